What follows belongs to an exercise in optimizing a design on an open flow for small area, a short achievable clock period and few clock cycles per item; a production flow would make more cautious choices. Only simulation tests tie the RTL to the original design; equivalence was not proved. The runs stand in the order in which they began. Some may have run side by side, so a run need not build on the results above it, and the first need not be the original design. Some runs may be left out. An edit can pass the tests and still lose a function that they never use. Power figures rest on the tool's default switching activity, not on a simulated workload. The flow treats the clock pin as an ideal source, which a real chip does not have.

File: flow/run.sh
#!/bin/bash
# synth_recipe.tcl (not shown) runs the flow's synth.tcl, then flattens the netlist and writes it again
# the make line also repeats each setting of config.mk as NAME=value (left out here)
make -C /OpenROAD-flow-scripts/flow DESIGN_CONFIG=/design/flow/config.mk WORK_HOME=/design/flow/orfs CLKGATE_MAP_FILE= SYNTH_SCRIPT=/design/flow/synth_recipe.tcl finish
File: flow/config.mk
export PLATFORM = sky130hd
export DESIGN_NAME = data_mem_ctrl
export DESIGN_NICKNAME = data_mem_ctrl
export VERILOG_FILES = /design/flow/design.v
export SDC_FILE = /design/flow/constraint.sdc
export NUM_CORES = 4
export LEC_CHECK = 0
export CAP_MARGIN = 20
export CORE_MARGIN = 2
export CORE_UTILIZATION = 40
export SLEW_MARGIN = 20
File: flow/constraint.sdc
create_clock -name core_clock -period 5.0 [get_ports {clk}]
set_input_delay 1.0000 -clock core_clock [delete_from_list [all_inputs] [get_ports {clk}]]
set_output_delay 1.0000 -clock core_clock [all_outputs]
set_load 0.01 [all_outputs]
File: flow/design.v
package dmem_pkg;
    localparam int DMEM_DEPTH   = 256;
    localparam int DMEM_LATENCY = 2;
endpackage
module dmem_array #(
    parameter int DWIDTH = 16,
    parameter int DEPTH  = 256,
    parameter int GS     = 16,
    localparam int IW    = (DEPTH > 1) ? $clog2(DEPTH) : 1,
    localparam int LW    = $clog2(GS),
    localparam int NG    = DEPTH / GS
) (
    input  logic              clk,
    input  logic              we,
    input  logic [IW-1:0]     widx,
    input  logic [DWIDTH-1:0] wdata,
    input  logic [IW-1:0]     ridx,
    input  logic [IW-LW-1:0]  ridx_hi,
    output logic [DWIDTH-1:0] rdata
);
    logic [DWIDTH-1:0] mem_q [DEPTH];
    logic [DWIDTH-1:0] grp_q [NG];
    always_ff @(posedge clk) begin
        if (we) begin
            mem_q[widx] <= wdata;
        end
    end
    always_ff @(posedge clk) begin
        for (int g = 0; g < NG; g++) begin
            grp_q[g] <= mem_q[g * GS + int'(ridx[LW-1:0])];
        end
    end
    assign rdata = grp_q[ridx_hi];
endmodule
import dmem_pkg::*;
module data_mem_ctrl #(
    parameter int DWIDTH  = 16,
    parameter int AWIDTH  = 16,
    parameter int DEPTH   = DMEM_DEPTH,
    parameter int LATENCY = DMEM_LATENCY
) (
    input  logic              clk,
    input  logic              rst,
    input  logic              ram_en,
    input  logic              wen,
    input  logic [AWIDTH-1:0] ram_addr,
    input  logic [DWIDTH-1:0] w_ram_data,
    output logic [DWIDTH-1:0] r_ram_data,
    output logic              ram_valid,
    output logic              busy
    ,
    output logic              addr_err
);
    localparam int IW = (DEPTH > 1) ? $clog2(DEPTH) : 1;
    localparam int GS = 16;
    localparam int LW = $clog2(GS);
    logic              in_err;
    logic              v1_q, w1_q, err1_q;
    logic [IW-1:0]     idx1_q;
    logic [DWIDTH-1:0] wd1_q;
    logic              v2_q, w2_q, err2_q;
    logic [IW-LW-1:0]  hi2_q;
    logic              v3_q, err3_q;
    logic [DWIDTH-1:0] rdata_q;
    logic [DWIDTH-1:0] arr_rdata;
    localparam logic [AWIDTH:0] DEPTH_A = (AWIDTH + 1)'(DEPTH);
    assign in_err = ({1'b0, ram_addr} >= DEPTH_A);
    always_ff @(posedge clk) begin
        v1_q   <= ram_en && !rst;
        w1_q   <= wen;
        err1_q <= in_err;
        idx1_q <= ram_addr[IW-1:0];
        wd1_q  <= w_ram_data;
    end
    always_ff @(posedge clk) begin
        v2_q   <= v1_q && !rst;
        w2_q   <= w1_q;
        err2_q <= err1_q;
        hi2_q  <= idx1_q[IW-1:LW];
    end
    always_ff @(posedge clk) begin
        if (rst) begin
            v3_q    <= 1'b0;
            err3_q  <= 1'b0;
            rdata_q <= '0;
        end else begin
            v3_q   <= v2_q;
            err3_q <= v2_q && err2_q;
            if (v2_q && !w2_q) begin
                rdata_q <= err2_q ? '0 : arr_rdata;
            end
        end
    end
    assign ram_valid  = v3_q;
    assign busy       = 1'b0;
    assign r_ram_data = rdata_q;
    assign addr_err   = err3_q;
    dmem_array #(
        .DWIDTH(DWIDTH),
        .DEPTH (DEPTH),
        .GS    (GS)
    ) u_array (
        .clk    (clk),
        .we     (v1_q && w1_q && !err1_q),
        .widx   (idx1_q),
        .wdata  (wd1_q),
        .ridx   (idx1_q),
        .ridx_hi(hi2_q),
        .rdata  (arr_rdata)
    );
endmodule
==> results of run 1 <==
critical path, delay by kind of cell, from the launching register on:
| family | cells | cell delay (ps) |
|---|---|---|
| DFF | 1 | 1110 |
| buffers and inverters | 1 | 250 |
| and+or+nand+nor | 2 | 900 |
| AOI/OAI and AO/OA | 3 | 1870 |
cell type report:
cell class                      count  area, um2  area share
Tap cell                         5428       6792     0.03630
Sequential cell                  4404     129200      0.6909
Clock inverter                    227       2444     0.01306
Multi-Input combinational cell   1903      32320      0.1728
Clock buffer                      604      12220     0.06532
Antenna cell                       23      57.56   0.0003077
Timing Repair Buffer              449       3970     0.02122
Inverter                            7      26.28   0.0001405
how the worst min path moves through the flow:
stage / endpoint / slack, ps / cells past startpoint
floorplan: err2_q / 320 / 0
global placement: w2_q / 370 / 0
detailed placement: err2_q / 360 / 0
CTS: err2_q / 370 / 0
global route: err2_q / 370 / 0
finish: err2_q / 370 / 0
per-stage QoR:
stage | hold slack (ps) | area [um2]
after detailed placement | 358.0 | 172300
after global placement | 369.5 | 172200
after global routing | 372.5 | 187000
after CTS | 366.6 | 187000
after floorplan | 322.4 | 162900
final | 370.5 | 187100
layout by cell type, fill, tap and decap left out, types with 60 or more instances in the layout:
cell type / instances
a22oi_1: 60
buf_4: 354
clkbuf_1: 108
clkbuf_16: 443
clkinv_1: 63
clkinv_2: 82
dfxtp_1: 285
edfxtp_1: 4096
mux4_2: 1280
nor2_1: 236
power by group through the flow:
| stage | Combinational (uW) | Clock, uW | Sequential (uW) |
|---|---|---|---|
| floorplan | 1710 | 0 | 41700 |
| CTS | 2910 | 33800 | 40900 |
| detailed placement | 2910 | 0 | 41700 |
| global route | 3040 | 35200 | 40900 |
| global placement | 2840 | 0 | 41700 |
| finish | 2880 | 33200 | 40900 |
layer usage:
layer  vias up  track usage  part of all wire
met5         -            0           0.00012
met4         8      0.06021             0.033
met2      3314       0.3162              0.48
met1     40683       0.2746              0.40
li1      29762            -                 -
met3       599      0.04468             0.089
registers in the layout (all words and copies together) (netlist names), 4 cells and up:
signal / flops
rdata_q: 16
wd1_q: 16
idx1_q: 8
u_array.grp_q: 256
u_array.mem_q: 4096
hi2_q: 4
kinds of logic (layout without fill, tap and decap cells):
family | after synthesis | in the layout | synth area share
flip-flops | 4404 | 4404 | 0.7930
multiplexers | 1302 | 1302 | 0.1784
other | 1 | 24 | 0.00002302
AND/OR/NAND/NOR | 417 | 417 | 0.01108
AO/OA/AOI/OAI | 183 | 183 | 0.007896
buffers and inverters | 367 | 1287 | 0.009625
==> qor.yml, run 1 <==
drt:
  drt_iter0_drc: 9147
  drt-total-wl_um: 416800
  firstDrtPassIters: 6
  vias: 74366
  drcViolationCount: 0
  avgRoutedWirePerCell_um: 31.95
  antenna_left: 0
  routed_via_density: 5.701
yosys:
  synth_seq_area_share: 0.7930
  avgSynthCellArea_um2: 24.41
  synth_warnings: 3
  syn-num-nets: 6710
  synth.top_cell.area_share: 0.7551
  synth.most_common_cell: "edfxtp_1"
  postSynthCellCount: 6674
  synthTopCellsByCount: "4,096 x edfxtp_1, 1,280 x mux4_2, 308 x dfxtp_1"
  synth_edf_count: 4096
  synthArstFlopShare: 0
  ys_ff_latch: 4404
  synth_area_leaders: "edfxtp_1 76%, mux4_2 18%, dfxtp_1 3.8%"
  syn_area_mm2: 0.1629
  ys_types: 49
  yosys.area.top_type: "edfxtp_1"
  ys.flop_type: "edfxtp_1"
worst_setup_path:
  crit_end: "rdata_q[11]"
  cp.arrival_ps: 5160
  critPathLaunch: "hi2_q[2]"
  crit_path_max_fanout: 41
  slowest_stage: "dfxtp_2"
  r2r-start: "hi2_q[2]"
  reg2reg_slack_ps: 710
  reg2reg_to: "rdata_q[11]"
  crit_chain: "nor3b_4 > buf_8 > a32oi_1 > o2111ai_1 > nor3_1 > o21ai_0"
  worstSetupPathType: "reg -> reg"
  critPathCaptureType: "register"
  reg2reg_depth: 6
  cp.required_ps: 5860
  startpoint_type: "register"
  critPathMaxStageDelay_ps: 1110
timing:
  slew_violations: 0
  finClkSkew_ps: 89.64
  fin_tns_setup_ps: 0
  grt_setup_unrepaired: "false"
  fmax_ghz: 0.2329
  worst_pin_slew_ps: 1228
  setup_viol: 0
  finalWorstSetupSlack_ps: 707.1
  layout_min_cycle_time_ps: 4293
  hold_viol: 0
  period_share: 0.8586
  relSlewSlack: 0.1816
power_and_ir_drop:
  pwr-share-clk: 0.431
  power_density_mw_per_mm2: 411.5
  pwr-share-seq: 0.532
  intPower_uw: 60810
  p_leak_uw: 0.05795
  power_uw: 76990
  p_switching_uw: 16180
  p_comb_frac: 0.037
  vdd_ir_drop_max_uv: 300.4
  swShare: 0.2101
die:
  ios: 55
  num_rows: 234
  start_util: 0.4014
  core_area_mm2: 0.4058
  die_width_um: 642.1
  dieArea_mm2: 0.4123
  die_h_um: 642.1
min_path:
  hp-class: "reg -> reg"
  hp-start: "err1_q"
cells_and_area:
  fill_cells: 33062
  final_util: 0.4610
  area_delta_synth_final_pct: 14.85
  nNetsFinal: 7239
  final_cells: 13045
  drive_gt1_frac: 0.3200
global_route:
  grt-ovfl-total: 0
  grt_max_degree: 224
  grt_pass1_vias: 75263
  grt_pass1_wl_um: 583300
  antenna_found_initial: 29
  grtUsageTotal: 0.1986
cts:
  cts-root-buf: "clkbuf_16"
  cts_hold_buf: 0
  cts_tree: "done"
  cts_max_path_buffers: 4
  worstSkewPairLatency_ps: 1000
  post_cts_resized: 0
  htreeDepth: 5
  cts_made_buffers: 438
  path_clk_slew_ps: 60
  post-cts-setup-buffer-count: 0
  clock-sinks: 4404
placed_design:
  portBuffers: 53
  dp_slack_ps: 837.6
  dp.cells: 12187
  gp_congestion: 0.8449
  dp_hpwl_um: 239100
job:
  drv_cap: 0
run_status:
  run_status: "complete, no violations"
Testbench counts, summed over its fixed seeds: cycles 24,024, items 24,000.
==> run 2: changes to the inputs <==
==> flow/design.v (replaced) <==
package dmem_pkg;
    localparam int DMEM_DEPTH   = 256;
    localparam int DMEM_LATENCY = 2;
endpackage
module dmem_array #(
    parameter int DWIDTH = 16,
    parameter int DEPTH  = 256,
    parameter int GS     = 32,
    localparam int NG    = DEPTH / GS
) (
    input  logic              clk,
    input  logic [NG-1:0]     wgsel,
    input  logic [GS-1:0]     csel,
    input  logic [DWIDTH-1:0] wdata,
    input  logic [NG-1:0]     rgsel,
    output logic [DWIDTH-1:0] rdata
);
    logic [DWIDTH-1:0] mem_q [DEPTH];
    logic [DWIDTH-1:0] grp_d [NG];
    logic [DWIDTH-1:0] grp_q [NG];
    always_ff @(posedge clk) begin
        for (int g = 0; g < NG; g++) begin
            for (int c = 0; c < GS; c++) begin
                if (wgsel[g] && csel[c]) begin
                    mem_q[g * GS + c] <= wdata;
                end
            end
        end
    end
    always_comb begin
        for (int g = 0; g < NG; g++) begin
            grp_d[g] = '0;
            for (int c = 0; c < GS; c++) begin
                grp_d[g] = grp_d[g] | (mem_q[g * GS + c] & {DWIDTH{csel[c]}});
            end
        end
    end
    always_ff @(posedge clk) begin
        for (int g = 0; g < NG; g++) begin
            grp_q[g] <= grp_d[g];
        end
    end
    always_comb begin
        rdata = '0;
        for (int g = 0; g < NG; g++) begin
            rdata = rdata | (grp_q[g] & {DWIDTH{rgsel[g]}});
        end
    end
endmodule
import dmem_pkg::*;
module data_mem_ctrl #(
    parameter int DWIDTH  = 16,
    parameter int AWIDTH  = 16,
    parameter int DEPTH   = DMEM_DEPTH,
    parameter int LATENCY = DMEM_LATENCY
) (
    input  logic              clk,
    input  logic              rst,
    input  logic              ram_en,
    input  logic              wen,
    input  logic [AWIDTH-1:0] ram_addr,
    input  logic [DWIDTH-1:0] w_ram_data,
    output logic [DWIDTH-1:0] r_ram_data,
    output logic              ram_valid,
    output logic              busy
    ,
    output logic              addr_err
);
    localparam int IW = (DEPTH > 1) ? $clog2(DEPTH) : 1;
    localparam int GS = 32;
    localparam int LW = $clog2(GS);
    localparam int NG = DEPTH / GS;
    logic              in_err;
    logic [NG-1:0]     in_gsel;
    logic [GS-1:0]     in_csel;
    logic              v1_q, w1_q, err1_q;
    logic [NG-1:0]     gsel1_q;
    logic [GS-1:0]     csel1_q;
    logic [DWIDTH-1:0] wd1_q;
    logic              v2_q, w2_q, err2_q;
    logic [NG-1:0]     gsel2_q;
    logic              v3_q, err3_q;
    logic [DWIDTH-1:0] rdata_q;
    logic [DWIDTH-1:0] arr_rdata;
    localparam logic [AWIDTH:0] DEPTH_A = (AWIDTH + 1)'(DEPTH);
    assign in_err = ({1'b0, ram_addr} >= DEPTH_A);
    always_comb begin
        for (int g = 0; g < NG; g++) in_gsel[g] = !in_err && (ram_addr[IW-1:LW] == (IW-LW)'(g));
        for (int c = 0; c < GS; c++) in_csel[c] = (ram_addr[LW-1:0] == LW'(c));
    end
    always_ff @(posedge clk) begin
        v1_q    <= ram_en && !rst;
        w1_q    <= wen;
        err1_q  <= in_err;
        gsel1_q <= in_gsel;
        csel1_q <= in_csel;
        wd1_q   <= w_ram_data;
    end
    always_ff @(posedge clk) begin
        v2_q    <= v1_q && !rst;
        w2_q    <= w1_q;
        err2_q  <= err1_q;
        gsel2_q <= gsel1_q;
    end
    always_ff @(posedge clk) begin
        if (rst) begin
            v3_q    <= 1'b0;
            err3_q  <= 1'b0;
            rdata_q <= '0;
        end else begin
            v3_q   <= v2_q;
            err3_q <= v2_q && err2_q;
            if (v2_q && !w2_q) begin
                rdata_q <= arr_rdata;
            end
        end
    end
    assign ram_valid  = v3_q;
    assign busy       = 1'b0;
    assign r_ram_data = rdata_q;
    assign addr_err   = err3_q;
    dmem_array #(
        .DWIDTH(DWIDTH),
        .DEPTH (DEPTH),
        .GS    (GS)
    ) u_array (
        .clk  (clk),
        .wgsel(gsel1_q & {NG{v1_q && w1_q}}),
        .csel (csel1_q),
        .wdata(wd1_q),
        .rgsel(gsel2_q),
        .rdata(arr_rdata)
    );
endmodule
--- a/flow/config.mk
+++ b/flow/config.mk
@@ -5,7 +5,9 @@
 export SDC_FILE = /design/flow/constraint.sdc
 export NUM_CORES = 4
 export LEC_CHECK = 0
+export ABC_CLOCK_PERIOD_IN_PS = 2500
 export CAP_MARGIN = 20
 export CORE_MARGIN = 2
-export CORE_UTILIZATION = 40
+export CORE_UTILIZATION = 50
+export SETUP_SLACK_MARGIN = 2.3
 export SLEW_MARGIN = 20
==> run 2 against run 1 <==
- global-route usage rose by 12 points
- wire length rose by 19%
- sequential share of layout area rose by 5.3 points
- die area fell by 25%
- critical path depth fell by 2
- flip-flop and latch count fell by 92
- total power fell by 3.6%
- final cell count fell by 4.8%
- core utilization rose by 11 points
- register-to-register slack improved by 1500 ps
- clock skew fell by 19 ps
- sequential power fell by 1%
- largest cell class unchanged
==> qor.yml, run 2 <==
run_status:
  run_status: "complete, no violations"  # unchanged
worst_setup_path:
  cp.arrival_ps: 3550  # was 5160 ps
  critPathCaptureType: "register"  # unchanged
  worstSetupPathType: "reg -> reg"  # unchanged
  cp.required_ps: 5780  # was 5860 ps
  crit_path_max_fanout: 40  # was 41
  slowest_stage: "or4_1"  # was dfxtp_2
  startpoint_type: "register"  # unchanged
  r2r-start: "csel1_q[11]"  # was hi2_q[2]
  critPathLaunch: "csel1_q[11]"  # was hi2_q[2]
  timing.critical_path.buf_inv: 1  # unchanged
  crit_chain: "buf_4 > a22oi_1 > nand4_1 > or4_1"  # was nor3b_4 > buf_8 > a32oi_1 > o2111ai_1 > nor3_1 > o21ai_0
  critPathMaxStageDelay_ps: 730  # was 1110 ps
  path_delay_family: "simple AND/OR/NAND/NOR gates"  # was compound AO/OA/AOI/OAI gates
timing:
  finClkSkew_ps: 70.17  # was 89.64 ps
  period_share: 0.5536  # was 0.8586
  setup_viol: 0  # unchanged
  relSlewSlack: 0.1938  # was 0.1816
  grt_setup_unrepaired: "true"  # was false
  layout_min_cycle_time_ps: 2768  # was 4293 ps
  worst_pin_slew_ps: 1209  # was 1228 ps
  hold_viol: 0  # unchanged
  slew_violations: 0  # unchanged
  fmax_ghz: 0.3613  # was 0.2329 GHz
  fin_tns_setup_ps: 0  # unchanged
cts:
  worstSkewPairLatency_ps: 990  # was 1000 ps
  path_clk_slew_ps: 70  # was 60 ps
  cts_max_path_buffers: 4  # unchanged
  cts-root-buf: "clkbuf_16"  # unchanged
  cts_made_buffers: 427  # was 438
  clock-sinks: 4312  # was 4,404
  cts_tree: "done"  # unchanged
  cts_hold_buf: 0  # unchanged
  htreeDepth: 5  # unchanged
yosys:
  syn_area_mm2: 0.1523  # was 0.1629 mm2
  synth.most_common_cell: "edfxtp_1"  # unchanged
  synth_seq_area_share: 0.8358  # was 0.7930
  avgSynthCellArea_um2: 19.15  # was 24.41 um2
  ys.flop_type: "edfxtp_1"  # unchanged
  ys_types: 30  # was 49
  synth_warnings: 5  # was 3
  synthTopCellsByCount: "4,096 x edfxtp_1, 2,018 x a22oi_1, 512 x nand4_1"  # was 4,096 x edfxtp_1, 1,280 x mux4_2, 308 x dfxtp_1
  ys_ff_latch: 4312  # was 4,404
  synthArstFlopShare: 0  # unchanged
  synth_edf_count: 4096  # unchanged
  yosys.area.top_type: "edfxtp_1"  # unchanged
  postSynthCellCount: 7957  # was 6,674
  synth.top_cell.area_share: 0.8074  # was 0.7551
  synth_area_leaders: "edfxtp_1 81%, a22oi_1 9.9%, dfxtp_1 2.8%"  # was edfxtp_1 76%, mux4_2 18%, dfxtp_1 3.8%
  syn-num-nets: 7993  # was 6,710
min_path:
  hp-start: "err1_q"  # unchanged
  hp-class: "reg -> reg"  # unchanged
die:
  start_util: 0.5027  # was 0.4014
  ios: 55  # unchanged
  num_rows: 202  # was 234
  die_width_um: 556.0  # was 642.1 um
  core_area_mm2: 0.3030  # was 0.4058 mm2
  die_h_um: 556.0  # was 642.1 um
  dieArea_mm2: 0.3091  # was 0.4123 mm2
cells_and_area:
  nNetsFinal: 8088  # was 7,239
  final-seq-area_mm2: 0.1276  # was 0.1292 mm2
  layout_common_cells: "4,096 x edfxtp_1, 2,012 x a22oi_1, 512 x nand4_1"  # was 4,096 x edfxtp_1, 1,280 x mux4_2, 443 x clkbuf_16
  fill_cells: 22597  # was 33,062
  reg.largest.list: "u_array.mem_q x4096, u_array.grp_q x128, csel1_q x32"  # was u_array.mem_q x4096, u_array.grp_q x256
  final_common_cell: "edfxtp_1"  # unchanged
  regMostFlops: "u_array.mem_q"  # unchanged
  area_delta_synth_final_pct: 12.62  # was 14.85%
  final_util: 0.5662  # was 0.4610
  largest_reg_flops: 4096  # unchanged
  drive_gt1_frac: 0.1210  # was 0.3200
  multi_input_area_mm2: 0.02263  # was 0.03232 mm2
power_and_ir_drop:
  pwr-share-clk: 0.433  # was 0.431
  vdd_ir_drop_max_uv: 371.9  # was 300.4 uV
  p_switching_uw: 15860  # was 16,180 uW
  intPower_uw: 58360  # was 60,810 uW
  pwr-share-seq: 0.542  # was 0.532
  power_density_mw_per_mm2: 432.6  # was 411.5 mW/mm2
  p_leak_uw: 0.05248  # was 0.05795 uW
  swShare: 0.2137  # was 0.2101
  p_comb_frac: 0.024  # was 0.037
placed_design:
  gp_congestion: 0.9154  # was 0.8449
  portBuffers: 53  # unchanged
  dp_hpwl_um: 294800  # was 239,100 um
global_route:
  grt_pass1_wl_um: 675000  # was 583,300 um
  antenna_found_initial: 38  # was 29
  grt-ovfl-total: 0  # unchanged
  grt_max_degree: 132  # was 224
  grtUsageTotal: 0.3152  # was 0.1986
  grt_pass1_vias: 80106  # was 75,263
drt:
  drt_iter0_drc: 13870  # was 9,147
  vias: 85595  # was 74,366
  antenna_left: 0  # unchanged
  routed_via_density: 6.896  # was 5.701
  firstDrtPassIters: 6  # unchanged
  avgRoutedWirePerCell_um: 39.98  # was 31.95 um
  drcViolationCount: 0  # unchanged
  drt-total-wl_um: 496300  # was 416,800 um
job:
  drv_cap: 0  # unchanged
run 2: cell count changes in the layout (fill, tap and decap cells not counted), sizes merged, moves of 128 or more:
| cell | delta |
|---|---|
| and2 | +244 |
| nor2 | -209 |
| or4 | +128 |
| a22oi | +1988 |
| buf | -244 |
| mux4 | -1280 |
| nand4 | +510 |
run 2: power by group through the flow:
stage / Clock (uW) / Combinational, uW / Sequential, uW
floorplan: 0 / 555 / 40800
global placement: 0 / 1740 / 41000
detailed placement: 0 / 1760 / 41000
CTS: 32300 / 1760 / 40200
global route: 33700 / 1830 / 40200
finish: 32200 / 1800 / 40300
run 2: repair_timing:
action | in CTS | in global routing
setup buffers | 0 | 1
pin swaps | 0 | 0
setup endpoints to repair | 1107 | 398
gates resized for setup | 167 | 40
gates cloned | 0 | 0
run 2: cell families (layout without fill, tap and decap cells):
logic type	count (synthesis)	count (layout)	synth area share
simple gates	986	986	0.04067
other cells	1	17	0.00002462
buf+inv	530	992	0.01702
flops	4312	4312	0.8358
compound gates	2128	2128	0.1065
run 2: metal layers:
layer	wire, um	GRT usage	vias to the layer above
met4	21840	0.1194	24
met5	175	0	-
li1	-	-	33890
met1	192600	0.4502	45034
met3	52900	0.05700	854
met2	228800	0.4860	5793
run 2: metrics by stage:
step	worst slack, ps	power (uW)	instances	hold WS [ps]	instance area (um2)
after floorplan	2518	41330	7957	309.6	152400
after global placement	1994	42730	11600	312.2	157200
after detailed placement	1970	42750	11600	317.5	157300
after CTS	2204	74290	12396	331.7	171400
after global routing	2289	75710	12399	347.7	171500
final	2232	74220	12413	329.2	171600
run 2: worst paths after layout:
path	end	slack [ps]	cells after the start
setup / recovery	u_array.grp_q[2][5]	2230	4
hold / removal	err2_q	330	0
setup reg to reg	u_array.grp_q[2][5]	2230	4
hold reg to reg	err2_q	330	0
run 2: area by class of cell:
type | instances | share of cell area
clock buffer | 549 | 0.06665
antenna | 16 | 0.0002334
timing repair buffer | 196 | 0.01345
sequential | 4312 | 0.7435
clock inverter | 247 | 0.01527
multi-input combinational | 3115 | 0.1319
tap | 3978 | 0.02901
run 2: worst register-to-register path, delay by kind of cell, from the launching register on:
family	cells	cell delay, ps
AOI/OAI and AO/OA	1	420
and+or+nand+nor	2	1120
DFF	1	560
buffers and inverters	1	460
Testbench counts for the RTL of run 2, summed over its fixed seeds: cycles 24,024, items 24,000.
==> run 3: changes to the inputs <==
==> flow/flow/run.sh (new file) <==
#!/bin/bash
# The standard layout, with plain buffers (sky130_fd_sc_hd__buf_4) instead of the default
# delay-cell buffers on the input and output ports. make's full output goes to flow_make.log.
set -euo pipefail
export BUFFER_PORTS_ARGS="-buffer_cell sky130_fd_sc_hd__buf_4"
bash standard.sh finish > flow_make.log 2>&1
==> flow/standard.sh (new file) <==
#!/bin/bash
# synth_recipe.tcl (not shown) runs the flow's synth.tcl, then flattens the netlist and writes it again
# the make line also repeats each setting of config.mk as NAME=value (left out here)
make -C /OpenROAD-flow-scripts/flow DESIGN_CONFIG=/design/flow/config.mk WORK_HOME=/design/flow/orfs CLKGATE_MAP_FILE= SYNTH_SCRIPT=/design/flow/synth_recipe.tcl "${@:-finish}"
--- a/flow/config.mk
+++ b/flow/config.mk
@@ -9,5 +9,7 @@
 export CAP_MARGIN = 20
 export CORE_MARGIN = 2
 export CORE_UTILIZATION = 50
-export SETUP_SLACK_MARGIN = 2.3
+export CTS_CLUSTER_DIAMETER = 80
+export CTS_CLUSTER_SIZE = 26
+export SETUP_SLACK_MARGIN = 2.45
 export SLEW_MARGIN = 20
removed: flow/run.sh
==> run 3 against run 2 <==
- still clean on timing, DRC and antenna
- via count is 0.95% lower
- sequential power hardly changed
- combinational power hardly changed
- total power is 17% lower
- critical path depth stayed put
- core utilization is 2.4 points lower
- critical endpoint is now u_array.grp_q[0][8]
- largest cell class unchanged
==> qor.yml, run 3 <==
timing:
  fmax_ghz: 0.3756  # was 0.3613 GHz
  layout_min_cycle_time_ps: 2663  # was 2768 ps
  grt_setup_unrepaired: "false"  # was true
  period_share: 0.5325  # was 0.5536
  fin_tns_setup_ps: 0  # unchanged
  finClkSkew_ps: 50.95  # was 70.17 ps
  worst_pin_slew_ps: 1129  # was 1209 ps
  slew_violations: 0  # unchanged
  hold_viol: 0  # unchanged
  setup_viol: 0  # unchanged
  relSlewSlack: 0.2473  # was 0.1938
power_and_ir_drop:
  p_leak_uw: 0.04881  # was 0.05248 uW
  power_density_mw_per_mm2: 374.6  # was 432.6 mW/mm2
  vdd_ir_drop_max_uv: 334.9  # was 371.9 uV
global_route:
  grtUsageTotal: 0.3190  # was 0.3152
  grt_pass1_vias: 78738  # was 80,106
  grt_max_degree: 120  # was 132
  grt_pass1_wl_um: 677900  # was 675,000 um
  antenna_found_initial: 56  # was 38
  grt-ovfl-total: 0  # unchanged
cells_and_area:
  reg.largest.list: "u_array.mem_q x4096, u_array.grp_q x128, csel1_q x32"  # unchanged
  nNetsFinal: 7872  # was 8,088
  fin_area_mm2: 0.1643  # was 0.1716 mm2
  area_delta_synth_final_pct: 7.871  # was 12.62%
  layout_common_cells: "4,096 x edfxtp_1, 2,009 x a22oi_1, 512 x nand4_1"  # was 4,096 x edfxtp_1, 2,012 x a22oi_1, 512 x nand4_1
  fill_cells: 23124  # was 22,597
  final_util: 0.5423  # was 0.5662
  largest_reg_flops: 4096  # unchanged
  regMostFlops: "u_array.mem_q"  # unchanged
  drive_gt1_frac: 0.09840  # was 0.1210
  final_common_cell: "edfxtp_1"  # unchanged
worst_setup_path:
  cp.arrival_ps: 3460  # was 3550 ps
  cp.required_ps: 5790  # was 5780 ps
  startpoint_type: "register"  # unchanged
  crit_path_max_fanout: 51  # was 40
  worstSetupPathType: "reg -> reg"  # unchanged
  critPathCaptureType: "register"  # unchanged
yosys:
  synthArstFlopShare: 0  # unchanged
  yosys.area.top_type: "edfxtp_1"  # unchanged
  syn_area_mm2: 0.1523  # unchanged
  ys_ff_latch: 4312  # unchanged
  synth_area_leaders: "edfxtp_1 81%, a22oi_1 9.9%, dfxtp_1 2.8%"  # unchanged
  avgSynthCellArea_um2: 19.15  # unchanged
  synth_edf_count: 4096  # unchanged
  syn-num-nets: 7993  # unchanged
  synth.most_common_cell: "edfxtp_1"  # unchanged
  synth_seq_area_share: 0.8358  # unchanged
  synthTopCellsByCount: "4,096 x edfxtp_1, 2,018 x a22oi_1, 512 x nand4_1"  # unchanged
  ys_types: 30  # unchanged
  synth.top_cell.area_share: 0.8074  # unchanged
  postSynthCellCount: 7957  # unchanged
  ys.flop_type: "edfxtp_1"  # unchanged
  synth_warnings: 5  # unchanged
drt:
  firstDrtPassIters: 6  # unchanged
  drt-total-wl_um: 505900  # was 496,300 um
  wl_met3_um: 56750  # was 52,900 um
  antenna_left: 0  # unchanged
  drt_iter0_drc: 15433  # was 13,870
  drcViolationCount: 0  # unchanged
  routed.top_layer: "met5"  # unchanged
  wl_met1_um: 192000  # was 192,600 um
  wl_met2_um: 233300  # was 228,800 um
  routed_via_density: 7.068  # was 6.896
  vias: 84786  # was 85,595
  avgRoutedWirePerCell_um: 42.17  # was 39.98 um
cts:
  cts_made_buffers: 197  # was 427
  htreeDepth: 4  # was 5
  cts_hold_buf: 0  # unchanged
  cts_max_path_buffers: 4  # unchanged
  cts_tree: "done"  # unchanged
  cts-root-buf: "clkbuf_16"  # unchanged
  worstSkewPairLatency_ps: 930  # was 990 ps
  clock-sinks: 4312  # unchanged
  path_clk_slew_ps: 100  # was 70 ps
die:
  die_h_um: 556.0  # unchanged
  start_util: 0.5027  # unchanged
  num_rows: 202  # unchanged
  die_width_um: 556.0  # unchanged
  core_area_mm2: 0.3030  # unchanged
  ios: 55  # unchanged
  dieArea_mm2: 0.3091  # unchanged
run_status:
  run_status: "complete, no violations"  # unchanged
min_path:
  hp-class: "in -> reg"  # was reg -> reg
placed_design:
  dp_hpwl_um: 292100  # was 294,800 um
  place_area_mm2: 0.1571  # was 0.1573 mm2
  gp_congestion: 0.9221  # was 0.9154
  portBuffers: 53  # unchanged
job:
  drv_cap: 0  # unchanged
## run 3: cell count changes in the layout (fill, tap and decap cells not counted), sizes merged
| cell | delta |
|---|---|
| clkdlybuf4s50 | -35 |
| dlygate4sd2 | -2 |
| inv | -1 |
| clkbuf | -227 |
| clkinvlp | +3 |
| clkdlybuf4s15 | -6 |
| bufinv | -34 |
| buf | +58 |
| clkinv | -177 |
| diode | +4 |
## run 3: cell type report
cell class,count,area [um2],area share
Clock buffer,323,5633,0.03428
Tap cell,3978,4977,0.03029
Clock inverter,38,523.0,0.003183
Antenna cell,20,50.05,0.0003046
Multi-Input combinational cell,3115,22770,0.1385
Timing Repair Buffer,210,2819,0.01715
Sequential cell,4312,127600,0.7763
## run 3: what timing repair did
item                                     CTS  global route
pin swaps                                  3             4
setup buffers                             16             7
hold endpoints to repair                   0             0
endpoints found under the setup margin  2816           734
resized for setup                        217            57
## run 3: path summary, 6_finish.rpt
kind / start / end / slack [ps] / cells after the start
worst max register to register: csel1_q[26] / u_array.grp_q[0][8] / 2340 / 4
worst max-delay path: csel1_q[26] / u_array.grp_q[0][8] / 2340 / 4
worst min register to register: err1_q / err2_q / 340 / 0
worst min-delay path: w_ram_data[14] / wd1_q[14] / 160 / 1
## run 3: kinds of logic after synthesis
logic type	after synthesis	share of synthesized area
buf+inv	530	0.01702
other cells	1	0.00002462
flops	4312	0.8358
compound gates	2128	0.1065
simple gates	986	0.04067
## run 3: routing by layer
layer	track usage	vias up
li1	-	33202
met1	0.4505	44776
met2	0.4948	5949
met3	0.05983	809
met4	0.1227	50
met5	0	-
## run 3: per-stage QoR
step | total power [uW] | std cells | hold slack (ps) | setup WS (ps)
after floorplan | 41330 | 7957 | 309.6 | 2518
after global placement | 42750 | 11588 | 311.0 | 1957
after detailed placement | 42760 | 11591 | 315.7 | 1924
after CTS | 61520 | 11968 | 108.2 | 2409
after global routing | 62690 | 11977 | 149.7 | 2452
final | 61550 | 11996 | 162.1 | 2337
## run 3: where the power goes
part,internal (uW),switching (uW)
combinational,413,1420
clock,8240,11300
sequential,39600,627
total,48200,13300
## run 3: worst max-delay path, stage by stage, from the launching register on
cell and delay (ps):
dfxtp_4 520, buf_8 310, a22oi_1 420, nand4_1 470, or4_1 620
==> run 4: changes to the inputs <==
==> flow/flow/run.sh (replaced) <==
#!/bin/bash
# The standard layout, with two changes: plain buffers (sky130_fd_sc_hd__buf_4) instead of the
# default delay-cell buffers on the input and output ports, and clock tree synthesis without
# dummy loads. make's full output goes to flow_make.log.
set -euo pipefail
export BUFFER_PORTS_ARGS="-buffer_cell sky130_fd_sc_hd__buf_4"
export CTS_ARGS="-sink_clustering_enable -repair_clock_nets -sink_clustering_size 26 -sink_clustering_max_diameter 80 -dont_use_dummy_load"
bash standard.sh finish > flow_make.log 2>&1
--- a/flow/config.mk
+++ b/flow/config.mk
@@ -8,7 +8,7 @@
 export ABC_CLOCK_PERIOD_IN_PS = 2500
 export CAP_MARGIN = 20
 export CORE_MARGIN = 2
-export CORE_UTILIZATION = 50
+export CORE_UTILIZATION = 60
 export CTS_CLUSTER_DIAMETER = 80
 export CTS_CLUSTER_SIZE = 26
 export SETUP_SLACK_MARGIN = 2.45
==> run 4 against run 3 <==
- die area shrank 17%
- worst hold slack gained 16 ps
- non-clock buffer count grew 20
- core utilization grew 10 points
- fmax shrank 0.21%
- clock power shrank 12%
- count of clock-buffer cells in the layout shrank 134
- combinational power grew 4%
- still clean on timing, DRC and antenna
- highest routed layer unchanged
- worst setup slack lost 5.6 ps
- wire length shrank 0.36%
==> qor.yml, run 4 <==
run_status:
  run_status: "complete, no violations"  # unchanged
yosys:
  synthMuxAreaShare: 0  # unchanged
  synth_comb_area_leader: "compound AO/OA/AOI/OAI gates"  # unchanged
  ys_types: 30  # unchanged
  synthTopCellsByCount: "4,096 x edfxtp_1, 2,018 x a22oi_1, 512 x nand4_1"  # unchanged
  synth_edf_count: 4096  # unchanged
  synth.most_common_cell: "edfxtp_1"  # unchanged
  synth_fa_ha_area_frac: 0  # unchanged
  ys.flop_type: "edfxtp_1"  # unchanged
  postSynthCellCount: 7957  # unchanged
  yosys.area_share.simple: 0.04067  # unchanged
  syn_area_mm2: 0.1523  # unchanged
  synthArstFlopShare: 0  # unchanged
  synth_xor_area_frac: 0  # unchanged
  avgSynthCellArea_um2: 19.15  # unchanged
  ys_ff_latch: 4312  # unchanged
  synth.top_cell.area_share: 0.8074  # unchanged
  yosys.area.top_type: "edfxtp_1"  # unchanged
  synth_compound_area_frac: 0.1065  # unchanged
  synth_warnings: 5  # unchanged
  synth_seq_area_share: 0.8358  # unchanged
  syn-num-nets: 7993  # unchanged
  synth_area_leaders: "edfxtp_1 81%, a22oi_1 9.9%, dfxtp_1 2.8%"  # unchanged
cts:
  worstSkewPairLatency_ps: 920  # was 930 ps
  cts_made_buffers: 189  # was 197
  clock-sinks: 4312  # unchanged
  cts-root-buf: "clkbuf_16"  # unchanged
  cts_max_path_buffers: 3  # was 4
  htreeDepth: 4  # unchanged
  path_clk_slew_ps: 100  # about the same
  cts_tree: "done"  # unchanged
timing:
  layout_min_cycle_time_ps: 2668  # was 2663 ps
  worst_pin_slew_ps: 1256  # was 1129 ps
  finClkSkew_ps: 72.37  # was 50.95 ps
  period_share: 0.5337  # was 0.5325
  fmax_ghz: 0.3748  # was 0.3756 GHz
  setup_viol: 0  # unchanged
  finalWorstSetupSlack_ps: 2332  # was 2337 ps
  slew_violations: 0  # unchanged
  grt_setup_unrepaired: "true"  # was false
  fin_tns_setup_ps: 0  # unchanged
  relSlewSlack: 0.1618  # was 0.2473
  hold_viol: 0  # unchanged
  hold_slack_ps: 178.6  # was 162.1 ps
die:
  start_util: 0.6049  # was 0.5027
  core_area_mm2: 0.2519  # was 0.3030 mm2
  ios: 55  # unchanged
  die_h_um: 507.9  # was 556.0 um
  die_width_um: 507.9  # was 556.0 um
  dieArea_mm2: 0.2579  # was 0.3091 mm2
  num_rows: 184  # was 202
cells_and_area:
  reg.largest.list: "u_array.mem_q x4096, u_array.grp_q x128, csel1_q x32"  # unchanged
  nNetsFinal: 7884  # was 7,872
  final_util: 0.6438  # was 0.5423
  regMostFlops: "u_array.mem_q"  # unchanged
  largest_reg_flops: 4096  # unchanged
  area_delta_synth_final_pct: 6.435  # was 7.871%
  layout_common_cells: "4,096 x edfxtp_1, 2,012 x a22oi_1, 512 x nand4_1"  # was 4,096 x edfxtp_1, 2,009 x a22oi_1, 512 x nand4_1
  drive_gt1_frac: 0.09138  # was 0.09840
  final_common_cell: "edfxtp_1"  # unchanged
global_route:
  grt-ovfl-total: 0  # unchanged
  grt_pass1_wl_um: 675800  # was 677,900 um
  antenna_found_initial: 51  # was 56
  grtUsageTotal: 0.3857  # was 0.3190
  grt_pass1_vias: 78124  # was 78,738
  grt_max_degree: 118  # was 120
power_and_ir_drop:
  intPower_uw: 46790  # was 48,250 uW
  power_uw: 59210  # was 61,550 uW
  p_comb_frac: 0.032  # was 0.030
  pwr-share-seq: 0.677  # was 0.654
  vdd_ir_drop_max_uv: 370.0  # was 334.9 uV
  swShare: 0.2098  # was 0.2162
  power_density_mw_per_mm2: 365.2  # was 374.6 mW/mm2
  p_switching_uw: 12430  # was 13,310 uW
  p_leak_uw: 0.04829  # was 0.04881 uW
  pwr-share-clk: 0.291  # was 0.317
worst_setup_path:
  reg2reg_depth: 4  # unchanged
  critPathLaunch: "csel1_q[27]"  # was csel1_q[26]
  crit_chain: "buf_12 > a22oi_2 > nand4_1 > or4_1"  # was buf_8 > a22oi_1 > nand4_1 > or4_1
  reg2reg_slack_ps: 2330  # was 2340 ps
  r2r-start: "csel1_q[27]"  # was csel1_q[26]
  worstSetupPathType: "reg -> reg"  # unchanged
  crit_end: "u_array.grp_q[6][11]"  # was u_array.grp_q[0][8]
  cp.required_ps: 5700  # was 5790 ps
  crit_path_max_fanout: 85  # was 51
  critPathMaxStageDelay_ps: 670  # was 620 ps
  cp.arrival_ps: 3370  # was 3460 ps
  startpoint_type: "register"  # unchanged
  reg2reg_to: "u_array.grp_q[6][11]"  # was u_array.grp_q[0][8]
  critPathCaptureType: "register"  # unchanged
  slowest_stage: "or4_1"  # unchanged
placed_design:
  dp_slack_ps: 1923  # was 1924 ps
  portBuffers: 53  # unchanged
  gp_congestion: 0.9308  # was 0.9221
  dp_hpwl_um: 298600  # was 292,100 um
drt:
  firstDrtPassIters: 9  # was 6
  vias: 85251  # was 84,786
  drt_iter0_drc: 17212  # was 15,433
  routed_via_density: 7.602  # was 7.068
  drt-total-wl_um: 504100  # was 505,900 um
  antenna_left: 0  # unchanged
  avgRoutedWirePerCell_um: 44.95  # was 42.17 um
  drcViolationCount: 0  # unchanged
min_path:
  hp-class: "in -> reg"  # unchanged
job:
  drv_cap: 0  # unchanged
==> run 4: per-stage QoR <==
step	area [um2]	instances
after floorplan	152400	7957
after global placement	156600	10984
after detailed placement	156600	10985
after CTS	161800	11186
after global routing	162100	11197
final	162100	11214
==> run 4: worst min path at each step <==
stage,cells past startpoint,slack (ps),to,from
floorplan,0,310,err2_q,err1_q
global placement,0,310,err2_q,err1_q
detailed placement,0,310,err2_q,err1_q
CTS,1,120,wd1_q[14],w_ram_data[14]
global route,1,140,wd1_q[14],w_ram_data[14]
finish,1,180,wd1_q[1],w_ram_data[1]
==> run 4: layer usage <==
layer / up-vias / track usage / wire (um)
met5: - / 0 / 205
met4: 32 / 0.1524 / 24760
met1: 44794 / 0.5534 / 185900
met2: 6506 / 0.5956 / 234400
met3: 863 / 0.07045 / 58760
li1: 33056 / - / -
==> run 4: cells by family after synthesis <==
| logic type | Yosys count |
|---|---|
| flip-flops | 4312 |
| AO/OA/AOI/OAI | 2128 |
| AND/OR/NAND/NOR | 986 |
| buffers and inverters | 530 |
| other | 1 |
==> run 4: critical path, delay by kind of cell (launching register included) <==
family                 cells  cell delay (ps)
flip-flops                 1              520
AO/OA/AOI/OAI              1              540
buffers and inverters      1              290
AND/OR/NAND/NOR            2              890
==> run 4: area by class of cell <==
| cell class | instances | area, um2 |
|---|---|---|
| multi-input cells | 3115 | 22700 |
| flip-flops and latches | 4312 | 127500 |
| repair buffers | 230 | 2933 |
| fillers | 17143 | 89720 |
| well taps | 3348 | 4189 |
| clock buffers | 189 | 4730 |
| diodes | 20 | 50.05 |
==> run 4: what timing repair did <==
item	CTS	global route
pin swaps	4	2
setup buffers	11	7
gates resized for setup	150	71
endpoints found under the setup margin	2418	982
cloned	1	0
hold buffers	0	0
==> run 4: power groups by stage <==
| stage | clock (uW) | combinational, uW | sequential [uW] |
|---|---|---|---|
| 6_report | 17200 | 1900 | 40100 |
| 5_1_grt | 18300 | 1910 | 40100 |
| 3_5_place_dp | 0 | 1800 | 40900 |
| 3_3_place_gp | 0 | 1780 | 40900 |
| 2_1_floorplan | 0 | 555 | 40800 |
| 4_1_cts | 17200 | 1830 | 40100 |
==> run 5: changes to the inputs <==
--- a/flow/config.mk
+++ b/flow/config.mk
@@ -11,5 +11,5 @@
 export CORE_UTILIZATION = 60
 export CTS_CLUSTER_DIAMETER = 80
 export CTS_CLUSTER_SIZE = 26
-export SETUP_SLACK_MARGIN = 2.45
+export SETUP_SLACK_MARGIN = 2.65
 export SLEW_MARGIN = 20
==> run 5 against run 4 <==
- area after synthesis stayed put
- core utilization increased by 0.57 points
- final cell count grew 0.68%
- wire length grew 4.3%
==> qor.yml, run 5 <==
cts:
  clock-sinks: 4312  # unchanged
  cts_max_path_buffers: 3  # unchanged
  cts_made_buffers: 189  # unchanged
  cts-root-buf: "clkbuf_16"  # unchanged
  worstSkewPairLatency_ps: 900  # was 920 ps
  cts_tree: "done"  # unchanged
  htreeDepth: 4  # unchanged
  cts_hold_buf: 0  # unchanged
  path_clk_slew_ps: 100  # about the same
yosys:
  synthArstFlopShare: 0  # unchanged
  syn-num-nets: 7993  # unchanged
  synth.most_common_cell: "edfxtp_1"  # unchanged
  synth_edf_count: 4096  # unchanged
  syn_area_mm2: 0.1523  # unchanged
  synth_warnings: 5  # unchanged
  yosys.area.top_type: "edfxtp_1"  # unchanged
  synth.top_cell.area_share: 0.8074  # unchanged
  synthTopCellsByCount: "4,096 x edfxtp_1, 2,018 x a22oi_1, 512 x nand4_1"  # unchanged
  ys_types: 30  # unchanged
  synth_seq_area_share: 0.8358  # unchanged
  synth_area_leaders: "edfxtp_1 81%, a22oi_1 9.9%, dfxtp_1 2.8%"  # unchanged
  avgSynthCellArea_um2: 19.15  # unchanged
  postSynthCellCount: 7957  # unchanged
  ys_ff_latch: 4312  # unchanged
  ys.flop_type: "edfxtp_1"  # unchanged
power_and_ir_drop:
  p_leak_uw: 0.04885  # was 0.04829 uW
  power_density_mw_per_mm2: 362.9  # was 365.2 mW/mm2
  power_uw: 59360  # was 59,210 uW
  vdd_ir_drop_max_uv: 355.5  # was 370.0 uV
worst_setup_path:
  crit_path_max_fanout: 52  # was 85
  startpoint_type: "register"  # unchanged
  cp.arrival_ps: 3230  # was 3370 ps
  timing.critical_path.buf_inv: 1  # unchanged
  path_delay_family: "simple AND/OR/NAND/NOR gates"  # unchanged
  reg2reg_depth: 4  # unchanged
  critPathCaptureType: "register"  # unchanged
  slowest_stage: "or4_4"  # was or4_1
  cp.depth: 4  # unchanged
  crit_chain: "buf_12 > a22oi_1 > nand4_1 > or4_4"  # was buf_12 > a22oi_2 > nand4_1 > or4_1
  critPathMaxStageDelay_ps: 610  # was 670 ps
  cp.required_ps: 5720  # was 5700 ps
  worstSetupPathType: "reg -> reg"  # unchanged
timing:
  hold_viol: 0  # unchanged
  setup_viol: 0  # unchanged
  grt_setup_unrepaired: "true"  # unchanged
  fmax_ghz: 0.3995  # was 0.3748 GHz
  hold_slack_ps: 192.3  # was 178.6 ps
  relSlewSlack: 0.03786  # was 0.1618
  slew_violations: 0  # unchanged
  fin_tns_setup_ps: 0  # unchanged
  worst_pin_slew_ps: 1438  # was 1256 ps
  layout_min_cycle_time_ps: 2503  # was 2668 ps
  period_share: 0.5007  # was 0.5337
  finClkSkew_ps: 55.50  # was 72.37 ps
die:
  num_rows: 184  # unchanged
  ios: 55  # unchanged
  core_area_mm2: 0.2519  # unchanged
  dieArea_mm2: 0.2579  # unchanged
  start_util: 0.6049  # unchanged
  die_h_um: 507.9  # unchanged
  die_width_um: 507.9  # unchanged
cells_and_area:
  reg.largest.list: "u_array.mem_q x4096, u_array.grp_q x128, csel1_q x32"  # unchanged
  final-seq-area_mm2: 0.1276  # was 0.1275 mm2
  final_common_cell: "edfxtp_1"  # unchanged
  fin_area_mm2: 0.1636  # was 0.1621 mm2
  multi_input_area_mm2: 0.02300  # was 0.02270 mm2
  drive_gt1_frac: 0.1110  # was 0.09138
  nNetsFinal: 7948  # was 7,884
  fill_cells: 16944  # was 17,143
  regMostFlops: "u_array.mem_q"  # unchanged
  largest_reg_flops: 4096  # unchanged
  area_delta_synth_final_pct: 7.380  # was 6.435%
  layout_common_cells: "4,096 x edfxtp_1, 1,977 x a22oi_1, 512 x nand4_1"  # was 4,096 x edfxtp_1, 2,012 x a22oi_1, 512 x nand4_1
placed_design:
  place_area_mm2: 0.1563  # was 0.1566 mm2
  dp_hpwl_um: 296100  # was 298,600 um
  gp_congestion: 0.9555  # was 0.9308
  portBuffers: 53  # unchanged
drt:
  avgRoutedWirePerCell_um: 46.58  # was 44.95 um
  wl_met2_um: 238000  # was 234,400 um
  firstDrtPassIters: 8  # was 9
  drt-total-wl_um: 525900  # was 504,100 um
  routed.top_layer: "met5"  # unchanged
  drt_iter0_drc: 16901  # was 17,212
  vias: 86876  # was 85,251
  antenna_left: 0  # unchanged
  wl_met1_um: 193500  # was 185,900 um
  wl_met3_um: 69630  # was 58,760 um
  routed_via_density: 7.695  # was 7.602
  drcViolationCount: 0  # unchanged
global_route:
  grt_pass1_vias: 78775  # was 78,124
  grt_pass1_wl_um: 699100  # was 675,800 um
  antenna_found_initial: 45  # was 51
  grt-ovfl-total: 0  # unchanged
  grt_max_degree: 134  # was 118
  grtUsageTotal: 0.4025  # was 0.3857
job:
  drv_cap: 0  # unchanged
min_path:
  hold_depth: 1  # unchanged
  hp-class: "in -> reg"  # unchanged
run_status:
  run_status: "complete, no violations"  # unchanged
## run 5: path summary, 6_finish.rpt
check	startpoint	endpoint	slack (ps)
worst max-delay path	csel1_q[12]	u_array.grp_q[0][0]	2500
worst min-delay path	w_ram_data[14]	wd1_q[14]	190
worst max register to register	csel1_q[12]	u_array.grp_q[0][0]	2500
worst min register to register	gsel1_q[1]	gsel2_q[1]	320
## run 5: repair_timing
item	4_1_cts	5_1_grt
cloned	7	1
setup buffers	71	15
endpoints found under the hold margin	0	0
endpoints found under the setup margin	3987	1341
resized for setup	313	71
pin swaps	16	18
## run 5: worst reg2reg max path: cells and delay by family (launching register included)
family	cells	cell delay [ps]
AOI/OAI and AO/OA	1	650
buffers and inverters	1	330
DFF	1	540
and+or+nand+nor	2	830
## run 5: metal layers
metal,global-route usage,up-vias
met2,0.6022,7124
met3,0.09235,864
met4,0.1545,28
li1,-,33224
met5,0,-
met1,0.5842,45636
## run 5: cell families after synthesis
group | synth area share
flops | 0.8358
simple gates | 0.04067
compound gates | 0.1065
other cells | 0.00002462
buf+inv | 0.01702
## run 5: power by group
| group | leakage [uW] | total [uW] | internal (uW) | switching, uW |
|---|---|---|---|---|
| registers | 0.0386 | 40200 | 39600 | 585 |
| logic | 0.00788 | 1930 | 442 | 1490 |
| clock network | 0.00233 | 17200 | 6770 | 10500 |
| total | 0.0489 | 59400 | 46800 | 12500 |
## run 5: stage by stage
| stage | cells | setup slack, ps | utilization |
|---|---|---|---|
| after floorplan | 7957 | 3195 | - |
| after global placement | 10973 | 2066 | 0.6206 |
| after detailed placement | 10975 | 2018 | 0.6208 |
| after CTS | 11242 | 2515 | 0.6476 |
| after global routing | 11271 | 2509 | 0.6493 |
| final | 11290 | 2497 | 0.6495 |
## run 5: final cells by class
| class | instances | share of cell area |
|---|---|---|
| multi-input cells | 3115 | 0.1406 |
| diodes | 32 | 0.0004895 |
| flip-flops and latches | 4312 | 0.7798 |
| repair buffers | 294 | 0.02454 |
| clock buffers | 189 | 0.02891 |
| well taps | 3348 | 0.02561 |
==> run 6: changes to the inputs <==
==> flow/flow/run.sh (replaced) <==
#!/bin/bash
# The standard layout, with two changes: plain buffers (sky130_fd_sc_hd__buf_4) instead of the
# default delay-cell buffers on the input and output ports, and clock tree synthesis without
# dummy loads. make's full output goes to flow_make.log.
set -euo pipefail
export BUFFER_PORTS_ARGS="-buffer_cell sky130_fd_sc_hd__buf_4"
export CTS_ARGS="-sink_clustering_enable -repair_clock_nets -sink_clustering_size 28 -sink_clustering_max_diameter 100 -dont_use_dummy_load"
bash standard.sh finish > flow_make.log 2>&1
--- a/flow/config.mk
+++ b/flow/config.mk
@@ -9,7 +9,7 @@
 export CAP_MARGIN = 20
 export CORE_MARGIN = 2
 export CORE_UTILIZATION = 60
-export CTS_CLUSTER_DIAMETER = 80
-export CTS_CLUSTER_SIZE = 26
+export CTS_CLUSTER_DIAMETER = 100
+export CTS_CLUSTER_SIZE = 28
 export SETUP_SLACK_MARGIN = 2.65
 export SLEW_MARGIN = 20
==> run 6 against run 5 <==
- worst hold slack improved by 24 ps
- via count decreased by 0.42%
- final area about the same
- wire length decreased by 0.22%
- sequential share of layout area about the same
- critical path type unchanged
- critical endpoint is now u_array.grp_q[3][2]
- largest power group unchanged
==> qor.yml, run 6 <==
timing:
  finClkSkew_ps: 47.60  # was 55.50 ps
  worst_pin_slew_ps: 1414  # was 1438 ps
  period_share: 0.5069  # was 0.5007
  layout_min_cycle_time_ps: 2534  # was 2503 ps
  hold_slack_ps: 215.8  # was 192.3 ps
  fin_tns_setup_ps: 0  # unchanged
  setup_viol: 0  # unchanged
  grt_setup_unrepaired: "true"  # unchanged
  fmax_ghz: 0.3946  # was 0.3995 GHz
  relSlewSlack: 0.05368  # was 0.03786
  hold_viol: 0  # unchanged
  slew_violations: 0  # unchanged
min_path:
  hold_depth: 1  # unchanged
  hp-class: "in -> reg"  # unchanged
  hp-start: "w_ram_data[15]"  # was w_ram_data[14]
yosys:
  synth_seq_area_share: 0.8358  # unchanged
  synth_comb_area_leader: "compound AO/OA/AOI/OAI gates"  # unchanged
  synthMuxAreaShare: 0  # unchanged
  synth.top_cell.area_share: 0.8074  # unchanged
  synth_fa_ha_area_frac: 0  # unchanged
  yosys.area.top_type: "edfxtp_1"  # unchanged
  synth_area_leaders: "edfxtp_1 81%, a22oi_1 9.9%, dfxtp_1 2.8%"  # unchanged
  synth_warnings: 5  # unchanged
  ys_ff_latch: 4312  # unchanged
  ys.flop_type: "edfxtp_1"  # unchanged
  syn-num-nets: 7993  # unchanged
  synth_edf_count: 4096  # unchanged
  avgSynthCellArea_um2: 19.15  # unchanged
  synthArstFlopShare: 0  # unchanged
  synth_xor_area_frac: 0  # unchanged
  yosys.area_share.simple: 0.04067  # unchanged
  ys_types: 30  # unchanged
  synth.most_common_cell: "edfxtp_1"  # unchanged
  synth_compound_area_frac: 0.1065  # unchanged
  synthTopCellsByCount: "4,096 x edfxtp_1, 2,018 x a22oi_1, 512 x nand4_1"  # unchanged
  syn_area_mm2: 0.1523  # unchanged
  postSynthCellCount: 7957  # unchanged
drt:
  antenna_left: 0  # unchanged
  drcViolationCount: 0  # unchanged
  drt_iter0_drc: 16871  # was 16,901
  drt-total-wl_um: 524800  # was 525,900 um
  routed_via_density: 7.653  # was 7.695
  vias: 86513  # was 86,876
  avgRoutedWirePerCell_um: 46.42  # was 46.58 um
  firstDrtPassIters: 6  # was 8
worst_setup_path:
  crit_path_max_fanout: 86  # was 52
  crit_chain: "buf_12 > a22oi_2 > nand4_1 > or4_1"  # was buf_12 > a22oi_1 > nand4_1 > or4_4
  critPathMaxStageDelay_ps: 640  # was 610 ps
  cp.required_ps: 5770  # was 5720 ps
  r2r-start: "csel1_q[18]"  # was csel1_q[12]
  startpoint_type: "register"  # unchanged
  slowest_stage: "or4_1"  # was or4_4
  timing.critical_path.buf_inv: 1  # unchanged
  worstSetupPathType: "reg -> reg"  # unchanged
  critPathLaunch: "csel1_q[18]"  # was csel1_q[12]
  reg2reg_slack_ps: 2470  # was 2500 ps
  critPathCaptureType: "register"  # unchanged
  cp.arrival_ps: 3300  # was 3230 ps
  path_delay_family: "simple AND/OR/NAND/NOR gates"  # unchanged
  reg2reg_depth: 4  # unchanged
  cp.depth: 4  # unchanged
power_and_ir_drop:
  power_density_mw_per_mm2: 358.6  # was 362.9 mW/mm2
  vdd_ir_drop_max_uv: 391.5  # was 355.5 uV
  p_leak_uw: 0.04882  # was 0.04885 uW
global_route:
  grt_pass1_wl_um: 699700  # was 699,100 um
  grt_max_degree: 134  # unchanged
  antenna_found_initial: 50  # was 45
  grtUsageTotal: 0.4024  # was 0.4025
  grt_pass1_vias: 78890  # was 78,775
  grt-ovfl-total: 0  # unchanged
cells_and_area:
  largest_reg_flops: 4096  # unchanged
  regMostFlops: "u_array.mem_q"  # unchanged
  area_delta_synth_final_pct: 7.342  # was 7.380%
  layout_common_cells: "4,096 x edfxtp_1, 1,966 x a22oi_1, 512 x nand4_1"  # was 4,096 x edfxtp_1, 1,977 x a22oi_1, 512 x nand4_1
  final_common_cell: "edfxtp_1"  # unchanged
  drive_gt1_frac: 0.1147  # was 0.1110
  nNetsFinal: 7960  # was 7,948
  fin_area_mm2: 0.1635  # was 0.1636 mm2
  reg.largest.list: "u_array.mem_q x4096, u_array.grp_q x128, csel1_q x32"  # unchanged
run_status:
  run_status: "complete, no violations"  # unchanged
placed_design:
  dp_hpwl_um: 296100  # unchanged
  gp_congestion: 0.9555  # unchanged
  place_area_mm2: 0.1563  # unchanged
  portBuffers: 53  # unchanged
cts:
  cts-root-buf: "clkbuf_16"  # unchanged
  path_clk_slew_ps: 110  # was 100 ps
  cts_made_buffers: 171  # was 189
  cts_tree: "done"  # unchanged
  htreeDepth: 4  # unchanged
  cts_max_path_buffers: 3  # unchanged
  clock-sinks: 4312  # unchanged
  worstSkewPairLatency_ps: 900  # about the same
die:
  die_h_um: 507.9  # unchanged
  die_width_um: 507.9  # unchanged
  num_rows: 184  # unchanged
  ios: 55  # unchanged
  core_area_mm2: 0.2519  # unchanged
  dieArea_mm2: 0.2579  # unchanged
  start_util: 0.6049  # unchanged
job:
  drv_cap: 0  # unchanged
[run 6: power breakdown]
part | switching [uW] | leakage, uW | internal (uW)
Combinational | 1500 | 0.00807 | 449
Clock | 10300 | 0.00211 | 6170
Sequential | 574 | 0.0386 | 39600
[run 6: layer usage]
layer  vias up  track usage  share of wire
met1     45538       0.5813           0.37
met4        28       0.1581          0.048
met5         -            0        0.00039
met2      6858       0.6032           0.45
li1      33228            -              -
met3       861      0.09263           0.13
[run 6: logic make-up after synthesis]
logic type	after synthesis
other	1
flip-flops	4312
buffers and inverters	530
AND/OR/NAND/NOR	986
AO/OA/AOI/OAI	2128
[run 6: stage by stage]
stage | instances | power, uW | utilization | worst slack (ps)
2_1_floorplan | 7957 | 41300 | - | 3195
6_report | 11304 | 58650 | 0.6493 | 2466
3_3_place_gp | 10973 | 42700 | 0.6206 | 2066
5_1_grt | 11282 | 59670 | 0.6490 | 2523
4_1_cts | 11241 | 58450 | 0.6471 | 2531
3_5_place_dp | 10975 | 42710 | 0.6208 | 2018
[run 6: cell type report]
cell class,instances,area (um2)
clock buffers,171,4279
repair buffers,324,4338
diodes,34,85.08
well taps,3348,4189
fillers,16971,88340
multi-input cells,3115,23070
flip-flops and latches,4312,127600
[run 6: final timing paths]
kind                         endpoint
hold / removal              wd1_q[15]
setup reg to reg  u_array.grp_q[3][2]
hold reg to reg                err2_q
setup / recovery  u_array.grp_q[3][2]
[run 6: what timing repair did]
item	4_1_cts	5_1_grt
setup buffers	90	28
hold buffers	0	0
setup endpoints to repair	4008	1278
resized for setup	337	68
cloned	5	1
pin swaps	22	18
==> run 7: changes to the inputs <==
--- a/flow/design.v
+++ b/flow/design.v
@@ -6,22 +6,25 @@
     parameter int DWIDTH = 16,
     parameter int DEPTH  = 256,
     parameter int GS     = 32,
+    parameter int NH     = 2,
     localparam int NG    = DEPTH / GS
 ) (
     input  logic              clk,
     input  logic [NG-1:0]     wgsel,
-    input  logic [GS-1:0]     csel,
+    input  logic [GS-1:0]     wcsel,
     input  logic [DWIDTH-1:0] wdata,
+    input  logic [NH*GS-1:0]  rcsel,
     input  logic [NG-1:0]     rgsel,
     output logic [DWIDTH-1:0] rdata
 );
+    localparam int GPH = NG / NH;
     logic [DWIDTH-1:0] mem_q [DEPTH];
     logic [DWIDTH-1:0] grp_d [NG];
     logic [DWIDTH-1:0] grp_q [NG];
     always_ff @(posedge clk) begin
         for (int g = 0; g < NG; g++) begin
             for (int c = 0; c < GS; c++) begin
-                if (wgsel[g] && csel[c]) begin
+                if (wgsel[g] && wcsel[c]) begin
                     mem_q[g * GS + c] <= wdata;
                 end
             end
@@ -31,7 +34,7 @@
         for (int g = 0; g < NG; g++) begin
             grp_d[g] = '0;
             for (int c = 0; c < GS; c++) begin
-                grp_d[g] = grp_d[g] | (mem_q[g * GS + c] & {DWIDTH{csel[c]}});
+                grp_d[g] = grp_d[g] | (mem_q[g * GS + c] & {DWIDTH{rcsel[(g / GPH) * GS + c]}});
             end
         end
     end
@@ -70,12 +73,18 @@
     localparam int GS = 32;
     localparam int LW = $clog2(GS);
     localparam int NG = DEPTH / GS;
+    localparam int NH = 2;
+    localparam int HW = $clog2(NH);
     logic              in_err;
+    logic              in_we;
     logic [NG-1:0]     in_gsel;
     logic [GS-1:0]     in_csel;
+    logic [NH*GS-1:0]  in_rcsel;
     logic              v1_q, w1_q, err1_q;
     logic [NG-1:0]     gsel1_q;
-    logic [GS-1:0]     csel1_q;
+    logic [NH*GS-1:0]  rcsel1_q;
+    logic [NG-1:0]     wgsel1_q;
+    logic [GS-1:0]     wcsel1_q;
     logic [DWIDTH-1:0] wd1_q;
     logic              v2_q, w2_q, err2_q;
     logic [NG-1:0]     gsel2_q;
@@ -84,17 +93,25 @@
     logic [DWIDTH-1:0] arr_rdata;
     localparam logic [AWIDTH:0] DEPTH_A = (AWIDTH + 1)'(DEPTH);
     assign in_err = ({1'b0, ram_addr} >= DEPTH_A);
+    assign in_we = ram_en && wen && !rst;
     always_comb begin
         for (int g = 0; g < NG; g++) in_gsel[g] = !in_err && (ram_addr[IW-1:LW] == (IW-LW)'(g));
         for (int c = 0; c < GS; c++) in_csel[c] = (ram_addr[LW-1:0] == LW'(c));
+        for (int h = 0; h < NH; h++) begin
+            for (int c = 0; c < GS; c++) begin
+                in_rcsel[h * GS + c] = in_csel[c] && (ram_addr[IW-1:IW-HW] == HW'(h));
+            end
+        end
     end
     always_ff @(posedge clk) begin
-        v1_q    <= ram_en && !rst;
-        w1_q    <= wen;
-        err1_q  <= in_err;
-        gsel1_q <= in_gsel;
-        csel1_q <= in_csel;
-        wd1_q   <= w_ram_data;
+        v1_q     <= ram_en && !rst;
+        w1_q     <= wen;
+        err1_q   <= in_err;
+        gsel1_q  <= in_gsel;
+        rcsel1_q <= in_rcsel;
+        wgsel1_q <= in_gsel & {NG{in_we}};
+        wcsel1_q <= in_csel & {GS{in_we}};
+        wd1_q    <= w_ram_data;
     end
     always_ff @(posedge clk) begin
         v2_q    <= v1_q && !rst;
@@ -122,12 +139,14 @@
     dmem_array #(
         .DWIDTH(DWIDTH),
         .DEPTH (DEPTH),
-        .GS    (GS)
+        .GS    (GS),
+        .NH    (NH)
     ) u_array (
         .clk  (clk),
-        .wgsel(gsel1_q & {NG{v1_q && w1_q}}),
-        .csel (csel1_q),
+        .wgsel(wgsel1_q),
+        .wcsel(wcsel1_q),
         .wdata(wd1_q),
+        .rcsel(rcsel1_q),
         .rgsel(gsel2_q),
         .rdata(arr_rdata)
     );
==> flow/flow/run.sh (replaced) <==
#!/bin/bash
# The standard layout, with two changes: plain buffers (sky130_fd_sc_hd__buf_4) instead of the
# default delay-cell buffers on the input and output ports, and clock tree synthesis without
# dummy loads. make's full output goes to flow_make.log.
set -euo pipefail
export BUFFER_PORTS_ARGS="-buffer_cell sky130_fd_sc_hd__buf_4"
export CTS_ARGS="-sink_clustering_enable -repair_clock_nets -sink_clustering_size 26 -sink_clustering_max_diameter 80 -dont_use_dummy_load"
bash standard.sh finish > flow_make.log 2>&1
--- a/flow/config.mk
+++ b/flow/config.mk
@@ -9,7 +9,7 @@
 export CAP_MARGIN = 20
 export CORE_MARGIN = 2
 export CORE_UTILIZATION = 60
-export CTS_CLUSTER_DIAMETER = 100
-export CTS_CLUSTER_SIZE = 28
-export SETUP_SLACK_MARGIN = 2.65
+export CTS_CLUSTER_DIAMETER = 80
+export CTS_CLUSTER_SIZE = 26
+export SETUP_SLACK_MARGIN = 2.7
 export SLEW_MARGIN = 20
==> run 7 against run 6 <==
- non-clock buffer count down 17
- clock power up 6%
- count of clock-buffer cells in the layout up 19
- via count up 0.37%
- core utilization down 0.79 points
- first-iteration DRC count down 7.1%
- fmax up 3.4%
- critical endpoint is now r_ram_data[1]
- flip-flop and latch count up 72
- worst hold slack worse by 21 ps
- largest power group unchanged
==> qor.yml, run 7 <==
worst_setup_path:
  crit_chain: "buf_6"  # was buf_12 > a22oi_2 > nand4_1 > or4_1
  startpoint_type: "register"  # unchanged
  critPathMaxStageDelay_ps: 440  # was 640 ps
  worstSetupPathType: "reg -> out"  # was reg -> reg
  reg2reg_slack_ps: 2610  # was 2470 ps
  crit_path_max_fanout: 2  # was 86
  cp.required_ps: 4000  # was 5770 ps
  critPathCaptureType: "output pin"  # was register
  slowest_stage: "dfxtp_4"  # was or4_1
  path_delay_family: "flip-flops"  # was simple AND/OR/NAND/NOR gates
  cp.arrival_ps: 1450  # was 3300 ps
  timing.critical_path.buf_inv: 1  # unchanged
placed_design:
  portBuffers: 53  # unchanged
  place_area_mm2: 0.1586  # was 0.1563 mm2
  dp_slack_ps: 2154  # was 2018 ps
  dp.cells: 11236  # was 10,975
  dp_hpwl_um: 295600  # was 296,100 um
  gp_congestion: 0.8950  # was 0.9555
cells_and_area:
  area_delta_synth_final_pct: 6.148  # was 7.342%
  layout_common_cells: "4,096 x edfxtp_1, 1,991 x a22oi_1, 512 x nand4_1"  # was 4,096 x edfxtp_1, 1,966 x a22oi_1, 512 x nand4_1
  regMostFlops: "u_array.mem_q"  # unchanged
  drive_gt1_frac: 0.1001  # was 0.1147
  fin_area_mm2: 0.1651  # was 0.1635 mm2
  final_cells: 11538  # was 11,304
  largest_reg_flops: 4096  # unchanged
  nNetsFinal: 8130  # was 7,960
  fill_cells: 17668  # was 16,971
  reg.largest.list: "u_array.mem_q x4096, u_array.grp_q x128, rcsel1_q x64"  # was u_array.mem_q x4096, u_array.grp_q x128, csel1_q x32
  final_common_cell: "edfxtp_1"  # unchanged
timing:
  fmax_ghz: 0.4081  # was 0.3946 GHz
  hold_viol: 0  # unchanged
  slew_violations: 0  # unchanged
  finalWorstSetupSlack_ps: 2550  # was 2466 ps
  worst_pin_slew_ps: 1359  # was 1414 ps
  setup_viol: 0  # unchanged
  relSlewSlack: 0.09395  # was 0.05368
  grt_setup_unrepaired: "true"  # unchanged
  layout_min_cycle_time_ps: 2450  # was 2534 ps
  fin_tns_setup_ps: 0  # unchanged
  period_share: 0.4901  # was 0.5069
  finClkSkew_ps: 64.77  # was 47.60 ps
drt:
  avgRoutedWirePerCell_um: 45.38  # was 46.42 um
  firstDrtPassIters: 12  # was 6
  routed_via_density: 7.526  # was 7.653
  vias: 86832  # was 86,513
  antenna_left: 0  # unchanged
  drt_iter0_drc: 15675  # was 16,871
  drt-total-wl_um: 523600  # was 524,800 um
  drcViolationCount: 0  # unchanged
yosys:
  synth_area_leaders: "edfxtp_1 79%, a22oi_1 9.6%, dfxtp_1 3.7%"  # was edfxtp_1 81%, a22oi_1 9.9%, dfxtp_1 2.8%
  synth_warnings: 5  # unchanged
  ys_types: 28  # was 30
  syn-num-nets: 8145  # was 7,993
  synth.top_cell.area_share: 0.7909  # was 0.8074
  postSynthCellCount: 8109  # was 7,957
  yosys.area.top_type: "edfxtp_1"  # unchanged
  synthTopCellsByCount: "4,096 x edfxtp_1, 1,998 x a22oi_1, 512 x nand4_1"  # was 4,096 x edfxtp_1, 2,018 x a22oi_1, 512 x nand4_1
  synth.most_common_cell: "edfxtp_1"  # unchanged
  synth_seq_area_share: 0.8279  # was 0.8358
  avgSynthCellArea_um2: 19.18  # was 19.15 um2
  syn_area_mm2: 0.1555  # was 0.1523 mm2
  ys_ff_latch: 4384  # was 4,312
  ys.flop_type: "edfxtp_1"  # unchanged
  synthArstFlopShare: 0  # unchanged
  synth_edf_count: 4096  # unchanged
cts:
  cts_made_buffers: 190  # was 171
  cts-root-buf: "clkbuf_16"  # unchanged
  cts_tree: "done"  # unchanged
  path_clk_slew_ps: 100  # was 110 ps
  worstSkewPairLatency_ps: 900  # about the same
  htreeDepth: 4  # unchanged
  cts_max_path_buffers: 3  # unchanged
  cts_hold_buf: 0  # unchanged
  clock-sinks: 4384  # was 4,312
global_route:
  top_usage_layer: "met2"  # unchanged
  grt_max_degree: 182  # was 134
  grt_pass1_vias: 79746  # was 78,890
  grt_pass1_wl_um: 689100  # was 699,700 um
  antenna_found_initial: 70  # was 50
  grt_util_met3: 0.08708  # was 0.09263
  use_met1: 0.5317  # was 0.5813
  met2_usage: 0.5976  # was 0.6032
  grtUsageTotal: 0.3866  # was 0.4024
  grt-ovfl-total: 0  # unchanged
job:
  drv_cap: 0  # unchanged
die:
  num_rows: 186  # was 184
  die_h_um: 513.1  # was 507.9 um
  core_area_mm2: 0.2574  # was 0.2519 mm2
  ios: 55  # unchanged
  die_width_um: 513.1  # was 507.9 um
  dieArea_mm2: 0.2633  # was 0.2579 mm2
  start_util: 0.6042  # was 0.6049
power_and_ir_drop:
  p_switching_uw: 12200  # was 12,420 uW
  intPower_uw: 47220  # was 46,220 uW
  p_leak_uw: 0.04967  # was 0.04882 uW
  pwr-share-seq: 0.683  # was 0.685
  power_density_mw_per_mm2: 360.0  # was 358.6 mW/mm2
  vdd_ir_drop_max_uv: 429.9  # was 391.5 uV
  p_comb_frac: 0.023  # was 0.033
  swShare: 0.2053  # was 0.2118
  pwr-share-clk: 0.294  # was 0.282
  power_uw: 59430  # was 58,650 uW
run_status:
  run_status: "complete, no violations"  # unchanged
min_path:
  hp-class: "in -> reg"  # unchanged
-- run 7: cell count changes after synthesis, moves of 6 or more --
cell      previous run  this run
a22oi_1           2018      1998
a22oi_2             30        50
and3_1               8        33
buf_1               93        13
buf_2              101       114
buf_4                5        48
buf_6               61       207
clkbuf_1           270       132
dfxtp_1            216       288
nand2_1              3        35
nor2_1              55        87
nor3_1               3         9
-- run 7: area by class of cell --
cell class,count,area (um2),area share
Timing Repair Buffer,307,3600,0.02181
Multi-Input combinational cell,3211,23210,0.1406
Antenna cell,62,155.1,0.0009398
Clock buffer,190,4755,0.02880
Tap cell,3384,4234,0.02565
Sequential cell,4384,129100,0.7822
-- run 7: through the flow --
stage | utilization | hold WS (ps)
floorplan | - | 309.6
global placement | 0.6155 | 311.1
detailed placement | 0.6161 | 312.1
CTS | 0.6382 | 150.5
global route | 0.6409 | 157.3
finish | 0.6414 | 195.3
-- run 7: power by group through the flow --
stage | Combinational, uW | Clock [uW] | Sequential (uW)
2_1_floorplan | 399 | 0 | 41300
3_3_place_gp | 1220 | 0 | 41400
3_5_place_dp | 1250 | 0 | 41400
4_1_cts | 1290 | 17400 | 40600
5_1_grt | 1390 | 18500 | 40600
6_report | 1360 | 17500 | 40600
-- run 7: cell families after synthesis --
group / synth area share
other: 0.00002411
DFF: 0.8279
AOI/OAI and AO/OA: 0.1050
and+or+nand+nor: 0.04259
buffers and inverters: 0.02447
-- run 7: final timing paths --
path | start | endpoint | cells after the start
worst max-delay path | rdata_q[1] | r_ram_data[1] | 1
worst min register to register | gsel1_q[1] | gsel2_q[1] | 0
worst min-delay path | w_ram_data[13] | wd1_q[13] | 1
worst max register to register | rcsel1_q[59] | u_array.grp_q[4][7] | 4
-- run 7: timing repair --
action,4_1_cts,5_1_grt
endpoints found under the setup margin,1163,206
setup buffers,21,27
gates cloned,0,1
resized for setup,201,42
pin swaps,13,18
-- run 7: layer usage --
layer	routed length (um)	vias up
met5	222	-
met4	28020	32
met3	65290	1034
met2	243400	6521
met1	186600	45477
li1	-	33768
Testbench counts for the RTL of run 7, summed over its fixed seeds: cycles 24,024, items 24,000.
==> run 8: changes to the inputs <==
==> flow/design.v: back to that of run 2 <==
--- a/flow/config.mk
+++ b/flow/config.mk
@@ -8,8 +8,8 @@
 export ABC_CLOCK_PERIOD_IN_PS = 2500
 export CAP_MARGIN = 20
 export CORE_MARGIN = 2
-export CORE_UTILIZATION = 60
+export CORE_UTILIZATION = 70
 export CTS_CLUSTER_DIAMETER = 80
 export CTS_CLUSTER_SIZE = 26
-export SETUP_SLACK_MARGIN = 2.7
+export SETUP_SLACK_MARGIN = 2.65
 export SLEW_MARGIN = 20
==> run 8 against run 7 <==
- still clean
- area after synthesis shrank 2.0%
- final cell count fell by 6.5%
- clock power shrank 4%
- sequential power fell by 1%
- global-route usage rose by 5.2 points
- fmax shrank 9.9%
- critical endpoint is now u_array.grp_q[3][2]
- largest cell class unchanged
- highest routed layer unchanged
==> qor.yml, run 8 <==
timing:
  setup_viol: 0  # unchanged
  slew_violations: 0  # unchanged
  fmax_ghz: 0.3676  # was 0.4081 GHz
  hold_viol: 0  # unchanged
  worst_pin_slew_ps: 1234  # was 1359 ps
  grt_setup_unrepaired: "true"  # unchanged
  finClkSkew_ps: 61.60  # was 64.77 ps
  fin_tns_setup_ps: 0  # unchanged
  hold_slack_ps: 225.4  # was 195.3 ps
  relSlewSlack: 0.1771  # was 0.09395
  layout_min_cycle_time_ps: 2721  # was 2450 ps
  period_share: 0.5441  # was 0.4901
cells_and_area:
  layout_common_cells: "4,096 x edfxtp_1, 1,969 x a22oi_1, 512 x nand4_1"  # was 4,096 x edfxtp_1, 1,991 x a22oi_1, 512 x nand4_1
  fill_cells: 12094  # was 17,668
  reg.largest.list: "u_array.mem_q x4096, u_array.grp_q x128, csel1_q x32"  # was u_array.mem_q x4096, u_array.grp_q x128, rcsel1_q x64
  final_common_cell: "edfxtp_1"  # unchanged
  nNetsFinal: 7945  # was 8,130
  fin_area_mm2: 0.1630  # was 0.1651 mm2
  largest_reg_flops: 4096  # unchanged
  area_delta_synth_final_pct: 6.984  # was 6.148%
  drive_gt1_frac: 0.1123  # was 0.1001
  regMostFlops: "u_array.mem_q"  # unchanged
die:
  die_h_um: 470.5  # was 513.1 um
  start_util: 0.7029  # was 0.6042
  core_area_mm2: 0.2167  # was 0.2574 mm2
  ios: 55  # unchanged
  dieArea_mm2: 0.2214  # was 0.2633 mm2
  num_rows: 171  # was 186
  die_width_um: 470.5  # was 513.1 um
yosys:
  yosys.area_share.simple: 0.04067  # was 0.04259
  ys_types: 30  # was 28
  avgSynthCellArea_um2: 19.15  # was 19.18 um2
  yosys.area.top_type: "edfxtp_1"  # unchanged
  syn_area_mm2: 0.1523  # was 0.1555 mm2
  syn-num-nets: 7993  # was 8,145
  synth.most_common_cell: "edfxtp_1"  # unchanged
  synth_compound_area_frac: 0.1065  # was 0.1050
  synth_warnings: 5  # unchanged
  ys_ff_latch: 4312  # was 4,384
  synth_seq_area_share: 0.8358  # was 0.8279
  synth.top_cell.area_share: 0.8074  # was 0.7909
  synth_xor_area_frac: 0  # unchanged
  synth_area_leaders: "edfxtp_1 81%, a22oi_1 9.9%, dfxtp_1 2.8%"  # was edfxtp_1 79%, a22oi_1 9.6%, dfxtp_1 3.7%
  synth_edf_count: 4096  # unchanged
  synthMuxAreaShare: 0  # unchanged
  synth_fa_ha_area_frac: 0  # unchanged
  ys.flop_type: "edfxtp_1"  # unchanged
  synth_comb_area_leader: "compound AO/OA/AOI/OAI gates"  # unchanged
  synthArstFlopShare: 0  # unchanged
  postSynthCellCount: 7957  # was 8,109
  synthTopCellsByCount: "4,096 x edfxtp_1, 2,018 x a22oi_1, 512 x nand4_1"  # was 4,096 x edfxtp_1, 1,998 x a22oi_1, 512 x nand4_1
placed_design:
  portBuffers: 53  # unchanged
  gp_congestion: 1.001  # was 0.8950
  dp_hpwl_um: 279100  # was 295,600 um
  place_area_mm2: 0.1557  # was 0.1586 mm2
worst_setup_path:
  r2r-start: "csel1_q[15]"  # was rcsel1_q[59]
  reg2reg_to: "u_array.grp_q[3][2]"  # was u_array.grp_q[4][7]
  critPathCaptureType: "register"  # was output pin
  reg2reg_depth: 4  # unchanged
  cp.required_ps: 5750  # was 4000 ps
  cp.arrival_ps: 3470  # was 1450 ps
  crit_chain: "buf_16 > a22oi_2 > nand4_1 > or4_1"  # was buf_6
  path_delay_family: "simple AND/OR/NAND/NOR gates"  # was flip-flops
  startpoint_type: "register"  # unchanged
  worstSetupPathType: "reg -> reg"  # was reg -> out
  slowest_stage: "or4_1"  # was dfxtp_4
  timing.critical_path.buf_inv: 1  # unchanged
  critPathMaxStageDelay_ps: 550  # was 440 ps
  crit_path_max_fanout: 93  # was 2
  reg2reg_slack_ps: 2280  # was 2610 ps
drt:
  drcViolationCount: 0  # unchanged
  avgRoutedWirePerCell_um: 46.04  # was 45.38 um
  drt-total-wl_um: 496700  # was 523,600 um
  antenna_left: 0  # unchanged
  routed_via_density: 8.104  # was 7.526
  drt_iter0_drc: 19305  # was 15,675
  firstDrtPassIters: 8  # was 12
  vias: 87431  # was 86,832
global_route:
  antenna_found_initial: 45  # was 70
  grt_max_degree: 137  # was 182
  grtUsageTotal: 0.4386  # was 0.3866
  grt_pass1_wl_um: 660200  # was 689,100 um
  grt-ovfl-total: 0  # unchanged
  grt_pass1_vias: 79272  # was 79,746
cts:
  cts_max_path_buffers: 3  # unchanged
  worstSkewPairLatency_ps: 890  # was 900 ps
  cts_hold_buf: 0  # unchanged
  path_clk_slew_ps: 100  # about the same
  clock-sinks: 4312  # was 4,384
  htreeDepth: 4  # unchanged
  cts-root-buf: "clkbuf_16"  # unchanged
  cts_tree: "done"  # unchanged
  cts_made_buffers: 185  # was 190
run_status:
  run_status: "complete, no violations"  # unchanged
power_and_ir_drop:
  p_leak_uw: 0.04882  # was 0.04967 uW
  vdd_ir_drop_max_uv: 438.3  # was 429.9 uV
  power_density_mw_per_mm2: 361.9  # was 360.0 mW/mm2
min_path:
  hp-start: "w_ram_data[1]"  # was w_ram_data[13]
  hold_depth: 1  # unchanged
  min_to: "wd1_q[1]"  # was wd1_q[13]
  hp-class: "in -> reg"  # unchanged
job:
  drv_cap: 0  # unchanged
-- run 8: changes by cell type after synthesis, sizes merged, moves of 6 or more --
cell    before  now
buf        382  260
nand2       35    3
clkbuf     132  270
nor2        87   55
nor3         9    3
and3        33    8
dfxtp      288  216
-- run 8: worst register-to-register path, stage by stage (launching register included) --
cell	delay (ps)
dfxtp_4	420
buf_16	210
a22oi_2	930
nand4_1	470
or4_1	560
-- run 8: metal layers --
metal	GRT usage	routed length, um
met1	0.6174	163000
met2	0.6462	220400
met3	0.1189	80030
met4	0.2182	32970
met5	0	279
-- run 8: cell type report --
type,count,area [um2],area share
Sequential cell,4312,127600,0.7827
Antenna cell,28,70.07,0.0004299
Tap cell,2854,3571,0.02191
Multi-Input combinational cell,3115,23050,0.1414
Clock buffer,185,4629,0.02840
Timing Repair Buffer,295,4096,0.02513
-- run 8: cells by family (layout without fill, tap and decap cells) --
kind of cell / after synthesis / after routing
compound gates: 2128 / 2128
buf+inv: 530 / 480
flops: 4312 / 4312
other cells: 1 / 29
simple gates: 986 / 986
-- run 8: worst max-delay path by stage --
| stage | from | endpoint | slack, ps | depth (start not counted) |
|---|---|---|---|---|
| after global placement | csel1_q[28] | u_array.mem_q[252][14] | 2070 | 2 |
| after global routing | csel1_q[15] | u_array.grp_q[3][2] | 2470 | 4 |
| after detailed placement | csel1_q[16] | u_array.mem_q[240][11] | 2130 | 2 |
| after floorplan | ram_addr[15] | gsel1_q[4] | 3190 | 3 |
| after CTS | rdata_q[14] | r_ram_data[14] | 2520 | 1 |
| final | csel1_q[15] | u_array.grp_q[3][2] | 2280 | 4 |
-- run 8: per-stage QoR --
step | std cells | util | setup slack, ps | power [uW]
after CTS | 10687 | 0.7462 | 2520 | 58630
final | 10789 | 0.7520 | 2279 | 58980
after global placement | 10459 | 0.7180 | 2075 | 42650
after global routing | 10764 | 0.7517 | 2468 | 59870
after detailed placement | 10463 | 0.7183 | 2134 | 42670
after floorplan | 7957 | - | 3195 | 41300
-- run 8: timing repair --
| action | in CTS | in global routing |
|---|---|---|
| pin swaps | 10 | 30 |
| endpoints found under the setup margin | 3875 | 818 |
| gates cloned | 3 | 4 |
| gates resized for setup | 299 | 85 |
| setup buffers | 36 | 70 |
-- run 8: report_power, final --
group          internal (uW)  total [uW]  switching (uW)
Clock                   6630       16800           10200
Combinational            455        1940            1480
Sequential             39600       40200             590
Testbench counts for the RTL of run 8, summed over its fixed seeds: cycles 24,024, items 24,000.
==> run 9: changes to the inputs <==
--- a/flow/design.v
+++ b/flow/design.v
@@ -6,22 +6,25 @@
     parameter int DWIDTH = 16,
     parameter int DEPTH  = 256,
     parameter int GS     = 32,
+    parameter int NH     = 2,
     localparam int NG    = DEPTH / GS
 ) (
     input  logic              clk,
     input  logic [NG-1:0]     wgsel,
-    input  logic [GS-1:0]     csel,
+    input  logic [GS-1:0]     wcsel,
     input  logic [DWIDTH-1:0] wdata,
+    input  logic [NH*GS-1:0]  rcsel,
     input  logic [NG-1:0]     rgsel,
     output logic [DWIDTH-1:0] rdata
 );
+    localparam int GPH = NG / NH;
     logic [DWIDTH-1:0] mem_q [DEPTH];
     logic [DWIDTH-1:0] grp_d [NG];
     logic [DWIDTH-1:0] grp_q [NG];
     always_ff @(posedge clk) begin
         for (int g = 0; g < NG; g++) begin
             for (int c = 0; c < GS; c++) begin
-                if (wgsel[g] && csel[c]) begin
+                if (wgsel[g] && wcsel[c]) begin
                     mem_q[g * GS + c] <= wdata;
                 end
             end
@@ -31,7 +34,7 @@
         for (int g = 0; g < NG; g++) begin
             grp_d[g] = '0;
             for (int c = 0; c < GS; c++) begin
-                grp_d[g] = grp_d[g] | (mem_q[g * GS + c] & {DWIDTH{csel[c]}});
+                grp_d[g] = grp_d[g] | (mem_q[g * GS + c] & {DWIDTH{rcsel[(g / GPH) * GS + c]}});
             end
         end
     end
@@ -70,12 +73,18 @@
     localparam int GS = 32;
     localparam int LW = $clog2(GS);
     localparam int NG = DEPTH / GS;
+    localparam int NH = 2;
+    localparam int HW = $clog2(NH);
     logic              in_err;
+    logic              in_we;
     logic [NG-1:0]     in_gsel;
     logic [GS-1:0]     in_csel;
+    logic [NH*GS-1:0]  in_rcsel;
     logic              v1_q, w1_q, err1_q;
     logic [NG-1:0]     gsel1_q;
-    logic [GS-1:0]     csel1_q;
+    logic [NH*GS-1:0]  rcsel1_q;
+    logic [NG-1:0]     wgsel1_n_q;
+    logic [GS-1:0]     wcsel1_n_q;
     logic [DWIDTH-1:0] wd1_q;
     logic              v2_q, w2_q, err2_q;
     logic [NG-1:0]     gsel2_q;
@@ -84,17 +93,25 @@
     logic [DWIDTH-1:0] arr_rdata;
     localparam logic [AWIDTH:0] DEPTH_A = (AWIDTH + 1)'(DEPTH);
     assign in_err = ({1'b0, ram_addr} >= DEPTH_A);
+    assign in_we = ram_en && wen && !rst;
     always_comb begin
         for (int g = 0; g < NG; g++) in_gsel[g] = !in_err && (ram_addr[IW-1:LW] == (IW-LW)'(g));
         for (int c = 0; c < GS; c++) in_csel[c] = (ram_addr[LW-1:0] == LW'(c));
+        for (int h = 0; h < NH; h++) begin
+            for (int c = 0; c < GS; c++) begin
+                in_rcsel[h * GS + c] = in_csel[c] && (ram_addr[IW-1:IW-HW] == HW'(h));
+            end
+        end
     end
     always_ff @(posedge clk) begin
-        v1_q    <= ram_en && !rst;
-        w1_q    <= wen;
-        err1_q  <= in_err;
-        gsel1_q <= in_gsel;
-        csel1_q <= in_csel;
-        wd1_q   <= w_ram_data;
+        v1_q     <= ram_en && !rst;
+        w1_q     <= wen;
+        err1_q   <= in_err;
+        gsel1_q  <= in_gsel;
+        rcsel1_q <= in_rcsel;
+        wgsel1_n_q <= ~(in_gsel & {NG{in_we}});
+        wcsel1_n_q <= ~(in_csel & {GS{in_we}});
+        wd1_q    <= w_ram_data;
     end
     always_ff @(posedge clk) begin
         v2_q    <= v1_q && !rst;
@@ -122,12 +139,14 @@
     dmem_array #(
         .DWIDTH(DWIDTH),
         .DEPTH (DEPTH),
-        .GS    (GS)
+        .GS    (GS),
+        .NH    (NH)
     ) u_array (
         .clk  (clk),
-        .wgsel(gsel1_q & {NG{v1_q && w1_q}}),
-        .csel (csel1_q),
+        .wgsel(~wgsel1_n_q),
+        .wcsel(~wcsel1_n_q),
         .wdata(wd1_q),
+        .rcsel(rcsel1_q),
         .rgsel(gsel2_q),
         .rdata(arr_rdata)
     );
--- a/flow/config.mk
+++ b/flow/config.mk
@@ -8,8 +8,8 @@
 export ABC_CLOCK_PERIOD_IN_PS = 2500
 export CAP_MARGIN = 20
 export CORE_MARGIN = 2
-export CORE_UTILIZATION = 70
+export CORE_UTILIZATION = 60
 export CTS_CLUSTER_DIAMETER = 80
 export CTS_CLUSTER_SIZE = 26
-export SETUP_SLACK_MARGIN = 2.65
+export SETUP_SLACK_MARGIN = 2.7
 export SLEW_MARGIN = 20
==> run 9 against run 8 <==
- worst setup slack better by 250 ps
- critical path depth is 3 lower
- register-to-register slack better by 260 ps
- worst hold slack worse by 43 ps
- first-iteration DRC count is 13% lower
- via count is 0.67% higher
- count of clock-buffer cells in the layout is 6 higher
- clock power is 4% higher
- flip-flop and latch count is 72 higher
- sequential share of layout area is 0.28 points lower
- area after synthesis is 1.6% higher
- global-route usage is 4.7 points lower
- critical endpoint is now r_ram_data[1]
- largest power group unchanged
==> qor.yml, run 9 <==
run_status:
  run_status: "complete, no violations"  # unchanged
placed_design:
  gp_congestion: 0.9044  # was 1.001
  place_area_mm2: 0.1597  # was 0.1557 mm2
  dp_hpwl_um: 285800  # was 279,100 um
  portBuffers: 53  # unchanged
  dp_slack_ps: 2445  # was 2134 ps
worst_setup_path:
  cp.required_ps: 4000  # was 5750 ps
  reg2reg_slack_ps: 2540  # was 2280 ps
  critPathCaptureType: "output pin"  # was register
  timing.critical_path.buf_inv: 1  # unchanged
  startpoint_type: "register"  # unchanged
  crit_end: "r_ram_data[1]"  # was u_array.grp_q[3][2]
  critPathMaxStageDelay_ps: 460  # was 550 ps
  crit_chain: "buf_6"  # was buf_16 > a22oi_2 > nand4_1 > or4_1
  cp.arrival_ps: 1470  # was 3470 ps
  r2r-start: "rcsel1_q[32]"  # was csel1_q[15]
  reg2reg_depth: 4  # unchanged
  slowest_stage: "dfxtp_4"  # was or4_1
  critPathLaunch: "rdata_q[1]"  # was csel1_q[15]
  reg2reg_to: "u_array.grp_q[5][2]"  # was u_array.grp_q[3][2]
  crit_path_max_fanout: 2  # was 93
  cp.depth: 1  # was 4
  worstSetupPathType: "reg -> out"  # was reg -> reg
  path_delay_family: "flip-flops"  # was simple AND/OR/NAND/NOR gates
timing:
  grt_setup_unrepaired: "true"  # unchanged
  hold_viol: 0  # unchanged
  fmax_ghz: 0.4054  # was 0.3676 GHz
  relSlewSlack: 0.1009  # was 0.1771
  slew_violations: 0  # unchanged
  worst_pin_slew_ps: 1349  # was 1234 ps
  setup_viol: 0  # unchanged
  layout_min_cycle_time_ps: 2467  # was 2721 ps
  finalWorstSetupSlack_ps: 2533  # was 2279 ps
  finClkSkew_ps: 68.29  # was 61.60 ps
  period_share: 0.4934  # was 0.5441
  fin_tns_setup_ps: 0  # unchanged
cells_and_area:
  nNetsFinal: 8255  # was 7,945
  layout_common_cells: "4,096 x edfxtp_1, 2,045 x a22oi_1, 512 x nand4_1"  # was 4,096 x edfxtp_1, 1,969 x a22oi_1, 512 x nand4_1
  final_util: 0.6451  # was 0.7520
  reg.largest.list: "u_array.mem_q x4096, u_array.grp_q x128, rcsel1_q x64"  # was u_array.mem_q x4096, u_array.grp_q x128, csel1_q x32
  largest_reg_flops: 4096  # unchanged
  fin_area_mm2: 0.1656  # was 0.1630 mm2
  final-seq-area_mm2: 0.1291  # was 0.1276 mm2
  multi_input_area_mm2: 0.02306  # was 0.02305 mm2
  area_delta_synth_final_pct: 6.934  # was 6.984%
  regMostFlops: "u_array.mem_q"  # unchanged
  drive_gt1_frac: 0.1201  # was 0.1123
  fill_cells: 17500  # was 12,094
  final_common_cell: "edfxtp_1"  # unchanged
global_route:
  grt-ovfl-total: 0  # unchanged
  grt_max_degree: 185  # was 137
  grt_pass1_wl_um: 694400  # was 660,200 um
  grt_pass1_vias: 81037  # was 79,272
  grtUsageTotal: 0.3913  # was 0.4386
  antenna_found_initial: 33  # was 45
cts:
  cts_max_path_buffers: 3  # unchanged
  worstSkewPairLatency_ps: 910  # was 890 ps
  path_clk_slew_ps: 100  # about the same
  cts_made_buffers: 191  # was 185
  cts-root-buf: "clkbuf_16"  # unchanged
  htreeDepth: 4  # unchanged
  clock-sinks: 4384  # was 4,312
  cts_tree: "done"  # unchanged
  cts_hold_buf: 0  # unchanged
yosys:
  ys.flop_type: "edfxtp_1"  # unchanged
  avgSynthCellArea_um2: 19.03  # was 19.15 um2
  syn-num-nets: 8172  # was 7,993
  postSynthCellCount: 8136  # was 7,957
  synth_edf_count: 4096  # unchanged
  yosys.area.top_type: "edfxtp_1"  # unchanged
  synthTopCellsByCount: "4,096 x edfxtp_1, 2,048 x a22oi_1, 512 x nand4_1"  # was 4,096 x edfxtp_1, 2,018 x a22oi_1, 512 x nand4_1
  ys_types: 33  # was 30
  synthArstFlopShare: 0  # unchanged
  syn_area_mm2: 0.1548  # was 0.1523 mm2
  synth_warnings: 5  # unchanged
  synth.most_common_cell: "edfxtp_1"  # unchanged
  ys_ff_latch: 4384  # was 4,312
  synth.top_cell.area_share: 0.7943  # was 0.8074
  synth_area_leaders: "edfxtp_1 79%, a22oi_1 9.9%, dfxtp_1 3.7%"  # was edfxtp_1 81%, a22oi_1 9.9%, dfxtp_1 2.8%
  synth_seq_area_share: 0.8316  # was 0.8358
drt:
  drt_iter0_drc: 16729  # was 19,305
  vias: 88015  # was 87,431
  firstDrtPassIters: 6  # was 8
  drt-total-wl_um: 528400  # was 496,700 um
  routed_via_density: 7.576  # was 8.104
  drcViolationCount: 0  # unchanged
  antenna_left: 0  # unchanged
  avgRoutedWirePerCell_um: 45.48  # was 46.04 um
power_and_ir_drop:
  power_density_mw_per_mm2: 358.3  # was 361.9 mW/mm2
  p_leak_uw: 0.04947  # was 0.04882 uW
  vdd_ir_drop_max_uv: 405.7  # was 438.3 uV
die:
  dieArea_mm2: 0.2622  # was 0.2214 mm2
  die_width_um: 512.0  # was 470.5 um
  ios: 55  # unchanged
  num_rows: 186  # was 171
  core_area_mm2: 0.2567  # was 0.2167 mm2
  die_h_um: 512.0  # was 470.5 um
  start_util: 0.6032  # was 0.7029
min_path:
  hp-class: "in -> reg"  # unchanged
  hold_depth: 1  # unchanged
job:
  drv_cap: 0  # unchanged
run 9: what timing repair did:
item,CTS,global route
resized for setup,83,30
endpoints found under the setup margin,79,125
pin swaps,7,8
setup buffers,12,18
hold endpoints to repair,0,0
run 9: cell families after synthesis:
group / after synthesis / synth area share
flops: 4384 / 0.8316
compound gates: 2128 / 0.1038
simple gates: 1069 / 0.03911
buf+inv: 554 / 0.02549
other cells: 1 / 0.00002422
run 9: report_power, final:
part	total, uW	internal (uW)	switching (uW)
clock network	17500	6840	10600
registers	40600	40100	513
logic	1230	284	942
total	59300	47200	12100
run 9: worst min-delay path by stage:
| stage | start | endpoint | slack, ps |
|---|---|---|---|
| finish | w_ram_data[9] | wd1_q[9] | 180 |
| global route | w_ram_data[7] | wd1_q[7] | 150 |
| CTS | w_ram_data[9] | wd1_q[9] | 130 |
| detailed placement | gsel1_q[7] | gsel2_q[7] | 310 |
| global placement | err1_q | err2_q | 310 |
| floorplan | err1_q | err2_q | 310 |
run 9: cell type report:
cell class	instances	area share
flip-flops and latches	4384	0.7799
multi-input cells	3198	0.1393
clock buffers	191	0.02887
repair buffers	444	0.02612
well taps	3384	0.02557
diodes	17	0.0002569
run 9: metrics by stage:
stage          power (uW)  hold WS (ps)  instances
2_1_floorplan       41690         309.6       8136
4_1_cts             59160         127.7      11580
3_3_place_gp        42540         310.2      11376
6_report            59320         182.5      11618
3_5_place_dp        42580         312.1      11377
5_1_grt             60410         146.6      11609
run 9: metal layers:
layer | up-vias | GRT usage | share of wire
li1 | 34032 | - | -
met1 | 45958 | 0.5469 | 0.35
met5 | - | 0 | 0.00065
met3 | 1132 | 0.08245 | 0.13
met4 | 30 | 0.1997 | 0.063
met2 | 6863 | 0.5897 | 0.45
Testbench counts for the RTL of run 9, summed over its fixed seeds: cycles 24,024, items 24,000.
==> run 10: changes to the inputs <==
--- a/flow/config.mk
+++ b/flow/config.mk
@@ -8,7 +8,7 @@
 export ABC_CLOCK_PERIOD_IN_PS = 2500
 export CAP_MARGIN = 20
 export CORE_MARGIN = 2
-export CORE_UTILIZATION = 60
+export CORE_UTILIZATION = 55
 export CTS_CLUSTER_DIAMETER = 80
 export CTS_CLUSTER_SIZE = 26
 export SETUP_SLACK_MARGIN = 2.7
==> run 10 against run 9 <==
- critical path type unchanged
- core utilization shrank 4.9 points
- via count up 0.62%
- flip-flop and latch count unchanged
- largest power group unchanged
- final area is 0.72% higher
- still clean
- register-to-register slack gained 70 ps
- first-iteration DRC count fell by 7.9%
- worst hold slack worse by 26 ps
- non-clock buffer count is 36 higher
- sequential share of layout area shrank 0.54 points
==> qor.yml, run 10 <==
run_status:
  run_status: "complete, no violations"  # unchanged
cts:
  worstSkewPairLatency_ps: 940  # was 910 ps
  cts_made_buffers: 198  # was 191
  cts_tree: "done"  # unchanged
  htreeDepth: 4  # unchanged
  path_clk_slew_ps: 100  # about the same
  cts_max_path_buffers: 4  # was 3
  cts-root-buf: "clkbuf_16"  # unchanged
  clock-sinks: 4384  # unchanged
  cts_hold_buf: 0  # unchanged
worst_setup_path:
  r2r-start: "rcsel1_q[62]"  # was rcsel1_q[32]
  path_delay_family: "flip-flops"  # unchanged
  worstSetupPathType: "reg -> out"  # unchanged
  reg2reg_slack_ps: 2610  # was 2540 ps
  timing.critical_path.buf_inv: 1  # unchanged
  reg2reg_to: "u_array.grp_q[5][0]"  # was u_array.grp_q[5][2]
  critPathMaxStageDelay_ps: 470  # was 460 ps
  cp.required_ps: 4000  # about the same
  crit_chain: "buf_6"  # unchanged
  crit_end: "r_ram_data[4]"  # was r_ram_data[1]
  crit_path_max_fanout: 2  # unchanged
  critPathCaptureType: "output pin"  # unchanged
  slowest_stage: "dfxtp_4"  # unchanged
  critPathLaunch: "rdata_q[4]"  # was rdata_q[1]
  startpoint_type: "register"  # unchanged
  cp.depth: 1  # unchanged
  reg2reg_depth: 4  # unchanged
  cp.arrival_ps: 1520  # was 1470 ps
cells_and_area:
  multi_input_area_mm2: 0.02305  # was 0.02306 mm2
  nNetsFinal: 8298  # was 8,255
  area_delta_synth_final_pct: 7.706  # was 6.934%
  fin_area_mm2: 0.1668  # was 0.1656 mm2
  reg.largest.list: "u_array.mem_q x4096, u_array.grp_q x128, rcsel1_q x64"  # unchanged
  final_common_cell: "edfxtp_1"  # unchanged
  regMostFlops: "u_array.mem_q"  # unchanged
  final-seq-area_mm2: 0.1292  # was 0.1291 mm2
  largest_reg_flops: 4096  # unchanged
  fill_cells: 20172  # was 17,500
  drive_gt1_frac: 0.1286  # was 0.1201
  layout_common_cells: "4,096 x edfxtp_1, 2,045 x a22oi_1, 512 x nand4_1"  # unchanged
drt:
  vias: 88561  # was 88,015
  firstDrtPassIters: 6  # unchanged
  antenna_left: 0  # unchanged
  drcViolationCount: 0  # unchanged
  routed_via_density: 7.375  # was 7.576
  drt_iter0_drc: 15415  # was 16,729
  drt-total-wl_um: 540500  # was 528,400 um
  avgRoutedWirePerCell_um: 45.01  # was 45.48 um
timing:
  fmax_ghz: 0.3962  # was 0.4054 GHz
  worst_pin_slew_ps: 1307  # was 1349 ps
  setup_viol: 0  # unchanged
  grt_setup_unrepaired: "true"  # unchanged
  relSlewSlack: 0.1284  # was 0.1009
  slew_violations: 0  # unchanged
  fin_tns_setup_ps: 0  # unchanged
  hold_viol: 0  # unchanged
  layout_min_cycle_time_ps: 2524  # was 2467 ps
  period_share: 0.5048  # was 0.4934
  finClkSkew_ps: 78.85  # was 68.29 ps
  hold_slack_ps: 156.8  # was 182.5 ps
yosys:
  synth.most_common_cell: "edfxtp_1"  # unchanged
  synthMuxAreaShare: 0  # unchanged
  ys_types: 33  # unchanged
  yosys.area.top_type: "edfxtp_1"  # unchanged
  syn_area_mm2: 0.1548  # unchanged
  synth_fa_ha_area_frac: 0  # unchanged
  yosys.area_share.simple: 0.03911  # unchanged
  synth_warnings: 5  # unchanged
  syn-num-nets: 8172  # unchanged
  avgSynthCellArea_um2: 19.03  # unchanged
  synth_seq_area_share: 0.8316  # unchanged
  ys_ff_latch: 4384  # unchanged
  postSynthCellCount: 8136  # unchanged
  synth_edf_count: 4096  # unchanged
  synth_comb_area_leader: "compound AO/OA/AOI/OAI gates"  # unchanged
  synth_area_leaders: "edfxtp_1 79%, a22oi_1 9.9%, dfxtp_1 3.7%"  # unchanged
  synth.top_cell.area_share: 0.7943  # unchanged
  synth_compound_area_frac: 0.1038  # unchanged
  ys.flop_type: "edfxtp_1"  # unchanged
  synthTopCellsByCount: "4,096 x edfxtp_1, 2,048 x a22oi_1, 512 x nand4_1"  # unchanged
  synth_xor_area_frac: 0  # unchanged
  synthArstFlopShare: 0  # unchanged
placed_design:
  dp_hpwl_um: 294500  # was 285,800 um
  portBuffers: 53  # unchanged
  gp_congestion: 0.8946  # was 0.9044
  place_area_mm2: 0.1600  # was 0.1597 mm2
power_and_ir_drop:
  p_switching_uw: 12270  # was 12,080 uW
  power_uw: 59790  # was 59,320 uW
  p_leak_uw: 0.04984  # was 0.04947 uW
  pwr-share-clk: 0.298  # was 0.294
  intPower_uw: 47520  # was 47,240 uW
  power_density_mw_per_mm2: 358.5  # was 358.3 mW/mm2
  pwr-share-seq: 0.681  # was 0.685
  p_comb_frac: 0.021  # about the same
  vdd_ir_drop_max_uv: 343.7  # was 405.7 uV
  swShare: 0.2052  # was 0.2036
global_route:
  antenna_found_initial: 39  # was 33
  grt_max_degree: 193  # was 185
  grt_pass1_vias: 81671  # was 81,037
  grt-ovfl-total: 0  # unchanged
  grtUsageTotal: 0.3713  # was 0.3913
  grt_pass1_wl_um: 715000  # was 694,400 um
die:
  die_h_um: 534.6  # was 512.0 um
  ios: 55  # unchanged
  start_util: 0.5538  # was 0.6032
  dieArea_mm2: 0.2858  # was 0.2622 mm2
  num_rows: 194  # was 186
  die_width_um: 534.6  # was 512.0 um
  core_area_mm2: 0.2796  # was 0.2567 mm2
min_path:
  hp-class: "in -> reg"  # unchanged
job:
  drv_cap: 0  # unchanged
==> run 10: cell types whose count changed in the layout (fill, tap and decap cells not counted), sizes merged <==
cell and delta:
buf +36, clkbuf +7, diode +7
==> run 10: routing by layer <==
metal  share of wire  vias up  track usage
met2            0.45     6937       0.5654
met1            0.35    46110       0.4886
met4           0.074       24       0.2235
met5         0.00030        -            0
li1                -    34128            -
met3            0.13     1362      0.09056
==> run 10: layout make-up <==
cell class              instances  area share
well taps                    3724     0.02794
multi-input cells            3198      0.1382
repair buffers                480     0.02927
diodes                         24   0.0003601
clock buffers                 198     0.02971
flip-flops and latches       4384      0.7745
==> run 10: kinds of logic after synthesis <==
| group | Yosys count |
|---|---|
| simple gates | 1069 |
| compound gates | 2128 |
| buf+inv | 554 |
| flops | 4384 |
| other cells | 1 |
==> run 10: repair_timing <==
item,4_1_cts,5_1_grt
pin swaps,15,10
gates resized for setup,131,11
endpoints found under the setup margin,127,125
setup buffers,65,16
==> run 10: worst min path at each step <==
| stage | startpoint | end | slack (ps) | cells after the start |
|---|---|---|---|---|
| 2_1_floorplan | err1_q | err2_q | 310 | 0 |
| 3_3_place_gp | err1_q | err2_q | 310 | 0 |
| 3_5_place_dp | w1_q | w2_q | 310 | 0 |
| 4_1_cts | w_ram_data[14] | wd1_q[14] | 110 | 1 |
| 5_1_grt | w_ram_data[14] | wd1_q[14] | 130 | 1 |
| 6_report | w_ram_data[14] | wd1_q[14] | 160 | 1 |
==> run 10: through the flow <==
| step | utilization | setup WS (ps) | instances |
|---|---|---|---|
| 3_5_place_dp | 0.5723 | 2416 | 11701 |
| 3_3_place_gp | 0.5721 | 2415 | 11700 |
| 6_report | 0.5964 | 2476 | 12008 |
| 4_1_cts | 0.5950 | 2436 | 11964 |
| 5_1_grt | 0.5963 | 2461 | 11989 |
| 2_1_floorplan | - | 3008 | 8136 |
==> run 10: power groups by stage <==
stage	Combinational (uW)	Sequential, uW	Clock [uW]
6_report	1280	40700	17800
5_1_grt	1310	40700	18900
4_1_cts	1200	40700	17700
3_5_place_dp	1140	41500	0
3_3_place_gp	1100	41500	0
2_1_floorplan	409	41300	0
==> run 11: changes to the inputs <==
--- a/flow/design.v
+++ b/flow/design.v
@@ -83,8 +83,8 @@
     logic              v1_q, w1_q, err1_q;
     logic [NG-1:0]     gsel1_q;
     logic [NH*GS-1:0]  rcsel1_q;
-    logic [NG-1:0]     wgsel1_n_q;
-    logic [GS-1:0]     wcsel1_n_q;
+    logic [NG-1:0]     wgsel1_q;
+    logic [GS-1:0]     wcsel1_q;
     logic [DWIDTH-1:0] wd1_q;
     logic              v2_q, w2_q, err2_q;
     logic [NG-1:0]     gsel2_q;
@@ -109,8 +109,8 @@
         err1_q   <= in_err;
         gsel1_q  <= in_gsel;
         rcsel1_q <= in_rcsel;
-        wgsel1_n_q <= ~(in_gsel & {NG{in_we}});
-        wcsel1_n_q <= ~(in_csel & {GS{in_we}});
+        wgsel1_q <= in_gsel & {NG{in_we}};
+        wcsel1_q <= in_csel & {GS{in_we}};
         wd1_q    <= w_ram_data;
     end
     always_ff @(posedge clk) begin
@@ -143,8 +143,8 @@
         .NH    (NH)
     ) u_array (
         .clk  (clk),
-        .wgsel(~wgsel1_n_q),
-        .wcsel(~wcsel1_n_q),
+        .wgsel(wgsel1_q),
+        .wcsel(wcsel1_q),
         .wdata(wd1_q),
         .rcsel(rcsel1_q),
         .rgsel(gsel2_q),
--- a/flow/config.mk
+++ b/flow/config.mk
@@ -8,8 +8,8 @@
 export ABC_CLOCK_PERIOD_IN_PS = 2500
 export CAP_MARGIN = 20
 export CORE_MARGIN = 2
-export CORE_UTILIZATION = 55
+export CORE_UTILIZATION = 60
 export CTS_CLUSTER_DIAMETER = 80
 export CTS_CLUSTER_SIZE = 26
-export SETUP_SLACK_MARGIN = 2.7
+export SETUP_SLACK_MARGIN = 2.6
 export SLEW_MARGIN = 20
==> run 11 against run 10 <==
- non-clock buffer count shrank 209
- global-route usage grew 1.0 points
- worst setup slack gained 17 ps
- count of clock-buffer cells in the layout shrank 8
- combinational power is essentially flat
- critical path depth grew 3
- sequential share of layout area grew 1.2 points
- final area shrank 1.6%
- die area shrank 7.9%
- sequential power is essentially flat
- total power shrank 0.71%
==> qor.yml, run 11 <==
worst_setup_path:
  worstSetupPathType: "reg -> reg"  # was reg -> out
  crit_path_max_fanout: 38  # was 2
  crit_chain: "buf_6 > a22oi_1 > nand4_1 > or4_1"  # was buf_6
  critPathCaptureType: "register"  # was output pin
  critPathMaxStageDelay_ps: 670  # was 470 ps
  cp.required_ps: 5770  # was 4000 ps
  startpoint_type: "register"  # unchanged
  timing.critical_path.buf_inv: 1  # unchanged
  slowest_stage: "or4_1"  # was dfxtp_4
  cp.arrival_ps: 3280  # was 1520 ps
  path_delay_family: "simple AND/OR/NAND/NOR gates"  # was flip-flops
placed_design:
  dp_slack_ps: 2154  # was 2416 ps
  portBuffers: 53  # unchanged
  dp.cells: 11236  # was 11,701
  dp_hpwl_um: 295600  # was 294,500 um
  gp_congestion: 0.8950  # was 0.8946
cells_and_area:
  final-seq-area_mm2: 0.1291  # was 0.1292 mm2
  nNetsFinal: 8094  # was 8,298
  drive_gt1_frac: 0.09223  # was 0.1286
  largest_reg_flops: 4096  # unchanged
  final_cells: 11497  # was 12,008
  layout_common_cells: "4,096 x edfxtp_1, 1,996 x a22oi_1, 512 x nand4_1"  # was 4,096 x edfxtp_1, 2,045 x a22oi_1, 512 x nand4_1
  multi_input_area_mm2: 0.02315  # was 0.02305 mm2
  final_common_cell: "edfxtp_1"  # unchanged
  regMostFlops: "u_array.mem_q"  # unchanged
  fill_cells: 17760  # was 20,172
  reg.largest.list: "u_array.mem_q x4096, u_array.grp_q x128, rcsel1_q x64"  # unchanged
  area_delta_synth_final_pct: 5.566  # was 7.706%
drt:
  vias: 86028  # was 88,561
  routed_via_density: 7.483  # was 7.375
  drcViolationCount: 0  # unchanged
  drt_iter0_drc: 14972  # was 15,415
  drt-total-wl_um: 511100  # was 540,500 um
  antenna_left: 0  # unchanged
  firstDrtPassIters: 6  # unchanged
  avgRoutedWirePerCell_um: 44.46  # was 45.01 um
die:
  num_rows: 186  # was 194
  die_width_um: 513.1  # was 534.6 um
  core_area_mm2: 0.2574  # was 0.2796 mm2
  die_h_um: 513.1  # was 534.6 um
  ios: 55  # unchanged
  dieArea_mm2: 0.2633  # was 0.2858 mm2
  start_util: 0.6042  # was 0.5538
global_route:
  grtUsageTotal: 0.3815  # was 0.3713
  grt_pass1_wl_um: 681600  # was 715,000 um
  grt-ovfl-total: 0  # unchanged
  grt_max_degree: 182  # was 193
  grt_pass1_vias: 79619  # was 81,671
  antenna_found_initial: 65  # was 39
power_and_ir_drop:
  power_density_mw_per_mm2: 361.6  # was 358.5 mW/mm2
  p_comb_frac: 0.022  # was 0.021
  pwr-share-seq: 0.684  # was 0.681
  vdd_ir_drop_max_uv: 428.7  # was 343.7 uV
  p_switching_uw: 12160  # was 12,270 uW
  p_leak_uw: 0.04932  # was 0.04984 uW
  swShare: 0.2048  # was 0.2052
  pwr-share-clk: 0.294  # was 0.298
  intPower_uw: 47210  # was 47,520 uW
  power_uw: 59370  # was 59,790 uW
yosys:
  ys_types: 28  # was 33
  ys_ff_latch: 4384  # unchanged
  synth.top_cell.area_share: 0.7909  # was 0.7943
  postSynthCellCount: 8109  # was 8,136
  synth_area_leaders: "edfxtp_1 79%, a22oi_1 9.6%, dfxtp_1 3.7%"  # was edfxtp_1 79%, a22oi_1 9.9%, dfxtp_1 3.7%
  syn_area_mm2: 0.1555  # was 0.1548 mm2
  yosys.area.top_type: "edfxtp_1"  # unchanged
  synth.most_common_cell: "edfxtp_1"  # unchanged
  synth_edf_count: 4096  # unchanged
  synth_warnings: 5  # unchanged
  ys.flop_type: "edfxtp_1"  # unchanged
  avgSynthCellArea_um2: 19.18  # was 19.03 um2
  synth_seq_area_share: 0.8279  # was 0.8316
  syn-num-nets: 8145  # was 8,172
  synthArstFlopShare: 0  # unchanged
  synthTopCellsByCount: "4,096 x edfxtp_1, 1,998 x a22oi_1, 512 x nand4_1"  # was 4,096 x edfxtp_1, 2,048 x a22oi_1, 512 x nand4_1
timing:
  finClkSkew_ps: 63.45  # was 78.85 ps
  slew_violations: 0  # unchanged
  grt_setup_unrepaired: "true"  # unchanged
  hold_viol: 0  # unchanged
  setup_viol: 0  # unchanged
  relSlewSlack: 0.09842  # was 0.1284
  fin_tns_setup_ps: 0  # unchanged
  hold_slack_ps: 176.1  # was 156.8 ps
  fmax_ghz: 0.3988  # was 0.3962 GHz
  finalWorstSetupSlack_ps: 2493  # was 2476 ps
  layout_min_cycle_time_ps: 2507  # was 2524 ps
  period_share: 0.5015  # was 0.5048
  worst_pin_slew_ps: 1352  # was 1307 ps
run_status:
  run_status: "complete, no violations"  # unchanged
cts:
  path_clk_slew_ps: 100  # about the same
  clock-sinks: 4384  # unchanged
  cts_hold_buf: 0  # unchanged
  cts_max_path_buffers: 3  # was 4
  cts_made_buffers: 190  # was 198
  cts_tree: "done"  # unchanged
  htreeDepth: 4  # unchanged
  worstSkewPairLatency_ps: 920  # was 940 ps
  cts-root-buf: "clkbuf_16"  # unchanged
job:
  drv_cap: 0  # unchanged
min_path:
  hp-class: "in -> reg"  # unchanged
[run 11: cell families (layout without fill, tap and decap cells)]
logic type	after synthesis	count (layout)	synth area share
buffers and inverters	514	461	0.02447
AOI/OAI and AO/OA	2128	2128	0.1050
and+or+nand+nor	1082	1082	0.04259
DFF	4384	4384	0.8279
other	1	58	0.00002411
[run 11: what timing repair did]
action,4_1_cts,5_1_grt
resized for setup,110,48
pin swaps,9,16
setup buffers,5,8
endpoints found under the setup margin,480,384
[run 11: stage by stage]
| step | utilization | area, um2 |
|---|---|---|
| 2_1_floorplan | - | 155600 |
| 3_3_place_gp | 0.6155 | 158400 |
| 3_5_place_dp | 0.6161 | 158600 |
| 4_1_cts | 0.6361 | 163700 |
| 5_1_grt | 0.6374 | 164100 |
| 6_report | 0.6379 | 164200 |
[run 11: metal layers]
metal  track usage  vias up  part of all wire
li1              -    33684                 -
met1        0.5259    45185              0.36
met2        0.5914     6134              0.47
met3       0.08316      993              0.12
met4        0.1705       32             0.052
met5             0        -           0.00043
[run 11: power by group through the flow]
| stage | registers, uW | clock network [uW] | logic (uW) |
|---|---|---|---|
| after floorplan | 41300 | 0 | 399 |
| after global placement | 41400 | 0 | 1220 |
| after detailed placement | 41400 | 0 | 1250 |
| after CTS | 40600 | 17400 | 1270 |
| after global routing | 40600 | 18500 | 1350 |
| final | 40600 | 17400 | 1310 |
[run 11: final timing paths]
check	start	to	slack [ps]	cells past startpoint
setup / recovery	rcsel1_q[32]	u_array.grp_q[4][13]	2490	4
hold / removal	w_ram_data[13]	wd1_q[13]	180	1
setup reg to reg	rcsel1_q[32]	u_array.grp_q[4][13]	2490	4
hold reg to reg	gsel1_q[1]	gsel2_q[1]	310	0
[run 11: final cells by class]
type                    count  area share
diodes                     57   0.0008688
flip-flops and latches   4384      0.7865
clock buffers             190     0.02896
well taps                3384     0.02579
repair buffers            271     0.01688
multi-input cells        3211      0.1410
Testbench counts for the RTL of run 11, summed over its fixed seeds: cycles 24,024, items 24,000.
==> run 12: changes to the inputs <==
--- a/flow/design.v
+++ b/flow/design.v
@@ -83,8 +83,8 @@
     logic              v1_q, w1_q, err1_q;
     logic [NG-1:0]     gsel1_q;
     logic [NH*GS-1:0]  rcsel1_q;
-    logic [NG-1:0]     wgsel1_q;
-    logic [GS-1:0]     wcsel1_q;
+    logic [NG-1:0]     wgsel1_n_q;
+    logic [GS-1:0]     wcsel1_n_q;
     logic [DWIDTH-1:0] wd1_q;
     logic              v2_q, w2_q, err2_q;
     logic [NG-1:0]     gsel2_q;
@@ -109,8 +109,8 @@
         err1_q   <= in_err;
         gsel1_q  <= in_gsel;
         rcsel1_q <= in_rcsel;
-        wgsel1_q <= in_gsel & {NG{in_we}};
-        wcsel1_q <= in_csel & {GS{in_we}};
+        wgsel1_n_q <= ~(in_gsel & {NG{in_we}});
+        wcsel1_n_q <= ~(in_csel & {GS{in_we}});
         wd1_q    <= w_ram_data;
     end
     always_ff @(posedge clk) begin
@@ -143,8 +143,8 @@
         .NH    (NH)
     ) u_array (
         .clk  (clk),
-        .wgsel(wgsel1_q),
-        .wcsel(wcsel1_q),
+        .wgsel(~wgsel1_n_q),
+        .wcsel(~wcsel1_n_q),
         .wdata(wd1_q),
         .rcsel(rcsel1_q),
         .rgsel(gsel2_q),
--- a/flow/config.mk
+++ b/flow/config.mk
@@ -11,5 +11,5 @@
 export CORE_UTILIZATION = 60
 export CTS_CLUSTER_DIAMETER = 80
 export CTS_CLUSTER_SIZE = 26
-export SETUP_SLACK_MARGIN = 2.6
+export SETUP_SLACK_MARGIN = 2.8
 export SLEW_MARGIN = 20
==> run 12 against run 11 <==
- still clean on timing, DRC and antenna
- worst hold slack hardly changed
- count of clock-buffer cells in the layout grew 1
- flip-flop and latch count is the same
- total power about the same
- sequential power hardly changed
- fmax is 1.7% higher
- die area decreased by 0.43%
- wire length is 5.8% higher
- final area rose by 1.4%
- critical path depth is 3 lower
- global-route usage is 2.0 points higher
- critical path type is now reg -> out
- critical endpoint is now r_ram_data[4]
- largest cell class unchanged
==> qor.yml, run 12 <==
run_status:
  run_status: "complete, no violations"  # unchanged
worst_setup_path:
  critPathMaxStageDelay_ps: 450  # was 670 ps
  cp.required_ps: 4000  # was 5770 ps
  worstSetupPathType: "reg -> out"  # was reg -> reg
  path_delay_family: "flip-flops"  # was simple AND/OR/NAND/NOR gates
  timing.critical_path.buf_inv: 1  # unchanged
  cp.arrival_ps: 1470  # was 3280 ps
  startpoint_type: "register"  # unchanged
  crit_chain: "buf_6"  # was buf_6 > a22oi_1 > nand4_1 > or4_1
  critPathCaptureType: "output pin"  # was register
  crit_path_max_fanout: 2  # was 38
  slowest_stage: "dfxtp_4"  # was or4_1
timing:
  grt_setup_unrepaired: "true"  # unchanged
  setup_viol: 0  # unchanged
  fmax_ghz: 0.4057  # was 0.3988 GHz
  slew_violations: 0  # unchanged
  period_share: 0.4930  # was 0.5015
  hold_viol: 0  # unchanged
  relSlewSlack: 0.1281  # was 0.09842
  layout_min_cycle_time_ps: 2465  # was 2507 ps
  worst_pin_slew_ps: 1308  # was 1352 ps
  fin_tns_setup_ps: 0  # unchanged
  finClkSkew_ps: 72.49  # was 63.45 ps
  hold_slack_ps: 176.3  # was 176.1 ps
drt:
  avgRoutedWirePerCell_um: 46.30  # was 44.46 um
  routed_via_density: 7.621  # was 7.483
  firstDrtPassIters: 6  # unchanged
  drcViolationCount: 0  # unchanged
  antenna_left: 0  # unchanged
  drt_iter0_drc: 17237  # was 14,972
  drt-total-wl_um: 540600  # was 511,100 um
  vias: 88981  # was 86,028
job:
  drv_cap: 0  # unchanged
cells_and_area:
  fin_area_mm2: 0.1665  # was 0.1642 mm2
  regMostFlops: "u_array.mem_q"  # unchanged
  final_util: 0.6486  # was 0.6379
  final_common_cell: "edfxtp_1"  # unchanged
  largest_reg_flops: 4096  # unchanged
  layout_common_cells: "4,096 x edfxtp_1, 2,046 x a22oi_1, 512 x nand4_1"  # was 4,096 x edfxtp_1, 1,996 x a22oi_1, 512 x nand4_1
  reg.largest.list: "u_array.mem_q x4096, u_array.grp_q x128, rcsel1_q x64"  # unchanged
  drive_gt1_frac: 0.1261  # was 0.09223
  nNetsFinal: 8309  # was 8,094
  area_delta_synth_final_pct: 7.526  # was 5.566%
  final_cells: 11675  # was 11,497
cts:
  cts-root-buf: "clkbuf_16"  # unchanged
  cts_max_path_buffers: 3  # unchanged
  htreeDepth: 4  # unchanged
  cts_tree: "done"  # unchanged
  worstSkewPairLatency_ps: 920  # about the same
  cts_made_buffers: 191  # was 190
  path_clk_slew_ps: 100  # about the same
  clock-sinks: 4384  # unchanged
global_route:
  met2_usage: 0.5998  # was 0.5914
  grt-ovfl-total: 0  # unchanged
  grt_pass1_wl_um: 709000  # was 681,600 um
  grt_pass1_vias: 81265  # was 79,619
  grt_util_met3: 0.09041  # was 0.08316
  use_met1: 0.5577  # was 0.5259
  top_usage_layer: "met2"  # unchanged
  grt_max_degree: 185  # was 182
  grtUsageTotal: 0.4018  # was 0.3815
  antenna_found_initial: 37  # was 65
yosys:
  postSynthCellCount: 8136  # was 8,109
  yosys.area.top_type: "edfxtp_1"  # unchanged
  avgSynthCellArea_um2: 19.03  # was 19.18 um2
  ys.flop_type: "edfxtp_1"  # unchanged
  synth_seq_area_share: 0.8316  # was 0.8279
  synth_edf_count: 4096  # unchanged
  synth_area_leaders: "edfxtp_1 79%, a22oi_1 9.9%, dfxtp_1 3.7%"  # was edfxtp_1 79%, a22oi_1 9.6%, dfxtp_1 3.7%
  syn-num-nets: 8172  # was 8,145
  synth.top_cell.area_share: 0.7943  # was 0.7909
  syn_area_mm2: 0.1548  # was 0.1555 mm2
  ys_ff_latch: 4384  # unchanged
  synthTopCellsByCount: "4,096 x edfxtp_1, 2,048 x a22oi_1, 512 x nand4_1"  # was 4,096 x edfxtp_1, 1,998 x a22oi_1, 512 x nand4_1
  synth_warnings: 5  # unchanged
  synthArstFlopShare: 0  # unchanged
  synth.most_common_cell: "edfxtp_1"  # unchanged
  ys_types: 33  # was 28
die:
  dieArea_mm2: 0.2622  # was 0.2633 mm2
  start_util: 0.6032  # was 0.6042
  die_h_um: 512.0  # was 513.1 um
  ios: 55  # unchanged
  core_area_mm2: 0.2567  # was 0.2574 mm2
  num_rows: 186  # unchanged
  die_width_um: 512.0  # was 513.1 um
power_and_ir_drop:
  vdd_ir_drop_max_uv: 403.9  # was 428.7 uV
  pwr-share-clk: 0.294  # about the same
  p_comb_frac: 0.021  # was 0.022
  pwr-share-seq: 0.684  # about the same
  p_switching_uw: 12120  # was 12,160 uW
  intPower_uw: 47260  # was 47,210 uW
  p_leak_uw: 0.04987  # was 0.04932 uW
  swShare: 0.2042  # was 0.2048
  power_density_mw_per_mm2: 356.6  # was 361.6 mW/mm2
placed_design:
  dp_hpwl_um: 285800  # was 295,600 um
  place_area_mm2: 0.1597  # was 0.1586 mm2
  portBuffers: 53  # unchanged
  dp.cells: 11377  # was 11,236
  gp_congestion: 0.9044  # was 0.8950
min_path:
  hp-class: "in -> reg"  # unchanged
-- run 12: what timing repair did --
action | 4_1_cts | 5_1_grt
setup buffers | 45 | 41
cloned | 0 | 0
endpoints found under the setup margin | 229 | 253
hold buffers | 0 | 0
resized for setup | 118 | 36
pin swaps | 10 | 10
-- run 12: metrics by stage --
step,setup slack (ps),total power (uW)
after floorplan,3008,41690
after global placement,2461,42540
after detailed placement,2445,42580
after CTS,2497,59190
final,2535,59380
after global routing,2536,60440
-- run 12: layout make-up --
type                    instances  area [um2]
flip-flops and latches       4384      129100
fillers                     17411       90200
multi-input cells            3198       23070
repair buffers                498        5220
clock buffers                 191        4780
well taps                    3384        4234
diodes                         20       50.05
-- run 12: routing by layer --
metal,wire length [um],vias up,share of wire
met4,36540,28,0.068
met3,75040,1226,0.14
met1,187500,46172,0.35
met5,183,-,0.00034
li1,-,34144,-
met2,241300,7411,0.45
-- run 12: final timing paths --
check | from | end | slack, ps | cells past startpoint
hold / removal | w_ram_data[9] | wd1_q[9] | 180 | 1
setup reg to reg | rcsel1_q[55] | u_array.grp_q[5][0] | 2700 | 4
hold reg to reg | gsel1_q[6] | gsel2_q[6] | 340 | 0
setup / recovery | rdata_q[4] | r_ram_data[4] | 2530 | 1
-- run 12: power by group through the flow --
stage / clock, uW / combinational [uW] / sequential [uW]
after global routing: 18500 / 1310 / 40600
after detailed placement: 0 / 1110 / 41500
after floorplan: 0 / 409 / 41300
final: 17500 / 1270 / 40600
after CTS: 17400 / 1190 / 40600
after global placement: 0 / 1080 / 41500
-- run 12: logic make-up (layout without fill, tap and decap cells) --
family                 Yosys count  after routing  synth area share
AOI/OAI and AO/OA             2128           2128            0.1038
DFF                           4384           4384            0.8316
buffers and inverters          554            689           0.02549
other                            1             21        0.00002422
and+or+nand+nor               1069           1069           0.03911
Testbench counts for the RTL of run 12, summed over its fixed seeds: cycles 24,024, items 24,000.

[re-timing with driven ports]
No port has a modelled driver above. Below, the same layouts with a new extraction and two added sets of constraints.
Step 1, drivers: a clkbuf_16 drives clk and a buf_2 each remaining input, both assumed.
Step 2, shift: input delay + t, output delay - t, t = (earliest + latest rising clock arrival at the registers) / 2. This alone moves slack from input paths to output paths.
Three values: ideal, step 1, step 2; two values: the first two.
run | shift t [ns] | setup slack, ns | latest minus earliest clock arrival (ns) | worst slew at a driven data input, ns
run 1 | 1.062 | 0.707 / 0.707 / 0.707 | 0.092 / 0.091 | 0.17
run 2 | 1.058 | 2.232 / 2.232 / 2.232 | 0.076 / 0.077 | 0.04
run 3 | 1.002 | 2.337 / 2.337 / 2.337 | 0.061 / 0.062 | 0.08
run 4 | 0.979 | 2.332 / 2.332 / 2.332 | 0.083 / 0.083 | 0.08
run 5 | 0.969 | 2.497 / 2.423 / 2.038 | 0.059 / 0.060 | 0.04
run 6 | 0.960 | 2.466 / 2.454 / 2.060 | 0.048 / 0.048 | 0.04
run 7 | 0.975 | 2.550 / 2.445 / 2.047 | 0.076 / 0.076 | 0.23
run 8 | 0.952 | 2.279 / 2.279 / 2.279 | 0.062 / 0.063 | 0.09
run 9 | 0.984 | 2.533 / 2.429 / 2.443 | 0.078 / 0.077 | 0.21
run 10 | 1.017 | 2.476 / 2.363 / 2.529 | 0.090 / 0.090 | 0.17
run 11 | 0.973 | 2.493 / 2.455 / 2.056 | 0.072 / 0.072 | 0.23
run 12 | 0.988 | 2.535 / 2.430 / 2.455 | 0.082 / 0.082 | 0.20
After both steps setup and hold are still met in every run listed. The setup slack of run 7, which loses most, moves by -0.105 ns with the drivers and by -0.503 ns with both steps.
